This design comes from an exercise in tuning for small area and a short achievable clock period on the open sky130 flow, not from production work.
At most, simulation tests tie the RTL to the original design; equivalence was not proved.
Order is by start time. A run may have started before the one above it ended, and the first run may already hold edits.
Not every run is shown, and edits may drop behaviour that the tests do not exercise.
For run 3, only the layout was checked, not whether the RTL still works.
Power figures rest on the tool's default switching activity, not on a simulated workload.

[flow/config.mk]
export PLATFORM = sky130hd
export DESIGN_NAME = hybrid_cache
export DESIGN_NICKNAME = hybrid_cache
export VERILOG_FILES = /design/flow/design.v
export SDC_FILE = /design/flow/constraint.sdc
export NUM_CORES = 4
export LEC_CHECK = 0
export CAP_MARGIN = 20
export CORE_MARGIN = 2
export CORE_UTILIZATION = 40
export SLEW_MARGIN = 20
[flow/constraint.sdc]
create_clock -name core_clock -period 14.0 [get_ports {clk}]
set_input_delay 2.8000 -clock core_clock [delete_from_list [all_inputs] [get_ports {clk}]]
set_output_delay 2.8000 -clock core_clock [all_outputs]
set_load 0.01 [all_outputs]
[flow/design.v]
`default_nettype none
`default_nettype wire
`default_nettype none
package cache_pkg;
	localparam int BYTE_OFF_BITS = $clog2(32 / 8);
	localparam int WORD_IDX_BITS = $clog2(4);
	localparam int TAG_BITS = 32 - WORD_IDX_BITS - BYTE_OFF_BITS;
	typedef struct packed {
		logic [TAG_BITS-1:0] tag;
		logic [WORD_IDX_BITS-1:0] word_idx;
		logic [BYTE_OFF_BITS-1:0] byte_off;
	} addr_fields_t;
	typedef union packed {
		logic [32-1:0] raw;
		addr_fields_t fields;
	} addr_t;
	typedef logic [32-1:0] data_t;
	typedef logic [TAG_BITS-1:0] tag_t;
	typedef logic [WORD_IDX_BITS-1:0] word_idx_t;
	typedef logic [8-1:0] hitcnt_t;
	typedef logic [8-1:0] line_mask_t;
endpackage
`default_nettype wire
`default_nettype none
module cache_line (
	input wire clk,
	input wire reset_n,
	input wire cache_pkg::addr_t d_rd_addr,
	input wire cache_pkg::addr_t d_wr_addr,
	input wire cache_pkg::addr_t i_rd_addr,
	input wire cache_pkg::data_t d_wr_data,
	input wire d_wr_en,
	input wire d_rd_en,
	input wire i_rd_en,
	input wire fill,
	input wire cache_pkg::tag_t fill_tag,
	input wire cache_pkg::data_t mem_out,
	input wire mem_out_valid,
	output logic d_rd_hit,
	output logic d_wr_hit,
	output logic i_rd_hit,
	output cache_pkg::data_t d_rd_data,
	output cache_pkg::data_t i_rd_data,
	output cache_pkg::hitcnt_t hitcnt,
	output logic busy,
	output logic [32-1:0] mem_addr,
	output cache_pkg::data_t mem_data,
	output logic mem_wrreq,
	output logic mem_rdreq
);
	localparam logic [1:0] SEQ_IDLE = 2'd0;
	localparam logic [1:0] SEQ_WRITE_BACK = 2'd1;
	localparam logic [1:0] SEQ_READ_REQ = 2'd2;
	localparam logic [1:0] SEQ_READ_WAIT = 2'd3;
	localparam cache_pkg::word_idx_t LAST_WORD = cache_pkg::word_idx_t'(4 - 1);
	logic [1:0] seq_state;
	cache_pkg::word_idx_t seq_word;
	logic valid;
	logic dirty;
	cache_pkg::tag_t tag_r;
	cache_pkg::data_t words [4];
	logic d_rd_acc;
	logic d_wr_acc;
	logic i_rd_acc;
	logic [1:0] hit_inc;
	logic [8:0] hit_sum;
	logic tag_load;
	assign d_rd_hit = valid && (d_rd_addr.fields.tag == tag_r);
	assign d_wr_hit = valid && (d_wr_addr.fields.tag == tag_r);
	assign i_rd_hit = valid && (i_rd_addr.fields.tag == tag_r);
	assign d_rd_data = words[d_rd_addr.fields.word_idx];
	assign i_rd_data = words[i_rd_addr.fields.word_idx];
	assign d_rd_acc = d_rd_en && d_rd_hit;
	assign d_wr_acc = d_wr_en && d_wr_hit;
	assign i_rd_acc = i_rd_en && i_rd_hit;
	assign hit_inc = {1'b0, d_rd_acc} + {1'b0, d_wr_acc} + {1'b0, i_rd_acc};
	assign hit_sum = {1'b0, hitcnt} + {{(8 - 1){1'b0}}, hit_inc};
	assign tag_load = ((seq_state == SEQ_IDLE) && fill && !dirty) ||
		((seq_state == SEQ_WRITE_BACK) && (seq_word == LAST_WORD));
	assign mem_addr = {tag_r, seq_word, {cache_pkg::BYTE_OFF_BITS{1'b0}}};
	assign mem_data = words[seq_word];
	assign mem_wrreq = (seq_state == SEQ_WRITE_BACK);
	assign mem_rdreq = (seq_state == SEQ_READ_REQ);
	always_ff @(posedge clk or negedge reset_n) begin
		if (!reset_n) begin
			seq_state <= SEQ_IDLE;
			seq_word <= '0;
			busy <= 1'b0;
			valid <= 1'b0;
			dirty <= 1'b0;
			hitcnt <= '0;
		end else begin
			if (hit_sum[8])
				hitcnt <= '1;
			else
				hitcnt <= hit_sum[8-1:0];
			if (d_wr_acc)
				dirty <= 1'b1;
			case (seq_state)
				SEQ_IDLE: begin
					if (fill) begin
						busy <= 1'b1;
						valid <= 1'b0;
						hitcnt <= '0;
						seq_word <= '0;
						seq_state <= dirty ? SEQ_WRITE_BACK : SEQ_READ_REQ;
					end
				end
				SEQ_WRITE_BACK: begin
					seq_word <= seq_word + 1'b1;
					if (seq_word == LAST_WORD)
						seq_state <= SEQ_READ_REQ;
				end
				SEQ_READ_REQ: begin
					seq_state <= SEQ_READ_WAIT;
				end
				SEQ_READ_WAIT: begin
					if (mem_out_valid) begin
						seq_word <= seq_word + 1'b1;
						if (seq_word == LAST_WORD) begin
							seq_state <= SEQ_IDLE;
							busy <= 1'b0;
							valid <= 1'b1;
							dirty <= 1'b0;
						end else begin
							seq_state <= SEQ_READ_REQ;
						end
					end
				end
				default: begin
					seq_state <= SEQ_IDLE;
				end
			endcase
		end
	end
	always_ff @(posedge clk) begin
		if (d_wr_acc)
			words[d_wr_addr.fields.word_idx] <= d_wr_data;
		if ((seq_state == SEQ_READ_WAIT) && mem_out_valid)
			words[seq_word] <= mem_out;
		if (tag_load)
			tag_r <= fill_tag;
	end
endmodule
`default_nettype wire
`default_nettype none
module victim_select (
	input wire cache_pkg::hitcnt_t [8-1:0] hitcnts,
	output cache_pkg::line_mask_t victim
);
	cache_pkg::hitcnt_t best_cnt;
	always_comb begin
		best_cnt = hitcnts[0];
		victim = cache_pkg::line_mask_t'(1);
		for (int i = 1; i < 8; i++) begin
			if (hitcnts[i] < best_cnt) begin
				best_cnt = hitcnts[i];
				victim = cache_pkg::line_mask_t'(1) << i;
			end
		end
	end
endmodule
`default_nettype wire
`default_nettype none
module miss_control (
	input wire clk,
	input wire reset_n,
	input wire d_rd_req,
	input wire d_wr_req,
	input wire i_rd_req,
	input wire cache_pkg::addr_t d_rd_addr,
	input wire cache_pkg::addr_t d_wr_addr,
	input wire cache_pkg::addr_t i_rd_addr,
	input wire d_rd_any_hit,
	input wire d_wr_any_hit,
	input wire i_rd_any_hit,
	input wire cache_pkg::line_mask_t victim,
	input wire cache_pkg::line_mask_t line_busy,
	output cache_pkg::line_mask_t fill,
	output cache_pkg::tag_t fill_tag,
	output logic refilling
);
	localparam logic [1:0] ST_NORMAL = 2'd0;
	localparam logic [1:0] ST_REQUEST_SENT = 2'd1;
	localparam logic [1:0] ST_WAIT_FOR_FINISH = 2'd2;
	logic [1:0] state;
	cache_pkg::line_mask_t victim_r;
	logic d_rd_miss;
	logic d_wr_miss;
	logic i_rd_miss;
	logic any_miss;
	logic victim_busy;
	assign d_rd_miss = d_rd_req && !d_rd_any_hit;
	assign d_wr_miss = d_wr_req && !d_wr_any_hit;
	assign i_rd_miss = i_rd_req && !i_rd_any_hit;
	assign any_miss = d_rd_miss || d_wr_miss || i_rd_miss;
	assign victim_busy = |(victim_r & line_busy);
	assign refilling = (state != ST_NORMAL);
	always_ff @(posedge clk or negedge reset_n) begin
		if (!reset_n) begin
			state <= ST_NORMAL;
			fill <= '0;
			victim_r <= '0;
		end else begin
			fill <= '0;
			case (state)
				ST_NORMAL: begin
					if (any_miss) begin
						fill <= victim;
						victim_r <= victim;
						state <= ST_REQUEST_SENT;
					end
				end
				ST_REQUEST_SENT: begin
					if (victim_busy)
						state <= ST_WAIT_FOR_FINISH;
				end
				ST_WAIT_FOR_FINISH: begin
					if (!victim_busy)
						state <= ST_NORMAL;
				end
				default: begin
					state <= ST_NORMAL;
				end
			endcase
		end
	end
	always_ff @(posedge clk) begin
		if (state == ST_NORMAL) begin
			if (d_rd_miss)
				fill_tag <= d_rd_addr.fields.tag;
			else if (d_wr_miss)
				fill_tag <= d_wr_addr.fields.tag;
			else if (i_rd_miss)
				fill_tag <= i_rd_addr.fields.tag;
		end
	end
endmodule
`default_nettype wire
`default_nettype none
module hybrid_cache (
	input wire clk,
	input wire reset_n,
	input wire [32-1:0] dcache_rdaddr,
	input wire dcache_rdreq,
	output logic [32-1:0] dcache_out,
	output logic dcache_out_valid,
	output logic dcache_rd_ready,
	input wire [32-1:0] dcache_wraddr,
	input wire dcache_wrreq,
	input wire [32-1:0] dcache_in,
	output logic dcache_wr_ready,
	input wire [32-1:0] icache_rdaddr,
	input wire icache_rdreq,
	output logic [32-1:0] icache_out,
	output logic icache_out_valid,
	output logic icache_rd_ready,
	output logic [32-1:0] mem_addr,
	output logic [32-1:0] mem_in,
	input wire [32-1:0] mem_out,
	input wire mem_out_valid,
	output logic mem_wrreq,
	output logic mem_rdreq
);
	wire cache_pkg::line_mask_t d_rd_hit;
	wire cache_pkg::line_mask_t d_wr_hit;
	wire cache_pkg::line_mask_t i_rd_hit;
	wire cache_pkg::line_mask_t line_busy;
	wire cache_pkg::line_mask_t line_wrreq;
	wire cache_pkg::line_mask_t line_rdreq;
	wire cache_pkg::data_t [8-1:0] d_rd_data;
	wire cache_pkg::data_t [8-1:0] i_rd_data;
	wire cache_pkg::hitcnt_t [8-1:0] hitcnts;
	wire [8-1:0][32-1:0] line_mem_addr;
	wire cache_pkg::data_t [8-1:0] line_mem_data;
	wire cache_pkg::line_mask_t victim;
	wire cache_pkg::line_mask_t fill;
	wire cache_pkg::tag_t fill_tag;
	wire refilling;
	logic d_rd_any_hit;
	logic d_wr_any_hit;
	logic i_rd_any_hit;
	logic d_rd_en;
	logic d_wr_en;
	logic i_rd_en;
	cache_pkg::data_t d_rd_mux;
	cache_pkg::data_t i_rd_mux;
	logic [32-1:0] mem_addr_mux;
	cache_pkg::data_t mem_data_mux;
	assign d_rd_any_hit = |d_rd_hit;
	assign d_wr_any_hit = |d_wr_hit;
	assign i_rd_any_hit = |i_rd_hit;
	assign dcache_rd_ready = !refilling && d_rd_any_hit;
	assign dcache_wr_ready = !refilling && d_wr_any_hit;
	assign icache_rd_ready = !refilling && i_rd_any_hit;
	assign d_rd_en = dcache_rdreq && dcache_rd_ready;
	assign d_wr_en = dcache_wrreq && dcache_wr_ready;
	assign i_rd_en = icache_rdreq && icache_rd_ready;
	for (genvar i = 0; i < 8; i++) begin : g_line
		cache_line u_line (
			.clk(clk),
			.reset_n(reset_n),
			.d_rd_addr(dcache_rdaddr),
			.d_wr_addr(dcache_wraddr),
			.i_rd_addr(icache_rdaddr),
			.d_wr_data(dcache_in),
			.d_wr_en(d_wr_en),
			.d_rd_en(d_rd_en),
			.i_rd_en(i_rd_en),
			.fill(fill[i]),
			.fill_tag(fill_tag),
			.mem_out(mem_out),
			.mem_out_valid(mem_out_valid),
			.d_rd_hit(d_rd_hit[i]),
			.d_wr_hit(d_wr_hit[i]),
			.i_rd_hit(i_rd_hit[i]),
			.d_rd_data(d_rd_data[i]),
			.i_rd_data(i_rd_data[i]),
			.hitcnt(hitcnts[i]),
			.busy(line_busy[i]),
			.mem_addr(line_mem_addr[i]),
			.mem_data(line_mem_data[i]),
			.mem_wrreq(line_wrreq[i]),
			.mem_rdreq(line_rdreq[i])
		);
	end
	victim_select u_victim_select (
		.hitcnts(hitcnts),
		.victim(victim)
	);
	miss_control u_miss_control (
		.clk(clk),
		.reset_n(reset_n),
		.d_rd_req(dcache_rdreq),
		.d_wr_req(dcache_wrreq),
		.i_rd_req(icache_rdreq),
		.d_rd_addr(dcache_rdaddr),
		.d_wr_addr(dcache_wraddr),
		.i_rd_addr(icache_rdaddr),
		.d_rd_any_hit(d_rd_any_hit),
		.d_wr_any_hit(d_wr_any_hit),
		.i_rd_any_hit(i_rd_any_hit),
		.victim(victim),
		.line_busy(line_busy),
		.fill(fill),
		.fill_tag(fill_tag),
		.refilling(refilling)
	);
	always_comb begin
		d_rd_mux = '0;
		i_rd_mux = '0;
		mem_addr_mux = '0;
		mem_data_mux = '0;
		for (int i = 0; i < 8; i++) begin
			if (d_rd_hit[i])
				d_rd_mux |= d_rd_data[i];
			if (i_rd_hit[i])
				i_rd_mux |= i_rd_data[i];
			if (line_wrreq[i] || line_rdreq[i]) begin
				mem_addr_mux |= line_mem_addr[i];
				mem_data_mux |= line_mem_data[i];
			end
		end
	end
	always_ff @(posedge clk or negedge reset_n) begin
		if (!reset_n) begin
			dcache_out_valid <= 1'b0;
			icache_out_valid <= 1'b0;
			mem_wrreq <= 1'b0;
			mem_rdreq <= 1'b0;
		end else begin
			dcache_out_valid <= d_rd_en;
			icache_out_valid <= i_rd_en;
			mem_wrreq <= |line_wrreq;
			mem_rdreq <= |line_rdreq;
		end
	end
	always_ff @(posedge clk) begin
		if (d_rd_en)
			dcache_out <= d_rd_mux;
		if (i_rd_en)
			icache_out <= i_rd_mux;
		if ((|line_wrreq) || (|line_rdreq)) begin
			mem_addr <= mem_addr_mux;
			mem_in <= mem_data_mux;
		end
	end
endmodule
`default_nettype wire
[flow/run.sh]
#!/bin/bash
# synth_recipe.tcl (not shown) runs the flow's synth.tcl, then flattens the netlist and writes it again
# the make line also repeats each setting of config.mk as NAME=value (left out here)
make -C /OpenROAD-flow-scripts/flow DESIGN_CONFIG=/design/flow/config.mk WORK_HOME=/design/flow/orfs CLKGATE_MAP_FILE= SYNTH_SCRIPT=/design/flow/synth_recipe.tcl finish
==> results of run 1 <==
## critical path: cells and delay by family (launching register included)
kind            cells  cell delay, ns
fa+ha+maj           7            1.95
compound gates     30            5.53
mux                 3            0.75
simple gates       21            3.11
buf+inv             9            1.39
flops               1            0.38
## cell families (layout without fill, tap and decap cells)
family	count (synthesis)	after routing	synth area share, %
DFF	1544	1544	47.0
muxes	1952	1952	29.9
AOI/OAI and AO/OA	907	908	6.62
buffers and inverters	855	1030	3.33
other	1	22	0.00386
xor gates and xnor gates	697	697	6.28
adders and majority gates	148	148	2.03
and+or+nand+nor	899	899	4.82
## cell usage after synthesis, types with 25 or more instances
library cell	n	area (sq um)
a221oi_1	49	429
a22o_1	25	219
nand4_1	145	907
o2bb2ai_1	25	219
inv_1	152	571
a22oi_1	200	1500
mux4_2	661	14900
o21ai_0	90	450
ha_1	132	1650
buf_1	63	236
a21o_1	28	210
a21oi_1	157	786
edfxtp_1	1402	42100
clkbuf_1	633	2380
nand2_1	158	593
xor2_1	393	3440
o22ai_1	120	751
mux2_2	1029	11600
mux2i_1	260	2600
nor3_1	72	360
dfrtp_1	142	3550
nor4_1	118	738
nand3_1	171	856
a222oi_1	74	741
nor2_1	124	465
xnor2_1	304	2660
## layout by cell type, fill, tap and decap left out, types with 33 or more instances in the layout
cell type and n:
xnor2_1 304, dfrtp_1 128, a222oi_1 74, clkinv_1 37, buf_4 238, nand3_1 139
clkbuf_16 179, mux2i_1 259, nor3_1 71, mux4_2 661, nand3_4 33, a21oi_1 146
nand4_1 145, o21ai_4 41, a221oi_1 48, mux2_2 1029, ha_1 124, clkdlybuf4s50_1 268
inv_1 147, o21ai_0 45, nor2_1 120, nand2_1 149, nor4_1 105, xor2_1 393
a22oi_1 199, clkinv_2 41, o22ai_1 119, edfxtp_1 1402
## sequential cells by signal, summed over array words and instances (netlist names), 8 cells and up
signal                   count
g_line.u_line.words       1024
g_line.u_line.tag_r        224
g_line.u_line.hitcnt        64
dcache_out                  32
icache_out                  32
mem_in                      32
mem_addr                    30
u_miss_control.fill_tag     28
g_line.u_line.seq_state     16
g_line.u_line.seq_word      16
g_line.u_line.busy           8
g_line.u_line.dirty          8
g_line.u_line.valid          8
u_miss_control.fill          8
u_miss_control.victim_r      8
## power by group through the flow
| stage | clock network [mW] | logic [mW] | registers, mW |
|---|---|---|---|
| 2_1_floorplan | 0 | 3.11 | 5.78 |
| 3_3_place_gp | 0 | 5.58 | 6.00 |
| 3_5_place_dp | 0 | 5.64 | 6.02 |
| 4_1_cts | 4.92 | 5.65 | 5.93 |
| 5_1_grt | 5.09 | 5.93 | 5.97 |
| 6_report | 4.90 | 5.96 | 5.94 |
## layer usage
| layer | global-route usage [%] | vias up | wire, um |
|---|---|---|---|
| li1 | - | 28000 | - |
| met1 | 45.6 | 37500 | 162000 |
| met2 | 53.4 | 6221 | 198000 |
| met3 | 11.0 | 1535 | 60900 |
| met4 | 24.3 | 22 | 36600 |
| met5 | 0 | - | 118 |
## cell type report
cell class | instances | area, sq um | area share (%)
Clock inverter | 120 | 1390 | 1.25
Timing Repair Buffer | 546 | 4970 | 4.49
Inverter | 153 | 577 | 0.521
Clock buffer | 211 | 4610 | 4.16
Sequential cell | 1544 | 45700 | 41.2
Multi-Input combinational cell | 4606 | 49500 | 44.7
Tap cell | 3185 | 3990 | 3.60
Antenna cell | 20 | 50.0 | 0.0452
## metrics by stage
| step | instance area (sq um) | std cells | setup TNS (ns) | power (mW) | utilization, % |
|---|---|---|---|---|---|
| floorplan | 97200 | 7004 | 0 | 8.89 | - |
| global placement | 104000 | 10000 | -0.842 | 11.6 | 43.3 |
| detailed placement | 104000 | 10000 | -2.93 | 11.7 | 43.3 |
| CTS | 110000 | 10300 | 0 | 16.5 | 45.8 |
| global route | 111000 | 10400 | -1.73 | 17.0 | 46.0 |
| finish | 111000 | 10400 | 0 | 16.8 | 46.0 |
## repair_timing
item / 4_1_cts / 5_1_grt
setup endpoints to repair: 16 / 16
endpoints found under the hold margin: 0 / 0
pin swaps: 0 / 8
hold buffers: 0 / 0
gates resized for setup: 5 / 39
setup buffers: 0 / 11
cloned: 1 / 1
## path summary, 6_finish.rpt
kind	startpoint	endpoint	slack (ns)	cells after the start
max in group asynchronous	reset_n	g_line[7].u_line.hitcnt[5]$_DFF_PN0_	10.84	3
setup / recovery	g_line[0].u_line.hitcnt[7]$_DFF_PN0_	u_miss_control.victim_r[7]$_DFFE_PN0P_	0.73	70
setup reg to reg	g_line[0].u_line.hitcnt[7]$_DFF_PN0_	u_miss_control.victim_r[7]$_DFFE_PN0P_	0.73	70
hold reg to reg	u_miss_control.victim_r[3]$_DFFE_PN0P_	u_miss_control.victim_r[3]$_DFFE_PN0P_	0.49	2
hold / removal	u_miss_control.victim_r[3]$_DFFE_PN0P_	u_miss_control.victim_r[3]$_DFFE_PN0P_	0.49	2
min in group asynchronous	reset_n	dcache_out_valid$_DFF_PN0_	1.94	1
==> results.yml, run 1 <==
status:
  status: "complete, no violations"
clocking:
  cts_sinks: 1544
  clkLatencyLatePin_ns: 0.89
  cts_root_buf: "clkbuf_16"
  htreeDepth: 4
  cts_made_buffers: 178
  clk_pin_slew_worst_paths_ns: 0.06
  clock_path_buffers: 3
  cts_tree: "done"
synth:
  synth_edf_count: 1402
  syn-cell-area_sq_um: 97200
  avgSynthCellArea_sq_um: 13.9
  synth_seq_cells: 1544
  synth_cell_types: 79
  ys_seq_area_share_pct: 47.0
  synthFlopType: "edfxtp_1"
  syn-instance-count: 7003
  synthArstFlopShare_pct: 9.20
  yosys_warnings: 4
sta:
  period_share_pct: 94.8
  tightest_slew_ns: 1.34
  timing.fmax_ghz: 0.0754
  fin_worst_skew_ns: 0.0778
  hold_violations: 0
  fin_hold_ws_ns: 0.492
  setup_violations: 0
  final_max_slew_viol_count: 0
  relSlewSlack_pct: 10.8
  post-route-min-period_ns: 13.27
  setup_ws_ns: 0.730
drt:
  dr.pass1.iters: 9
  first_iter_violations: 12100
  wl_per_cell_um: 44.0
  route.detailed.drc: 0
  routed_wl_mm: 457
  antenna_left: 0
  vias: 73200
  avgViaCountPerCell: 7.05
cells_and_area:
  drive_gt1_share_pct: 33.8
  area_growth_pct: 14.0
  fillCellCount: 21400
  nets: 7343
critical_path:
  path_common_cell: "ha_1"
  end_kind: "flip-flop"
  crit_type: "reg2reg"
  path_max_fanout: 16
  critPathLaunchType: "flip-flop"
  worst_path_largest_cell_delay_ns: 0.38
  crit_arrival_ns: 14.01
  critPathSlowestCell: "dfrtp_1"
  critPathRequiredTime_ns: 14.74
grt:
  grt_first_pass_wirelength_mm: 612
  antenna_found_initial: 41
  grtUsageTotal_pct: 36.1
  overflow: 0
  grt_pass1_vias: 70900
  grt_max_degree: 114
placement:
  place.gp.congestion: 0.989
  dp_slack_ns: -0.230
  dpl.hpwl_mm: 274
  portBuffers: 292
pwr:
  power_per_cell_area_nw_per_um2: 152
  p_int_mw: 10.3
  p_clk_share_pct: 29.2
  p_seq_share_pct: 35.4
  leakagePower_nw: 37.1
  peakVddDrop_v: 0.000173
  p_comb_share_pct: 35.5
  switchingPower_mw: 6.54
  swShare_pct: 38.9
floorplan:
  die_height_um: 497
  die_w_um: 497
  start_util_pct: 40.3
  ios: 301
  core_sq_um: 241000
  design.die.area_sq_um: 247000
  fp-row-count: 180
min_path:
  hp-class: "reg2reg"
job:
  maxCapViolCount: 0
==> inputs of run 2 (changes only) <==
==> flow/design.v (replaced) <==
`default_nettype none
`default_nettype wire
`default_nettype none
package cache_pkg;
	localparam int BYTE_OFF_BITS = $clog2(32 / 8);
	localparam int WORD_IDX_BITS = $clog2(4);
	localparam int TAG_BITS = 32 - WORD_IDX_BITS - BYTE_OFF_BITS;
	typedef struct packed {
		logic [TAG_BITS-1:0] tag;
		logic [WORD_IDX_BITS-1:0] word_idx;
		logic [BYTE_OFF_BITS-1:0] byte_off;
	} addr_fields_t;
	typedef union packed {
		logic [32-1:0] raw;
		addr_fields_t fields;
	} addr_t;
	typedef logic [32-1:0] data_t;
	typedef logic [TAG_BITS-1:0] tag_t;
	typedef logic [WORD_IDX_BITS-1:0] word_idx_t;
	typedef logic [8-1:0] hitcnt_t;
	typedef logic [8-1:0] line_mask_t;
endpackage
`default_nettype wire
`default_nettype none
module hybrid_cache (
	input wire clk,
	input wire reset_n,
	input wire [32-1:0] dcache_rdaddr,
	input wire dcache_rdreq,
	output logic [32-1:0] dcache_out,
	output logic dcache_out_valid,
	output logic dcache_rd_ready,
	input wire [32-1:0] dcache_wraddr,
	input wire dcache_wrreq,
	input wire [32-1:0] dcache_in,
	output logic dcache_wr_ready,
	input wire [32-1:0] icache_rdaddr,
	input wire icache_rdreq,
	output logic [32-1:0] icache_out,
	output logic icache_out_valid,
	output logic icache_rd_ready,
	output logic [32-1:0] mem_addr,
	output logic [32-1:0] mem_in,
	input wire [32-1:0] mem_out,
	input wire mem_out_valid,
	output logic mem_wrreq,
	output logic mem_rdreq
);
	localparam int NL = 8;
	localparam int NW = 4;
	localparam int DW = 32;
	localparam int TW = cache_pkg::TAG_BITS;
	localparam int HW = 8;
	logic [NL*NW-1:0][DW-1:0] words;
	logic [NL-1:0][TW-1:0] tags;
	logic [NL-1:0][HW-1:0] hitcnt;
	logic [NL-1:0] valid;
	logic [NL-1:0] dirty;
	logic busy;
	logic s1, wb, rr, rw, dn;
	logic [1:0] cnt;
	logic [NL-1:0] victim_r;
	logic [TW-1:0] fill_tag;
	logic [DW-1:0] rd_q;
	logic [DW-1:0] ird_q;
	wire [TW-1:0] d_rd_tag = dcache_rdaddr[31:4];
	wire [TW-1:0] d_wr_tag = dcache_wraddr[31:4];
	wire [TW-1:0] i_rd_tag = icache_rdaddr[31:4];
	wire [1:0] d_rd_word = dcache_rdaddr[3:2];
	wire [1:0] d_wr_word = dcache_wraddr[3:2];
	wire [1:0] i_rd_word = icache_rdaddr[3:2];
	logic [NL-1:0] d_rd_hit, d_wr_hit, i_rd_hit;
	always_comb begin
		for (int i = 0; i < NL; i++) begin
			d_rd_hit[i] = valid[i] && (tags[i] == d_rd_tag);
			d_wr_hit[i] = valid[i] && (tags[i] == d_wr_tag);
			i_rd_hit[i] = valid[i] && (tags[i] == i_rd_tag);
		end
	end
	wire d_rd_any = |d_rd_hit;
	wire d_wr_any = |d_wr_hit;
	wire i_rd_any = |i_rd_hit;
	assign dcache_rd_ready = !busy && d_rd_any;
	assign dcache_wr_ready = !busy && d_wr_any;
	assign icache_rd_ready = !busy && i_rd_any;
	wire d_rd_en = dcache_rdreq && dcache_rd_ready;
	wire i_rd_en = icache_rdreq && icache_rd_ready;
	wire d_rd_miss = dcache_rdreq && !d_rd_any;
	wire d_wr_miss = dcache_wrreq && !d_wr_any;
	wire i_rd_miss = icache_rdreq && !i_rd_any;
	wire any_miss = d_rd_miss || d_wr_miss || i_rd_miss;
	logic [3:0][HW-1:0] c1;
	logic [3:0] w1;
	logic [1:0][HW-1:0] c2;
	logic [1:0][1:0] w2;
	logic [2:0] vidx;
	logic [NL-1:0] victim;
	always_comb begin
		for (int i = 0; i < 4; i++) begin
			w1[i] = hitcnt[2*i+1] < hitcnt[2*i];
			c1[i] = w1[i] ? hitcnt[2*i+1] : hitcnt[2*i];
		end
		for (int i = 0; i < 2; i++) begin
			w2[i][1] = c1[2*i+1] < c1[2*i];
			w2[i][0] = w2[i][1] ? w1[2*i+1] : w1[2*i];
			c2[i] = w2[i][1] ? c1[2*i+1] : c1[2*i];
		end
		vidx[2] = c2[1] < c2[0];
		vidx[1:0] = vidx[2] ? w2[1] : w2[0];
		victim = NL'(1) << vidx;
	end
	wire victim_dirty = |(victim_r & dirty);
	always_ff @(posedge clk or negedge reset_n) begin
		if (!reset_n) begin
			busy <= 1'b0;
			s1 <= 1'b0;
			wb <= 1'b0;
			rr <= 1'b0;
			rw <= 1'b0;
			dn <= 1'b0;
		end else begin
			s1 <= !busy && any_miss;
			if (!busy && any_miss)
				busy <= 1'b1;
			if (dn)
				busy <= 1'b0;
			wb <= (s1 && victim_dirty) || (wb && (cnt != 2'd3));
			rr <= (s1 && !victim_dirty) || (wb && (cnt == 2'd3)) ||
				(rw && mem_out_valid && (cnt != 2'd3));
			rw <= rr || (rw && !mem_out_valid);
			dn <= rw && mem_out_valid && (cnt == 2'd3);
		end
	end
	always_ff @(posedge clk) begin
		if (s1)
			cnt <= 2'd0;
		else if (wb || (rw && mem_out_valid))
			cnt <= cnt + 2'd1;
		if (!busy) begin
			victim_r <= victim;
			if (d_rd_miss)
				fill_tag <= d_rd_tag;
			else if (d_wr_miss)
				fill_tag <= d_wr_tag;
			else
				fill_tag <= i_rd_tag;
		end
	end
	always_ff @(posedge clk or negedge reset_n) begin
		if (!reset_n) begin
			valid <= '0;
			dirty <= '0;
			hitcnt <= '0;
		end else begin
			for (int i = 0; i < NL; i++) begin
				logic [1:0] inc;
				logic [HW:0] sum;
				inc = 2'(!busy && dcache_rdreq && d_rd_hit[i]) +
					2'(!busy && dcache_wrreq && d_wr_hit[i]) +
					2'(!busy && icache_rdreq && i_rd_hit[i]);
				sum = {1'b0, hitcnt[i]} + {{(HW-1){1'b0}}, inc};
				if (s1 && victim_r[i]) begin
					hitcnt[i] <= '0;
					dirty[i] <= 1'b0;
					valid[i] <= 1'b1;
				end else begin
					hitcnt[i] <= sum[HW] ? {HW{1'b1}} : sum[HW-1:0];
					if (!busy && dcache_wrreq && d_wr_hit[i])
						dirty[i] <= 1'b1;
				end
			end
		end
	end
	wire [DW-1:0] wdata = busy ? mem_out : dcache_in;
	always_ff @(posedge clk) begin
		for (int i = 0; i < NL; i++) begin
			for (int k = 0; k < NW; k++) begin
				if ((!busy && dcache_wrreq && d_wr_hit[i] && (d_wr_word == 2'(k))) ||
					(rw && mem_out_valid && victim_r[i] && (cnt == 2'(k))))
					words[i*NW+k] <= wdata;
			end
			if (dn && victim_r[i])
				tags[i] <= fill_tag;
		end
	end
	logic [NL-1:0] r_line;
	logic [1:0] r_word;
	logic [DW-1:0] r_mux, i_mux;
	always_comb begin
		r_line = busy ? victim_r : d_rd_hit;
		r_word = busy ? cnt : d_rd_word;
		r_mux = '0;
		i_mux = '0;
		for (int i = 0; i < NL; i++) begin
			for (int k = 0; k < NW; k++) begin
				if (r_line[i] && (r_word == 2'(k)))
					r_mux = r_mux | words[i*NW+k];
				if (i_rd_hit[i] && (i_rd_word == 2'(k)))
					i_mux = i_mux | words[i*NW+k];
			end
		end
	end
	always_ff @(posedge clk) begin
		rd_q <= r_mux;
		ird_q <= i_mux;
	end
	always_ff @(posedge clk or negedge reset_n) begin
		if (!reset_n) begin
			dcache_out_valid <= 1'b0;
			icache_out_valid <= 1'b0;
			mem_wrreq <= 1'b0;
			mem_rdreq <= 1'b0;
		end else begin
			dcache_out_valid <= d_rd_en;
			icache_out_valid <= i_rd_en;
			mem_wrreq <= wb;
			mem_rdreq <= rr;
		end
	end
	logic [TW-1:0] victim_tag;
	always_comb begin
		victim_tag = '0;
		for (int i = 0; i < NL; i++)
			if (victim_r[i])
				victim_tag = victim_tag | tags[i];
	end
	assign dcache_out = rd_q;
	assign icache_out = ird_q;
	assign mem_in = rd_q;
	assign mem_addr = {mem_wrreq ? victim_tag : fill_tag, mem_wrreq ? cnt - 2'd1 : cnt, 2'b00};
endmodule
`default_nettype wire
==> results.yml, run 2 <==
clocking:
  clock_path_buffers: 3
  cts_made_buffers: 155
  cts_resized: 0
  clkLatencyLatePin_ns: 0.84
  cts_setup_buffers: 0
  cts_root_buf: "clkbuf_16"
  cts_sinks: 1440
  clk_pin_slew_worst_paths_ns: 0.06
  htreeDepth: 4
  cts_tree: "done"
  hold_buffers: 0
grt:
  grt_first_pass_wirelength_mm: 488
  busiest_layer: "met2"
  antenna_found_initial: 16
  grt_max_degree: 71
  met3_usage_pct: 13.3
  grt_util_met2_pct: 57.6
  overflow: 0
  grtUsageTotal_pct: 39.8
  grt_pass1_vias: 55600
  met1_usage_pct: 51.1
floorplan:
  start_util_pct: 40.3
  die_height_um: 425
  ios: 301
  core_sq_um: 176000
  die_w_um: 425
  fp-row-count: 154
  design.die.area_sq_um: 181000
critical_path:
  crit_arrival_ns: 7.35
  path_max_fanout: 9
  crit_type: "in2out"
  critPathRequiredTime_ns: 11.20
  end_kind: "output pin"
  critPathLaunchType: "input port"
sta:
  period_share_pct: 72.5
  rsz0062_at_grt: "no"
  fin_worst_skew_ns: 0.0725
  relSlewSlack_pct: 11.1
  setup_ws_ns: 3.85
  finalSetupTns_ns: 0
  timing.fmax_ghz: 0.0985
  post-route-min-period_ns: 10.15
  hold_violations: 0
  fin_hold_ws_ns: 0.447
  final_max_slew_viol_count: 0
  tightest_slew_ns: 1.33
  setup_violations: 0
synth:
  yosys_warnings: 1
  yosys.area.top_type_share_pct: 54.3
  synth_top_area_cell: "edfxtp_1"
  synth_seq_cells: 1440
  ys_seq_area_share_pct: 59.3
  synth.area.top_cells: "edfxtp_1 (54%), a22oi_1 (7.0%), xnor2_1 (5.8%)"
  synth_edf_count: 1284
  syn-cell-area_sq_um: 71000
  synth_cell_types: 76
  yosysMostFrequentCell: "edfxtp_1"
  synthFlopType: "edfxtp_1"
  syn-instance-count: 5630
  synthArstFlopShare_pct: 6.25
  synth_common_cells: "edfxtp_1 (1284), a22oi_1 (665), nand2_1 (548)"
  avgSynthCellArea_sq_um: 12.6
drt:
  avgViaCountPerCell: 7.15
  vias: 59600
  first_iter_violations: 13500
  wl_per_cell_um: 44.4
  antenna_left: 0
  routed_wl_mm: 370
  route.detailed.drc: 0
  dr.pass1.iters: 10
status:
  status: "complete, no violations"
cells_and_area:
  final_cell_count_no_fill: 8327
  fillCellCount: 15900
  layout_common_cells: "edfxtp_1 (1284), a22oi_1 (665), nand2_1 (548), xnor2_1 (473), clkdlybuf4s50_1 (291)"
  reg_top3: "words (1024), tags (224), hitcnt (64)"
  largest_reg_flops: 1024
  fin_util_pct: 46.3
  area_growth_pct: 15.1
  largest_register: "words"
  nets: 6097
  mostFrequentLayoutCell: "edfxtp_1"
  drive_gt1_share_pct: 11.2
placement:
  placedCellCount: 8028
  portBuffers: 292
  dpl.hpwl_mm: 215
  dp_slack_ns: 4.15
  place.gp.congestion: 1.01
min_path:
  hp-class: "reg2reg"
pwr:
  peakVddDrop_v: 0.000138
  power_per_cell_area_nw_per_um2: 155
  leakagePower_nw: 27.6
job:
  maxCapViolCount: 0
[run 2: cell types whose count changed after synthesis, sizes merged, moves of 174 or more]
cell / delta
nand2: +391
clkbuf: -525
a22oi: +465
xor2: -174
mux4: -661
mux2i: -254
mux2: -945
buf: +240
[run 2: critical path: stages]
cell	delay (ns)
clkdlybuf4s50_1	1.00
xor2_1	0.36
nor4_1	0.96
nand4_2	0.59
or2_2	0.51
nand2_1	0.09
or4_1	0.17
and2_1	0.26
clkdlybuf4s50_1	0.60
[run 2: layout make-up]
type / count / area [sq um] / area share (%)
repair buffers: 475 / 4330 / 5.30
flip-flops and latches: 1440 / 42100 / 51.6
clock buffers: 211 / 4350 / 5.32
well taps: 2340 / 2930 / 3.58
inverters: 109 / 409 / 0.501
multi-input cells: 3665 / 26800 / 32.8
diodes: 10 / 25.0 / 0.0306
clock inverters: 77 / 763 / 0.934
[run 2: stage by stage]
stage / cell area (sq um) / power, mW
2_1_floorplan: 71000 / 6.84
3_3_place_gp: 76500 / 8.32
3_5_place_dp: 76500 / 8.35
4_1_cts: 81700 / 12.5
5_1_grt: 81700 / 12.8
6_report: 81700 / 12.7
[run 2: power by group]
part	internal (mW)	leakage, nW	switching [mW]
Clock	2.32	2.49	1.87
Combinational	1.02	11.9	2.36
Sequential	4.92	13.3	0.172
Total	8.26	27.6	4.40
[run 2: worst paths after layout]
check,startpoint,end,slack (ns),depth (start not counted)
worst max register to register,hitcnt[21]$_DFF_PN0_,victim_r[3]$_SDFFCE_PP0N_,8.18,22
worst max-delay path,icache_rdaddr[5],icache_rd_ready,3.85,9
max in group asynchronous,reset_n,busy$_DFFE_PN0P_,10.83,2
worst min register to register,wb$_DFF_PN0_,mem_wrreq$_DFF_PN0_,0.45,0
min in group asynchronous,reset_n,hitcnt[56]$_DFF_PN0_,1.86,1
worst min-delay path,wb$_DFF_PN0_,mem_wrreq$_DFF_PN0_,0.45,0
[run 2: logic make-up (layout without fill, tap and decap cells)]
group | after synthesis | after routing | synth area share [%]
adders and majority gates | 85 | 85 | 1.67
buffers and inverters | 526 | 872 | 3.96
and+or+nand+nor | 1380 | 1380 | 10.1
AOI/OAI and AO/OA | 1414 | 1414 | 15.0
muxes | 92 | 92 | 1.45
other | 1 | 12 | 0.00528
DFF | 1440 | 1440 | 59.3
xor gates and xnor gates | 692 | 692 | 8.54
[run 2: per-layer routing]
| layer | vias to the layer above | wire (um) |
|---|---|---|
| met1 | 29500 | 131000 |
| li1 | 22300 | - |
| met5 | - | 228 |
| met3 | 1568 | 55200 |
| met4 | 22 | 30200 |
| met2 | 6173 | 153000 |
==> inputs of run 3 (changes only) <==
--- a/flow/design.v
+++ b/flow/design.v
@@ -57,2 +57,3 @@
 	logic [NL-1:0] valid;
+	logic [NL-1:0] live;
 	logic [NL-1:0] dirty;
@@ -74,5 +75,5 @@
 		for (int i = 0; i < NL; i++) begin
-			d_rd_hit[i] = valid[i] && (tags[i] == d_rd_tag);
-			d_wr_hit[i] = valid[i] && (tags[i] == d_wr_tag);
-			i_rd_hit[i] = valid[i] && (tags[i] == i_rd_tag);
+			d_rd_hit[i] = live[i] && (tags[i] == d_rd_tag);
+			d_wr_hit[i] = live[i] && (tags[i] == d_wr_tag);
+			i_rd_hit[i] = live[i] && (tags[i] == i_rd_tag);
 		end
@@ -82,10 +83,10 @@
 	wire i_rd_any = |i_rd_hit;
-	assign dcache_rd_ready = !busy && d_rd_any;
-	assign dcache_wr_ready = !busy && d_wr_any;
-	assign icache_rd_ready = !busy && i_rd_any;
+	assign dcache_rd_ready = d_rd_any;
+	assign dcache_wr_ready = d_wr_any;
+	assign icache_rd_ready = i_rd_any;
 	wire d_rd_en = dcache_rdreq && dcache_rd_ready;
 	wire i_rd_en = icache_rdreq && icache_rd_ready;
-	wire d_rd_miss = dcache_rdreq && !d_rd_any;
-	wire d_wr_miss = dcache_wrreq && !d_wr_any;
-	wire i_rd_miss = icache_rdreq && !i_rd_any;
+	wire d_rd_miss = !busy && dcache_rdreq && !d_rd_any;
+	wire d_wr_miss = !busy && dcache_wrreq && !d_wr_any;
+	wire i_rd_miss = !busy && icache_rdreq && !i_rd_any;
 	wire any_miss = d_rd_miss || d_wr_miss || i_rd_miss;
@@ -121,4 +122,4 @@
 		end else begin
-			s1 <= !busy && any_miss;
-			if (!busy && any_miss)
+			s1 <= any_miss;
+			if (any_miss)
 				busy <= 1'b1;
@@ -151,2 +152,3 @@
 			valid <= '0;
+			live <= '0;
 			dirty <= '0;
@@ -154,2 +156,6 @@
 		end else begin
+			if (any_miss)
+				live <= '0;
+			else if (dn)
+				live <= valid;
 			for (int i = 0; i < NL; i++) begin
@@ -157,5 +163,5 @@
 				logic [HW:0] sum;
-				inc = 2'(!busy && dcache_rdreq && d_rd_hit[i]) +
-					2'(!busy && dcache_wrreq && d_wr_hit[i]) +
-					2'(!busy && icache_rdreq && i_rd_hit[i]);
+				inc = 2'(dcache_rdreq && d_rd_hit[i]) +
+					2'(dcache_wrreq && d_wr_hit[i]) +
+					2'(icache_rdreq && i_rd_hit[i]);
 				sum = {1'b0, hitcnt[i]} + {{(HW-1){1'b0}}, inc};
@@ -167,3 +173,3 @@
 					hitcnt[i] <= sum[HW] ? {HW{1'b1}} : sum[HW-1:0];
-					if (!busy && dcache_wrreq && d_wr_hit[i])
+					if (dcache_wrreq && d_wr_hit[i])
 						dirty[i] <= 1'b1;
@@ -177,3 +183,3 @@
 			for (int k = 0; k < NW; k++) begin
-				if ((!busy && dcache_wrreq && d_wr_hit[i] && (d_wr_word == 2'(k))) ||
+				if ((dcache_wrreq && d_wr_hit[i] && (d_wr_word == 2'(k))) ||
 					(rw && mem_out_valid && victim_r[i] && (cnt == 2'(k))))
==> flow/flow/run.sh (new file) <==
#!/bin/bash
# The standard layout, with tighter setup repair, chosen port buffers and
# smaller clock buffers; each tool's output goes to the logs under orfs/logs
set -euo pipefail
cat flow/extra.mk >> config.mk
bash standard.sh > standard.log 2>&1
==> flow/flow/extra.mk (new file) <==
export SETUP_SLACK_MARGIN = 7.5
export BUFFER_PORTS_ARGS = -buffer_cell sky130_fd_sc_hd__buf_1
export CTS_ARGS = -sink_clustering_enable -repair_clock_nets -buf_list sky130_fd_sc_hd__clkbuf_16 -sink_clustering_size 30 -sink_clustering_max_diameter 60 -dont_use_dummy_load
==> flow/standard.sh (new file) <==
#!/bin/bash
# synth_recipe.tcl (not shown) runs the flow's synth.tcl, then flattens the netlist and writes it again
# the make line also repeats each setting of config.mk as NAME=value (left out here)
make -C /OpenROAD-flow-scripts/flow DESIGN_CONFIG=/design/flow/config.mk WORK_HOME=/design/flow/orfs CLKGATE_MAP_FILE= SYNTH_SCRIPT=/design/flow/synth_recipe.tcl "${@:-finish}"
--- a/flow/config.mk
+++ b/flow/config.mk
@@ -9,3 +9,6 @@
 export CORE_MARGIN = 2
-export CORE_UTILIZATION = 40
+export CORE_UTILIZATION = 42
 export SLEW_MARGIN = 20
+export SETUP_SLACK_MARGIN = 7.5
+export BUFFER_PORTS_ARGS = -buffer_cell sky130_fd_sc_hd__buf_1
+export CTS_ARGS = -sink_clustering_enable -repair_clock_nets -buf_list sky130_fd_sc_hd__clkbuf_16 -sink_clustering_size 30 -sink_clustering_max_diameter 60 -dont_use_dummy_load
removed: flow/run.sh
==> results.yml, run 3 <==
critical_path:
  path_max_fanout: 9
  crit_arrival_ns: 4.94
  critPathRequiredTime_ns: 11.20
  critPathLaunchType: "input port"
  crit_path_start: "dcache_rdaddr[4]"
  r2r_start: "hitcnt[37]$_DFF_PN0_"
  critPathBufInv: 4
  crit_type: "in2out"
  r2r_slack_ns: 8.29
  critPathSlowestCell: "nor4_1"
  cp_cell_sequence: "buf_1 > buf_4 > xor2_1 > nor4_1 > nand4_1 > buf_4 > nor2_1 > or4b_4 > or2_4 > buf_6"
  path_common_cell: "buf_4"
  ff2ff_path_depth: 22
  worst_path_largest_cell_delay_ns: 0.77
  rr_endpoint: "victim_r[2]$_SDFFCE_PP0N_"
  end_kind: "output pin"
  crit_family: "simple AND/OR/NAND/NOR gates"
placement:
  place.gp.congestion: 1.03
  portBuffers: 292
  dpl.hpwl_mm: 211
  place_area_sq_um: 74400
cells_and_area:
  drive_gt1_share_pct: 12.7
  mostFrequentLayoutCell: "edfxtp_1"
  largest_register: "words"
  largest_reg_flops: 1024
  final_cell_area_sq_um: 79400
  area_growth_pct: 12.9
  reg_top3: "words (1024), tags (224), hitcnt (64)"
  nets: 6077
  layout_common_cells: "edfxtp_1 (1284), a22oi_1 (791), nand2_1 (410), xnor2_1 (325), xor2_1 (286)"
grt:
  grt_max_degree: 60
  grt_first_pass_wirelength_mm: 477
  grt_pass1_vias: 55000
  antenna_found_initial: 17
  grtUsageTotal_pct: 41.4
  overflow: 0
clocking:
  cts_sinks: 1448
  clk_pin_slew_worst_paths_ns: 0.06
  clkLatencyLatePin_ns: 0.86
  clock_path_buffers: 3
  cts_tree: "done"
  cts_made_buffers: 111
  cts_root_buf: "clkbuf_16"
  htreeDepth: 3
floorplan:
  fp-row-count: 150
  ios: 301
  start_util_pct: 42.2
  design.die.area_sq_um: 171000
  core_sq_um: 167000
  die_w_um: 413
  die_height_um: 413
sta:
  setup_violations: 0
  final_max_slew_viol_count: 0
  period_share_pct: 55.3
  tightest_slew_ns: 1.40
  rsz0062_at_grt: "yes"
  timing.fmax_ghz: 0.129
  fin_worst_skew_ns: 0.195
  hold_violations: 0
  fin_hold_ws_ns: 0.440
  post-route-min-period_ns: 7.74
  relSlewSlack_pct: 6.86
  finalSetupTns_ns: 0
synth:
  yosys_warnings: 1
  synth.area.top_cells: "edfxtp_1 (55%), a22oi_1 (8.4%), xnor2_1 (5.0%)"
  synth_seq_cells: 1448
  synthArstFlopShare_pct: 6.77
  avgSynthCellArea_sq_um: 12.6
  ys_seq_area_share_pct: 60.1
  synth_edf_count: 1284
  synth_common_cells: "edfxtp_1 (1284), a22oi_1 (791), nand2_1 (410)"
  syn-instance-count: 5579
  syn-cell-area_sq_um: 70400
  yosys.area.top_type_share_pct: 54.8
  yosysMostFrequentCell: "edfxtp_1"
  synth_top_area_cell: "edfxtp_1"
  synthFlopType: "edfxtp_1"
  synth_cell_types: 65
min_path:
  hold_start: "wb$_DFF_PN0_"
  hp-class: "reg2reg"
  hold_path_end: "mem_wrreq$_DFF_PN0_"
  holdPathStages: 0
drt:
  dr.pass1.iters: 9
  wl_per_cell_um: 44.9
  avgViaCountPerCell: 7.32
  routed_wl_mm: 362
  first_iter_violations: 13400
  route.detailed.drc: 0
  antenna_left: 0
  vias: 58900
pwr:
  switchingPower_mw: 4.77
  p_comb_share_pct: 31.6
  p_int_mw: 7.70
  p_seq_share_pct: 45.5
  peakVddDrop_v: 0.000144
  power_per_cell_area_nw_per_um2: 157
  p_clk_share_pct: 23.0
  leakagePower_nw: 27.4
  swShare_pct: 38.2
job:
  maxCapViolCount: 0
status:
  status: "complete, no violations"
-- run 3: through the flow --
stage                     setup slack, ns  std cells  utilization [%]  power [mW]
after floorplan                      6.97       5580                -        7.53
after global placement               5.11       7832             44.6        9.34
after detailed placement             5.12       7832             44.6        9.35
after CTS                            6.36       7990             47.1        12.2
after global routing                 6.28       8031             47.6        12.6
final                                6.26       8053             47.6        12.5
-- run 3: how the worst max path moves through the flow --
stage / endpoint / slack (ns) / cells past startpoint
6_report: dcache_rd_ready / 6.26 / 10
5_1_grt: icache_rd_ready / 6.28 / 9
4_1_cts: icache_rd_ready / 6.36 / 8
3_5_place_dp: icache_rd_ready / 5.12 / 7
3_3_place_gp: icache_rd_ready / 5.11 / 7
2_1_floorplan: dcache_rd_ready / 6.97 / 7
-- run 3: kinds of logic (layout without fill, tap and decap cells) --
group	after synthesis	count (layout)	synth area share [%]
adders and majority gates	85	85	1.68
other	1	27	0.00533
muxes	85	85	1.28
DFF	1448	1448	60.1
AOI/OAI and AO/OA	1364	1364	14.6
xor gates and xnor gates	700	700	8.71
buffers and inverters	543	787	3.64
and+or+nand+nor	1353	1353	9.99
-- run 3: final cells by class --
| class | count | area [sq um] |
|---|---|---|
| inverters | 99 | 372 |
| repair buffers | 577 | 3690 |
| multi-input cells | 3589 | 27400 |
| clock buffers | 111 | 2780 |
| fillers | 14700 | 87400 |
| well taps | 2204 | 2760 |
| flip-flops and latches | 1448 | 42300 |
| diodes | 25 | 62.6 |
-- run 3: per-layer routing --
layer	up-vias	share of wire, %	wire (um)	GRT usage, %
li1	22100	-	-	-
met1	28900	35	127000	53.1
met2	6358	42	150000	59.7
met3	1538	15	54700	13.5
met4	10	8.2	29700	27.1
met5	-	0.022	79	0
-- run 3: timing repair --
item | CTS | global route
resized for setup | 237 | 80
hold buffers | 0 | 0
setup buffers | 47 | 36
setup endpoints to repair | 96 | 12
pin swaps | 48 | 33
cloned | 0 | 1
-- run 3: power by group through the flow --
stage               combinational (mW)  sequential [mW]  clock [mW]
finish                            3.93             5.67        2.87
global route                      3.90             5.69        3.00
CTS                               3.66             5.65        2.86
detailed placement                3.62             5.74           0
global placement                  3.61             5.73           0
floorplan                         1.93             5.60           0
==> inputs of run 4 (changes only) <==
--- a/flow/design.v
+++ b/flow/design.v
@@ -22,2 +22,37 @@
 endpackage
+`default_nettype wire
+`default_nettype none
+module line_match (
+	input wire [cache_pkg::TAG_BITS-1:0] line_tag,
+	input wire live,
+	input wire [cache_pkg::TAG_BITS-1:0] tag,
+	output logic hit
+);
+	assign hit = live && (line_tag == tag);
+endmodule
+module tag_match (
+	input wire [8-1:0][cache_pkg::TAG_BITS-1:0] tags,
+	input wire [8-1:0] live,
+	input wire [cache_pkg::TAG_BITS-1:0] tag,
+	output logic [8-1:0] hit,
+	output logic any
+);
+	for (genvar i = 0; i < 8; i++) begin : g_line
+		line_match u_match (.line_tag(tags[i]), .live(live[i]), .tag(tag), .hit(hit[i]));
+	end
+	assign any = |hit;
+endmodule
+`default_nettype wire
+`default_nettype none
+module word_mux (
+	input wire [8*4-1:0][32-1:0] words,
+	input wire [8*4-1:0] sel,
+	output logic [32-1:0] q
+);
+	always_comb begin
+		q = '0;
+		for (int j = 0; j < 8*4; j++)
+			q = q | ({32{sel[j]}} & words[j]);
+	end
+endmodule
 `default_nettype wire
@@ -73,12 +108,6 @@
 	logic [NL-1:0] d_rd_hit, d_wr_hit, i_rd_hit;
-	always_comb begin
-		for (int i = 0; i < NL; i++) begin
-			d_rd_hit[i] = live[i] && (tags[i] == d_rd_tag);
-			d_wr_hit[i] = live[i] && (tags[i] == d_wr_tag);
-			i_rd_hit[i] = live[i] && (tags[i] == i_rd_tag);
-		end
-	end
-	wire d_rd_any = |d_rd_hit;
-	wire d_wr_any = |d_wr_hit;
-	wire i_rd_any = |i_rd_hit;
+	logic d_rd_any, d_wr_any, i_rd_any;
+	tag_match u_d_rd_match (.tags(tags), .live(live), .tag(d_rd_tag), .hit(d_rd_hit), .any(d_rd_any));
+	tag_match u_d_wr_match (.tags(tags), .live(live), .tag(d_wr_tag), .hit(d_wr_hit), .any(d_wr_any));
+	tag_match u_i_rd_match (.tags(tags), .live(live), .tag(i_rd_tag), .hit(i_rd_hit), .any(i_rd_any));
 	assign dcache_rd_ready = d_rd_any;
@@ -191,19 +220,13 @@
 	end
-	logic [NL-1:0] r_line;
-	logic [1:0] r_word;
 	logic [DW-1:0] r_mux, i_mux;
-	always_comb begin
-		r_line = busy ? victim_r : d_rd_hit;
-		r_word = busy ? cnt : d_rd_word;
-		r_mux = '0;
-		i_mux = '0;
-		for (int i = 0; i < NL; i++) begin
+	logic [NL*NW-1:0] r_sel, i_sel;
+	always_comb begin
+		for (int i = 0; i < NL; i++)
 			for (int k = 0; k < NW; k++) begin
-				if (r_line[i] && (r_word == 2'(k)))
-					r_mux = r_mux | words[i*NW+k];
-				if (i_rd_hit[i] && (i_rd_word == 2'(k)))
-					i_mux = i_mux | words[i*NW+k];
+				r_sel[i*NW+k] = busy ? (victim_r[i] && (cnt == 2'(k))) : (d_rd_hit[i] && (d_rd_word == 2'(k)));
+				i_sel[i*NW+k] = i_rd_hit[i] && (i_rd_word == 2'(k));
 			end
-		end
-	end
+	end
+	word_mux u_r_mux (.words(words), .sel(r_sel), .q(r_mux));
+	word_mux u_i_mux (.words(words), .sel(i_sel), .q(i_mux));
 	always_ff @(posedge clk) begin
--- a/flow/config.mk
+++ b/flow/config.mk
@@ -11,2 +11,4 @@
 export SLEW_MARGIN = 20
+export SYNTH_HIERARCHICAL = 1
+export SYNTH_MINIMUM_KEEP_SIZE = 0
 export SETUP_SLACK_MARGIN = 7.5
==> results.yml, run 4 <==
synth:
  yosys_warnings: 8
  synth_edf_count: 1284
  synthArstFlopShare_pct: 6.77
  ys_seq_area_share_pct: 61.7
  synth.area.top_cells: "edfxtp_1 (56%), a22oi_1 (11%), xor2_1 (5.9%)"
  synth_comb_area_leader: "compound AO/OA/AOI/OAI gates"
  synth-xor-area-share_pct: 8.95
  synthSimpleGateAreaFrac_pct: 8.32
  synth_common_cells: "edfxtp_1 (1284), a22oi_1 (1029), xor2_1 (461)"
  synth_top_area_cell: "edfxtp_1"
  synth-adder-area-share_pct: 1.73
  yosysMostFrequentCell: "edfxtp_1"
  synth_cell_types: 57
  synthFlopType: "edfxtp_1"
  synth_compound_area_share_pct: 15.1
  yosys.area.top_type_share_pct: 56.2
  syn-instance-count: 5147
  syn-cell-area_sq_um: 68600
  avgSynthCellArea_sq_um: 13.3
  synthMuxAreaShare_pct: 1.37
  synth_seq_cells: 1448
cells_and_area:
  fillCellCount: 14200
  drive_gt1_share_pct: 11.5
  area_growth_pct: 12.4
  final_cell_area_sq_um: 77100
  mostFrequentLayoutCell: "edfxtp_1"
  reg_top3: "words (1024), tags (224), hitcnt (64)"
  largest_reg_flops: 1024
  fin_util_pct: 47.4
  layout_common_cells: "edfxtp_1 (1284), a22oi_1 (1029), xor2_1 (445), nand4_1 (340), xnor2_1 (240)"
  largest_register: "words"
  nets: 5640
drt:
  dr.pass1.iters: 12
  avgViaCountPerCell: 6.77
  routed_wl_mm: 256
  antenna_left: 0
  first_iter_violations: 8766
  route.detailed.drc: 0
  vias: 51400
  wl_per_cell_um: 33.8
clocking:
  clock_path_buffers: 3
  clk_pin_slew_worst_paths_ns: 0.06
  cts_sinks: 1448
  htreeDepth: 3
  clkLatencyLatePin_ns: 0.83
  cts_made_buffers: 112
  cts_root_buf: "clkbuf_16"
  cts_tree: "done"
  hold_buffers: 0
sta:
  finalSetupTns_ns: 0
  relSlewSlack_pct: 24.2
  fin_worst_skew_ns: 0.168
  timing.fmax_ghz: 0.131
  final_max_slew_viol_count: 0
  hold_violations: 0
  setup_violations: 0
  rsz0062_at_grt: "yes"
  post-route-min-period_ns: 7.64
  period_share_pct: 54.6
  tightest_slew_ns: 1.13
placement:
  place.gp.congestion: 0.932
  portBuffers: 292
  dpl.hpwl_mm: 149
  place_area_sq_um: 72500
critical_path:
  critPathLaunchType: "input port"
  end_kind: "output pin"
  critPathRequiredTime_ns: 11.20
  crit_type: "in2out"
  crit_family: "simple AND/OR/NAND/NOR gates"
  worst_path_largest_cell_delay_ns: 0.49
  path_max_fanout: 6
  crit_arrival_ns: 4.84
  r2r_slack_ns: 8.34
  critPathBufInv: 2
  critPathSlowestCell: "nand4_1"
  cp_cell_sequence: "buf_12 > xor2_2 > nor4_4 > nand4_1 > nor4_4 > nor4_2 > nand2_2 > buf_6"
  path_common_cell: "nor4_4"
grt:
  grt_first_pass_wirelength_mm: 353
  overflow: 0
  grtUsageTotal_pct: 29.5
  grt_pass1_vias: 48900
  grt_max_degree: 61
  antenna_found_initial: 29
job:
  maxCapViolCount: 0
status:
  status: "complete, no violations"
floorplan:
  ios: 301
  die_w_um: 408
  die_height_um: 408
  core_sq_um: 163000
  design.die.area_sq_um: 167000
  fp-row-count: 148
  start_util_pct: 42.2
min_path:
  hp-class: "reg2reg"
pwr:
  peakVddDrop_v: 0.000136
  power_per_cell_area_nw_per_um2: 148
  leakagePower_nw: 24.7
  total_power_mw: 11.4
## run 4: final timing paths
kind,startpoint,end,cells past startpoint
worst min-delay path,rr$_DFF_PN0_,mem_rdreq$_DFF_PN0_,0
worst min register to register,rr$_DFF_PN0_,mem_rdreq$_DFF_PN0_,0
worst max-delay path,dcache_rdaddr[11],dcache_rd_ready,8
max in group asynchronous,reset_n,busy$_DFFE_PN0P_,2
min in group asynchronous,reset_n,hitcnt[9]$_DFF_PN0_,1
worst max register to register,hitcnt[1]$_DFF_PN0_,victim_r[1]$_SDFFCE_PP0N_,20
## run 4: final cells by class
cell class	count	area, sq um	area share [%]
antenna	22	55.1	0.0714
clock buffer	112	2800	3.63
inverter	87	327	0.423
multi-input combinational	3297	26300	34.1
sequential	1448	42300	54.9
tap	2175	2720	3.53
timing repair buffer	443	2600	3.37
## run 4: kinds of logic after synthesis
group | count (synthesis)
flip-flops | 1448
AO/OA/AOI/OAI | 1429
AND/OR/NAND/NOR | 990
XOR/XNOR | 701
buffers and inverters | 403
multiplexers | 90
adder cells (fa/ha/maj) | 85
other | 1
## run 4: through the flow
step	std cells	hold slack (ns)	setup WS, ns
6_report	7584	0.400	6.36
5_1_grt	7579	0.408	6.39
2_1_floorplan	5148	0.355	7.35
3_5_place_dp	7411	0.374	5.32
3_3_place_gp	7411	0.385	5.25
4_1_cts	7548	0.392	6.39
## run 4: per-module statistics from Yosys, one instance, submodules excluded
module	copies in the design	cell area, sq um
hybrid_cache	1	50300
line_match	24	312
tag_match	3	16.3
word_mux	2	5380
## run 4: layer usage
layer	share of wire, %	GRT usage [%]	wire length [um]	vias to the layer above
li1	-	-	-	21000
met1	38	39.2	96800	25700
met2	44	44.1	112000	3899
met3	13	8.04	32600	778
met4	5.6	15.3	14300	14
met5	0.053	0	135	-
## run 4: power by group
part	internal, mW	leakage [nW]	switching [mW]	total, mW
clock	1.39	1.38	1.45	2.85
combinational	0.809	9.88	2.17	2.98
sequential	5.33	13.5	0.228	5.56
total	7.54	24.7	3.85	11.4
## run 4: repair_timing
item,in CTS,in global routing
pin swaps,64,45
setup buffers,25,13
resized for setup,249,53
cloned,0,1
endpoints found under the setup margin,88,9
==> inputs of run 5 (changes only) <==
==> flow/flow/extra.mk (replaced) <==
export SETUP_SLACK_MARGIN = 7.5
export BUFFER_PORTS_ARGS = -buffer_cell sky130_fd_sc_hd__buf_1
export CTS_ARGS = -sink_clustering_enable -repair_clock_nets -buf_list sky130_fd_sc_hd__clkbuf_16 -sink_clustering_size 20 -sink_clustering_max_diameter 100 -dont_use_dummy_load
--- a/flow/config.mk
+++ b/flow/config.mk
@@ -15,2 +15,2 @@
 export BUFFER_PORTS_ARGS = -buffer_cell sky130_fd_sc_hd__buf_1
-export CTS_ARGS = -sink_clustering_enable -repair_clock_nets -buf_list sky130_fd_sc_hd__clkbuf_16 -sink_clustering_size 30 -sink_clustering_max_diameter 60 -dont_use_dummy_load
+export CTS_ARGS = -sink_clustering_enable -repair_clock_nets -buf_list sky130_fd_sc_hd__clkbuf_16 -sink_clustering_size 20 -sink_clustering_max_diameter 100 -dont_use_dummy_load
==> results.yml, run 5 <==
floorplan:
  start_util_pct: 42.2
  die_w_um: 408
  fp-row-count: 148
  die_height_um: 408
  design.die.area_sq_um: 167000
  core_sq_um: 163000
  ios: 301
clocking:
  cts_sinks: 1448
  clock_path_buffers: 3
  cts_tree: "done"
  hold_buffers: 0
  cts_root_buf: "clkbuf_16"
  clkLatencyLatePin_ns: 0.79
  cts_made_buffers: 83
  clk_pin_slew_worst_paths_ns: 0.09
  htreeDepth: 3
synth:
  synthFlopType: "edfxtp_1"
  yosysMostFrequentCell: "edfxtp_1"
  avgSynthCellArea_sq_um: 13.3
  syn-instance-count: 5147
  synth_seq_cells: 1448
  synthArstFlopShare_pct: 6.77
  synth_edf_count: 1284
  synth.area.top_cells: "edfxtp_1 (56%), a22oi_1 (11%), xor2_1 (5.9%)"
  ys_seq_area_share_pct: 61.7
  synth_common_cells: "edfxtp_1 (1284), a22oi_1 (1029), xor2_1 (461)"
  syn-cell-area_sq_um: 68600
  yosys_warnings: 8
  yosys.area.top_type_share_pct: 56.2
  synth_top_area_cell: "edfxtp_1"
  synth_cell_types: 57
grt:
  grt_pass1_vias: 48700
  grtUsageTotal_pct: 29.4
  met3_usage_pct: 8.23
  overflow: 0
  met1_usage_pct: 39.1
  grt_util_met2_pct: 43.6
  antenna_found_initial: 31
  busiest_layer: "met2"
  grt_first_pass_wirelength_mm: 352
  grt_max_degree: 61
pwr:
  total_power_mw: 11.0
  leakagePower_nw: 24.5
  peakVddDrop_v: 0.000117
  power_per_cell_area_nw_per_um2: 143
drt:
  dr.pass1.iters: 7
  antenna_left: 0
  routed_wl_mm: 256
  avgViaCountPerCell: 6.77
  route.detailed.drc: 0
  first_iter_violations: 8805
  vias: 51200
  wl_per_cell_um: 33.8
sta:
  post-route-min-period_ns: 7.58
  fin_worst_skew_ns: 0.130
  setup_violations: 0
  timing.fmax_ghz: 0.132
  setup_ws_ns: 6.42
  tightest_slew_ns: 1.12
  hold_violations: 0
  rsz0062_at_grt: "yes"
  period_share_pct: 54.1
  relSlewSlack_pct: 25.2
  final_max_slew_viol_count: 0
  finalSetupTns_ns: 0
cells_and_area:
  area_growth_pct: 11.8
  final-seq-area_sq_um: 42300
  largest_register: "words"
  multi_input_area_sq_um: 26400
  layout_common_cells: "edfxtp_1 (1284), a22oi_1 (1029), xor2_1 (438), nand4_1 (340), xnor2_1 (240)"
  fillCellCount: 14200
  drive_gt1_share_pct: 11.4
  largest_reg_flops: 1024
  reg_top3: "words (1024), tags (224), hitcnt (64)"
  nets: 5620
  mostFrequentLayoutCell: "edfxtp_1"
min_path:
  hold_path_end: "mem_rdreq$_DFF_PN0_"
  holdPathStages: 0
  hp-class: "reg2reg"
  hold_start: "rr$_DFF_PN0_"
critical_path:
  path_common_cell: "nor4_4"
  worst_path_largest_cell_delay_ns: 0.44
  crit_type: "in2out"
  cp_cell_sequence: "buf_12 > xor2_4 > nor4_4 > nand4_1 > nor4_4 > buf_6 > nor4_4 > nand2_2 > buf_6"
  crit_arrival_ns: 4.78
  ff2ff_path_depth: 20
  critPathSlowestCell: "nor4_4"
  rr_endpoint: "victim_r[1]$_SDFFCE_PP0N_"
  r2r_start: "hitcnt[1]$_DFF_PN0_"
  critPathLaunchType: "input port"
  crit_path_start: "icache_rdaddr[11]"
  path_max_fanout: 8
  r2r_slack_ns: 8.36
  critPathRequiredTime_ns: 11.20
  end_kind: "output pin"
placement:
  portBuffers: 292
  dpl.hpwl_mm: 149
  dp_slack_ns: 5.32
  place.gp.congestion: 0.932
status:
  status: "complete, no violations"
job:
  maxCapViolCount: 0
## run 5: cells by family after synthesis
kind of cell	after synthesis	share of synthesized area, %
compound gates	1429	15.1
xor+xnor	701	8.95
fa+ha+maj	85	1.73
buf+inv	403	2.81
flops	1448	61.7
mux	90	1.37
other cells	1	0.00547
simple gates	990	8.32
## run 5: area by class of cell
type                       instances  area share (%)
antenna                           23          0.0750
sequential                      1448            55.2
multi-input combinational       3297            34.5
inverter                          87           0.426
timing repair buffer             452            3.57
clock buffer                      83            2.71
tap                             2175            3.55
## run 5: repair_timing
item | 4_1_cts | 5_1_grt
gates resized for setup | 249 | 87
pin swaps | 65 | 66
endpoints found under the setup margin | 98 | 9
setup buffers | 25 | 22
gates cloned | 0 | 1
## run 5: worst max-delay path by stage
stage,endpoint,slack [ns],cells past startpoint
global route,icache_rd_ready,6.43,9
global placement,icache_rd_ready,5.25,8
finish,icache_rd_ready,6.42,9
CTS,dcache_rd_ready,6.39,8
detailed placement,icache_rd_ready,5.32,8
floorplan,icache_rd_ready,7.35,6
## run 5: layer usage
layer | up-vias | share of wire, %
met5 | - | 0.041
met4 | 16 | 5.5
met3 | 734 | 13
met2 | 3829 | 44
met1 | 25700 | 38
li1 | 20900 | -
## run 5: through the flow
stage | hold slack [ns] | cells | util, % | instance area, sq um
2_1_floorplan | 0.355 | 5148 | - | 68700
3_3_place_gp | 0.385 | 7411 | 44.6 | 72500
3_5_place_dp | 0.374 | 7411 | 44.6 | 72500
4_1_cts | 0.400 | 7519 | 46.7 | 75900
5_1_grt | 0.417 | 7558 | 47.2 | 76700
6_report | 0.406 | 7565 | 47.2 | 76700
## run 5: where the power goes
group | total (mW) | internal [mW] | switching [mW]
clock network | 2.45 | 1.05 | 1.39
logic | 2.99 | 0.813 | 2.17
registers | 5.56 | 5.33 | 0.229
total | 11.0 | 7.20 | 3.80
## run 5: critical path: cells and delay by family
kind	cells	cell delay [ns]
and+or+nand+nor	5	1.37
buffers and inverters	3	0.42
xor gates and xnor gates	1	0.18
## run 5: per-module statistics from Yosys (local to each module, per instance)
| module | times used | cell area, sq um | cells inside |
|---|---|---|---|
| hybrid_cache | 1 | 50300 | 2690 |
| word_mux | 2 | 5380 | 768 |
| line_match | 24 | 312 | 38 |
| tag_match | 3 | 16.3 | 3 |
==> inputs of run 6 (changes only) <==
--- a/flow/config.mk
+++ b/flow/config.mk
@@ -7,6 +7,6 @@
 export LEC_CHECK = 0
-export CAP_MARGIN = 20
+export CAP_MARGIN = 10
 export CORE_MARGIN = 2
-export CORE_UTILIZATION = 42
-export SLEW_MARGIN = 20
+export CORE_UTILIZATION = 48
+export SLEW_MARGIN = 10
 export SYNTH_HIERARCHICAL = 1
==> results.yml, run 6 <==
status:
  status: "complete, no violations"
pwr:
  p_int_mw: 7.19
  peakVddDrop_v: 0.000146
  p_clk_share_pct: 22.2
  leakagePower_nw: 24.3
  p_seq_share_pct: 50.7
  p_comb_share_pct: 27.0
  switchingPower_mw: 3.76
  swShare_pct: 34.3
  power_per_cell_area_nw_per_um2: 145
synth:
  synth_common_cells: "edfxtp_1 (1284), a22oi_1 (1029), xor2_1 (461)"
  ys_seq_area_share_pct: 61.7
  synth_edf_count: 1284
  synth_top_area_cell: "edfxtp_1"
  yosys_warnings: 8
  syn-cell-area_sq_um: 68600
  synthArstFlopShare_pct: 6.77
  synth_cell_types: 57
  synthFlopType: "edfxtp_1"
  yosys.area.top_type_share_pct: 56.2
  syn-instance-count: 5147
  synth_seq_cells: 1448
  avgSynthCellArea_sq_um: 13.3
  synth.area.top_cells: "edfxtp_1 (56%), a22oi_1 (11%), xor2_1 (5.9%)"
  yosysMostFrequentCell: "edfxtp_1"
cells_and_area:
  layout_common_cells: "edfxtp_1 (1284), a22oi_1 (1029), xor2_1 (451), nand4_1 (340), xnor2_1 (240)"
  final_cell_area_sq_um: 75700
  largest_reg_flops: 1024
  fillCellCount: 11800
  drive_gt1_share_pct: 10.5
  nets: 5603
  mostFrequentLayoutCell: "edfxtp_1"
  largest_register: "words"
  fin_util_pct: 53.4
  reg_top3: "words (1024), tags (224), hitcnt (64)"
  area_growth_pct: 10.3
grt:
  antenna_found_initial: 27
  overflow: 0
  grt_first_pass_wirelength_mm: 353
  grt_pass1_vias: 48300
  grt_max_degree: 68
  grtUsageTotal_pct: 33.8
sta:
  rsz0062_at_grt: "yes"
  relSlewSlack_pct: 25.5
  setup_violations: 0
  period_share_pct: 54.7
  finalSetupTns_ns: 0
  fin_worst_skew_ns: 0.0853
  hold_violations: 0
  fin_hold_ws_ns: 0.461
  tightest_slew_ns: 1.12
  post-route-min-period_ns: 7.65
  final_max_slew_viol_count: 0
  timing.fmax_ghz: 0.131
  setup_ws_ns: 6.35
drt:
  dr.pass1.iters: 10
  vias: 51200
  route.detailed.drc: 0
  avgViaCountPerCell: 7.05
  antenna_left: 0
  wl_per_cell_um: 35.0
  routed_wl_mm: 254
  first_iter_violations: 7902
clocking:
  cts_root_buf: "clkbuf_16"
  cts_sinks: 1448
  hold_buffers: 0
  htreeDepth: 3
  clk_pin_slew_worst_paths_ns: 0.09
  clock_path_buffers: 3
  cts_tree: "done"
  clkLatencyLatePin_ns: 0.75
  cts_made_buffers: 83
critical_path:
  crit_type: "in2out"
  path_max_fanout: 7
  end_kind: "output pin"
  crit_arrival_ns: 4.85
  critPathRequiredTime_ns: 11.20
  critPathLaunchType: "input port"
placement:
  dpl.hpwl_mm: 148
  dp_slack_ns: 5.40
  place_area_sq_um: 72200
  place.gp.congestion: 0.924
  portBuffers: 292
floorplan:
  design.die.area_sq_um: 146000
  start_util_pct: 48.4
  ios: 301
  die_w_um: 382
  fp-row-count: 138
  core_sq_um: 142000
  die_height_um: 382
job:
  maxCapViolCount: 0
min_path:
  hp-class: "reg2reg"
run 6: area by class of cell:
class                   count  area, sq um  share of cell area, %
repair buffers            435         2480                   3.28
well taps                1890         2360                   3.12
inverters                  87          327                  0.432
diodes                     21         52.6                 0.0694
flip-flops and latches   1448        42300                   55.9
multi-input cells        3297        26000                   34.4
clock buffers              83         2080                   2.74
run 6: final timing paths:
path                                      start  slack (ns)                         to  depth (start not counted)
setup / recovery              icache_rdaddr[11]        6.35            icache_rd_ready                          8
hold / removal                     wb$_DFF_PN0_        0.46        mem_wrreq$_DFF_PN0_                          0
setup reg to reg           hitcnt[34]$_DFF_PN0_        8.37  victim_r[1]$_SDFFCE_PP0N_                         18
min in group asynchronous               reset_n        2.18       hitcnt[13]$_DFF_PN0_                          1
hold reg to reg                    wb$_DFF_PN0_        0.46        mem_wrreq$_DFF_PN0_                          0
max in group asynchronous               reset_n       10.57           busy$_DFFE_PN0P_                          2
run 6: kinds of logic (layout without fill, tap and decap cells):
family	after synthesis	in the layout	synth area share [%]
compound gates	1429	1429	15.1
flops	1448	1448	61.7
other cells	1	23	0.00547
mux	90	90	1.37
simple gates	990	990	8.32
fa+ha+maj	85	85	1.73
buf+inv	403	605	2.81
xor+xnor	701	701	8.95
run 6: Yosys stat by module (local to each module, per instance):
| module | flops+latches | cell area [sq um] | cells | times used |
|---|---|---|---|---|
| line_match | 0 | 312 | 38 | 24 |
| word_mux | 0 | 5380 | 768 | 2 |
| hybrid_cache | 1448 | 50300 | 2690 | 1 |
| tag_match | 0 | 16.3 | 3 | 3 |
run 6: critical path, stage by stage:
cell,delay [ns]
buf_12,0.12
xor2_1,0.16
nor4_2,0.49
nand4_1,0.32
nor4_4,0.42
nor4_1,0.11
nand2_1,0.23
buf_2,0.19
run 6: power groups by stage:
stage          Sequential [mW]  Combinational [mW]  Clock, mW
6_report                  5.55                2.96       2.43
3_3_place_gp              5.63                2.80          0
4_1_cts                   5.54                2.86       2.46
3_5_place_dp              5.64                2.83          0
5_1_grt                   5.59                3.06       2.59
2_1_floorplan             5.59                1.60          0
run 6: per-layer routing:
| layer | part of all wire (%) | vias to the layer above | track usage (%) |
|---|---|---|---|
| met5 | 0.020 | - | 0 |
| met2 | 44 | 3752 | 51.4 |
| met4 | 5.4 | 8 | 16.0 |
| met3 | 12 | 767 | 7.47 |
| li1 | - | 20900 | - |
| met1 | 39 | 25700 | 46.1 |
run 6: repair_timing:
item / in CTS / in global routing
resized for setup: 215 / 35
setup buffers: 18 / 12
setup endpoints to repair: 95 / 3
pin swaps: 59 / 40
cloned: 0 / 0
run 6: per-stage QoR:
step | std cells | power (mW)
floorplan | 5148 | 7.19
global placement | 7127 | 8.43
detailed placement | 7127 | 8.47
CTS | 7228 | 10.9
global route | 7251 | 11.2
finish | 7261 | 10.9
==> inputs of run 7 (changes only) <==
--- a/flow/flow/extra.mk
+++ b/flow/flow/extra.mk
@@ -1,2 +1,2 @@
-export SETUP_SLACK_MARGIN = 7.5
+export SETUP_SLACK_MARGIN = 6.6
 export BUFFER_PORTS_ARGS = -buffer_cell sky130_fd_sc_hd__buf_1
--- a/flow/config.mk
+++ b/flow/config.mk
@@ -13,3 +13,3 @@
 export SYNTH_MINIMUM_KEEP_SIZE = 0
-export SETUP_SLACK_MARGIN = 7.5
+export SETUP_SLACK_MARGIN = 6.6
 export BUFFER_PORTS_ARGS = -buffer_cell sky130_fd_sc_hd__buf_1
==> results.yml, run 7 <==
drt:
  wl_per_cell_um: 35.9
  routed_wl_mm: 260
  route.detailed.drc: 0
  vias: 51400
  avgViaCountPerCell: 7.08
  dr.pass1.iters: 8
  first_iter_violations: 8568
  antenna_left: 0
clocking:
  cts_sinks: 1448
  clock_path_buffers: 3
  clk_pin_slew_worst_paths_ns: 0.07
  cts_root_buf: "clkbuf_16"
  htreeDepth: 3
  clkLatencyLatePin_ns: 0.73
  hold_buffers: 0
  cts_tree: "done"
  cts_made_buffers: 84
floorplan:
  start_util_pct: 48.4
  design.die.area_sq_um: 146000
  die_height_um: 382
  fp-row-count: 138
  die_w_um: 382
  core_sq_um: 142000
  ios: 301
grt:
  grt_pass1_vias: 48700
  antenna_found_initial: 25
  grtUsageTotal_pct: 34.5
  overflow: 0
  grt_max_degree: 68
  grt_first_pass_wirelength_mm: 359
status:
  status: "complete, no violations"
pwr:
  switchingPower_mw: 3.80
  p_comb_share_pct: 27.3
  p_seq_share_pct: 50.5
  swShare_pct: 34.5
  power_per_cell_area_nw_per_um2: 145
  peakVddDrop_v: 0.000171
  p_int_mw: 7.20
  leakagePower_nw: 24.3
  total_power_mw: 11.0
  p_clk_share_pct: 22.2
sta:
  period_share_pct: 54.6
  post-route-min-period_ns: 7.64
  setup_ws_ns: 6.36
  rsz0062_at_grt: "yes"
  hold_violations: 0
  final_max_slew_viol_count: 0
  tightest_slew_ns: 1.20
  fin_worst_skew_ns: 0.0801
  finalSetupTns_ns: 0
  fin_hold_ws_ns: 0.462
  timing.fmax_ghz: 0.131
  relSlewSlack_pct: 19.8
  setup_violations: 0
cells_and_area:
  final-seq-area_sq_um: 42300
  area_growth_pct: 10.6
  fillCellCount: 11800
  final_cell_count_no_fill: 7257
  layout_common_cells: "edfxtp_1 (1284), a22oi_1 (1029), xor2_1 (449), nand4_1 (340), xnor2_1 (240)"
  mostFrequentLayoutCell: "edfxtp_1"
  nets: 5609
  largest_register: "words"
  final_cell_area_sq_um: 75900
  fin_util_pct: 53.5
  reg_top3: "words (1024), tags (224), hitcnt (64)"
  multi_input_area_sq_um: 26200
  largest_reg_flops: 1024
  drive_gt1_share_pct: 10.6
synth:
  yosys_warnings: 8
  synth_top_area_cell: "edfxtp_1"
  synthFlopType: "edfxtp_1"
  synth_cell_types: 57
  synthArstFlopShare_pct: 6.77
  synth_seq_cells: 1448
  yosys.area.top_type_share_pct: 56.2
  syn-cell-area_sq_um: 68600
  synth.area.top_cells: "edfxtp_1 (56%), a22oi_1 (11%), xor2_1 (5.9%)"
  synth_common_cells: "edfxtp_1 (1284), a22oi_1 (1029), xor2_1 (461)"
  synth_edf_count: 1284
  avgSynthCellArea_sq_um: 13.3
  syn-instance-count: 5147
  ys_seq_area_share_pct: 61.7
  yosysMostFrequentCell: "edfxtp_1"
critical_path:
  critPathLaunchType: "input port"
  ff2ff_path_depth: 20
  critPathRequiredTime_ns: 11.20
  end_kind: "output pin"
  path_max_fanout: 3
  crit_type: "in2out"
  crit_arrival_ns: 4.84
placement:
  place.gp.congestion: 0.913
  dp_slack_ns: 5.12
  dpl.hpwl_mm: 150
  portBuffers: 292
  place_area_sq_um: 72100
  placedCellCount: 7125
min_path:
  hp-class: "reg2reg"
  holdPathStages: 0
job:
  maxCapViolCount: 0
## run 7: cell counts after synthesis
No cell type changed its count.
## run 7: final timing paths
check,startpoint,endpoint,slack (ns)
min,wb$_DFF_PN0_,mem_wrreq$_DFF_PN0_,0.46
max,dcache_wraddr[11],dcache_wr_ready,6.36
min reg2reg,wb$_DFF_PN0_,mem_wrreq$_DFF_PN0_,0.46
max in group asynchronous,reset_n,mem_wrreq$_DFF_PN0_,10.57
max reg2reg,hitcnt[50]$_DFF_PN0_,victim_r[1]$_SDFFCE_PP0N_,8.34
min in group asynchronous,reset_n,hitcnt[27]$_DFF_PN0_,2.08
## run 7: power groups by stage
stage               registers [mW]  logic (mW)  clock network [mW]
global placement              5.63        2.81                   0
detailed placement            5.64        2.83                   0
CTS                           5.55        2.87                2.46
global route                  5.59        3.09                2.60
floorplan                     5.60        1.60                   0
finish                        5.56        3.00                2.45
## run 7: layout make-up
type	instances	area share, %
Sequential cell	1448	55.8
Inverter	87	0.430
Clock buffer	84	2.77
Antenna cell	11	0.0363
Tap cell	1890	3.12
Multi-Input combinational cell	3297	34.6
Timing Repair Buffer	440	3.31
## run 7: per-module statistics from Yosys (local to each module, per instance)
module / flops+latches / area (sq um)
word_mux: 0 / 5380
tag_match: 0 / 16.3
hybrid_cache: 1448 / 50300
line_match: 0 / 312
## run 7: cells by family (layout without fill, tap and decap cells)
family          Yosys count  after routing  share of synthesized area [%]
simple gates            990            990                           8.32
mux                      90             90                           1.37
buf+inv                 403            611                           2.81
flops                  1448           1448                           61.7
fa+ha+maj                85             85                           1.73
xor+xnor                701            701                           8.95
compound gates         1429           1429                           15.1
other cells               1             13                        0.00547
## run 7: critical path, cell delays in order
cell and delay, ns:
buf_12 0.11, buf_6 0.13, xor2_2 0.19, nor4_4 0.47
nand4_1 0.33, nor4_4 0.43, nor4_2 0.09, nand2_2 0.15
buf_6 0.12
## run 7: timing repair
item                       in CTS  in global routing
pin swaps                      53                 42
setup endpoints to repair       3                  3
setup buffers                  25                 11
resized for setup             221                 49
cloned                          1                  0
## run 7: layer usage
layer	up-vias	track usage [%]	share of wire, %
met5	-	0.0331	0.035
met3	858	9.26	13
met2	3844	51.2	43
met4	18	17.4	5.9
li1	20900	-	-
met1	25800	46.8	38
==> inputs of run 8 (changes only) <==
--- a/flow/flow/extra.mk
+++ b/flow/flow/extra.mk
@@ -1,2 +1,2 @@
-export SETUP_SLACK_MARGIN = 6.6
+export SETUP_SLACK_MARGIN = 7.5
 export BUFFER_PORTS_ARGS = -buffer_cell sky130_fd_sc_hd__buf_1
--- a/flow/config.mk
+++ b/flow/config.mk
@@ -7,9 +7,10 @@
 export LEC_CHECK = 0
-export CAP_MARGIN = 10
+export CAP_MARGIN = 20
 export CORE_MARGIN = 2
-export CORE_UTILIZATION = 48
-export SLEW_MARGIN = 10
+export CORE_UTILIZATION = 42
+export PLACE_DENSITY = 0.72
+export SLEW_MARGIN = 20
 export SYNTH_HIERARCHICAL = 1
 export SYNTH_MINIMUM_KEEP_SIZE = 0
-export SETUP_SLACK_MARGIN = 6.6
+export SETUP_SLACK_MARGIN = 7.5
 export BUFFER_PORTS_ARGS = -buffer_cell sky130_fd_sc_hd__buf_1
==> results.yml, run 8 <==
status:
  status: "complete, no violations"
drt:
  dr.pass1.iters: 12
  antenna_left: 0
  first_iter_violations: 9711
  vias: 52000
  route.detailed.drc: 0
  routed_wl_mm: 248
  wl_per_cell_um: 32.9
  avgViaCountPerCell: 6.88
placement:
  dp_slack_ns: 5.21
  place_area_sq_um: 72300
  dpl.hpwl_mm: 144
  portBuffers: 292
  place.gp.congestion: 0.925
sta:
  fin_worst_skew_ns: 0.117
  tightest_slew_ns: 1.32
  period_share_pct: 55.5
  rsz0062_at_grt: "yes"
  fin_hold_ws_ns: 0.395
  setup_ws_ns: 6.23
  finalSetupTns_ns: 0
  post-route-min-period_ns: 7.77
  final_max_slew_viol_count: 0
  relSlewSlack_pct: 12.1
  setup_violations: 0
  hold_violations: 0
  timing.fmax_ghz: 0.129
critical_path:
  crit_family: "simple AND/OR/NAND/NOR gates"
  rr_endpoint: "victim_r[4]$_SDFFCE_PN0N_"
  worst_path_largest_cell_delay_ns: 0.52
  critPathBufInv: 2
  end_kind: "output pin"
  path_max_fanout: 9
  critPathSlowestCell: "nor4_2"
  critPathLaunchType: "input port"
  path_depth: 8
  crit_path_start: "dcache_rdaddr[4]"
  crit_type: "in2out"
  r2r_start: "hitcnt[1]$_DFF_PN0_"
  cp_cell_sequence: "buf_2 > xor2_1 > nor4_2 > nand4_1 > nor4_4 > nor4_2 > nand2_2 > buf_6"
  critPathRequiredTime_ns: 11.20
  ff2ff_path_depth: 20
  r2r_slack_ns: 8.25
  critPathCapture: "dcache_rd_ready"
  crit_arrival_ns: 4.97
  path_common_cell: "nor4_2"
synth:
  avgSynthCellArea_sq_um: 13.3
  yosys.area.top_type_share_pct: 56.2
  syn-instance-count: 5147
  synth.area.top_cells: "edfxtp_1 (56%), a22oi_1 (11%), xor2_1 (5.9%)"
  synth_seq_cells: 1448
  ys_seq_area_share_pct: 61.7
  synth_top_area_cell: "edfxtp_1"
  synth_common_cells: "edfxtp_1 (1284), a22oi_1 (1029), xor2_1 (461)"
  yosys_warnings: 8
  synth_edf_count: 1284
  synthArstFlopShare_pct: 6.77
  synthFlopType: "edfxtp_1"
  yosysMostFrequentCell: "edfxtp_1"
  syn-cell-area_sq_um: 68600
  synth_cell_types: 57
floorplan:
  design.die.area_sq_um: 167000
  fp-row-count: 148
  die_w_um: 408
  start_util_pct: 42.2
  ios: 301
  core_sq_um: 163000
  die_height_um: 408
pwr:
  p_seq_share_pct: 50.7
  p_int_mw: 7.22
  power_per_cell_area_nw_per_um2: 144
  swShare_pct: 34.3
  peakVddDrop_v: 0.000131
  p_clk_share_pct: 22.3
  leakagePower_nw: 24.4
  p_comb_share_pct: 27.0
  switchingPower_mw: 3.78
grt:
  overflow: 0
  grtUsageTotal_pct: 28.4
  grt_first_pass_wirelength_mm: 345
  grt_util_met2_pct: 41.6
  met1_usage_pct: 37.2
  antenna_found_initial: 38
  met3_usage_pct: 9.21
  grt_pass1_vias: 49500
  grt_max_degree: 60
  busiest_layer: "met2"
clocking:
  cts_sinks: 1448
  cts_tree: "done"
  cts_root_buf: "clkbuf_16"
  clkLatencyLatePin_ns: 0.78
  htreeDepth: 3
  cts_made_buffers: 85
  clock_path_buffers: 3
  clk_pin_slew_worst_paths_ns: 0.08
  hold_buffers: 0
cells_and_area:
  final-seq-area_sq_um: 42300
  multi_input_area_sq_um: 26200
  layout_common_cells: "edfxtp_1 (1284), a22oi_1 (1029), xor2_1 (443), nand4_1 (340), xnor2_1 (240)"
  nets: 5619
  area_growth_pct: 11.3
  drive_gt1_share_pct: 10.9
  final_cell_area_sq_um: 76400
  largest_register: "words"
  reg_top3: "words (1024), tags (224), hitcnt (64)"
  fillCellCount: 14100
  mostFrequentLayoutCell: "edfxtp_1"
  largest_reg_flops: 1024
min_path:
  hp-class: "reg2reg"
job:
  maxCapViolCount: 0
-- run 8: cell types whose count changed in the layout (fill, tap and decap cells not counted), moves of 4 or more --
cell / before / now
nor4_1: 33 / 45
buf_1: 229 / 218
clkbuf_2: 2 / 13
diode_2: 11 / 22
and2_2: 32 / 24
and2_4: 0 / 8
nor4_4: 57 / 49
xor2_1: 449 / 443
xor2_2: 8 / 14
buf_2: 30 / 35
clkbuf_16: 84 / 88
nor4_2: 38 / 34
-- run 8: per-module statistics from Yosys, one instance, submodules excluded --
| module | cell area, sq um | copies in the design | cells | flops+latches |
|---|---|---|---|---|
| hybrid_cache | 50300 | 1 | 2690 | 1448 |
| tag_match | 16.3 | 3 | 3 | 0 |
| word_mux | 5380 | 2 | 768 | 0 |
| line_match | 312 | 24 | 38 | 0 |
-- run 8: what timing repair did --
item,CTS,global route
setup buffers,49,15
setup endpoints to repair,135,46
resized for setup,198,73
pin swaps,54,49
cloned,0,4
-- run 8: area by class of cell --
type / count / share of cell area [%]
Tap cell: 2175 / 3.56
Timing Repair Buffer: 448 / 3.47
Inverter: 87 / 0.428
Multi-Input combinational cell: 3298 / 34.3
Sequential cell: 1448 / 55.4
Clock buffer: 85 / 2.78
Antenna cell: 22 / 0.0721
-- run 8: stage by stage --
stage / power [mW] / utilization, % / instances
final: 11.0 / 47.0 / 7563
after global routing: 11.2 / 47.0 / 7559
after CTS: 10.8 / 46.6 / 7521
after detailed placement: 8.41 / 44.5 / 7387
after global placement: 8.34 / 44.5 / 7387
after floorplan: 7.19 / - / 5148
-- run 8: power groups by stage --
| stage | Combinational [mW] | Sequential (mW) | Clock (mW) |
|---|---|---|---|
| after floorplan | 1.60 | 5.59 | 0 |
| after global placement | 2.70 | 5.64 | 0 |
| after detailed placement | 2.75 | 5.66 | 0 |
| after CTS | 2.79 | 5.56 | 2.46 |
| after global routing | 3.03 | 5.61 | 2.59 |
| final | 2.96 | 5.58 | 2.46 |
-- run 8: worst min path at each step --
stage | start | endpoint | slack, ns | cells after the start
detailed placement | rr$_DFF_PN0_ | mem_rdreq$_DFF_PN0_ | 0.37 | 0
global placement | rr$_DFF_PN0_ | mem_rdreq$_DFF_PN0_ | 0.36 | 0
floorplan | rr$_DFF_PN0_ | mem_rdreq$_DFF_PN0_ | 0.36 | 0
global route | rr$_DFF_PN0_ | mem_rdreq$_DFF_PN0_ | 0.40 | 0
CTS | rr$_DFF_PN0_ | mem_rdreq$_DFF_PN0_ | 0.39 | 0
finish | rr$_DFF_PN0_ | mem_rdreq$_DFF_PN0_ | 0.40 | 0
-- run 8: routing by layer --
layer / vias to the layer above / wire (um)
li1: 21000 / -
met1: 25400 / 89100
met2: 4643 / 106000
met3: 959 / 37000
met4: 26 / 16000
met5: - / 193
-- run 8: cell families after synthesis --
| kind of cell | after synthesis | share of synthesized area (%) |
|---|---|---|
| xor+xnor | 701 | 8.95 |
| mux | 90 | 1.37 |
| other cells | 1 | 0.00547 |
| simple gates | 990 | 8.32 |
| fa+ha+maj | 85 | 1.73 |
| compound gates | 1429 | 15.1 |
| flops | 1448 | 61.7 |
| buf+inv | 403 | 2.81 |
==> inputs of run 9 (changes only) <==
--- a/flow/design.v
+++ b/flow/design.v
@@ -24,5 +24,17 @@
 `default_nettype none
+module g_xor2 (input wire a, input wire b, output logic y);
+	assign y = a ^ b;
+endmodule
+module g_nor2 (input wire a, input wire b, output logic y);
+	assign y = !(a || b);
+endmodule
+module g_nand2 (input wire a, input wire b, output logic y);
+	assign y = !(a && b);
+endmodule
+module g_or2 (input wire a, input wire b, output logic y);
+	assign y = a || b;
+endmodule
 module line_match (
 	input wire [cache_pkg::TAG_BITS-1:0] line_tag,
-	input wire live,
+	input wire live_n,
 	input wire [cache_pkg::TAG_BITS-1:0] tag,
@@ -30,3 +42,23 @@
 );
-	assign hit = live && (line_tag == tag);
+	logic [27:0] x;    
+	logic [13:0] e2;   
+	logic [6:0] d4;    
+	logic [3:0] e8;    
+	logic [1:0] d16;   
+	for (genvar j = 0; j < 28; j++) begin : g_x
+		g_xor2 u (.a(line_tag[j]), .b(tag[j]), .y(x[j]));
+	end
+	for (genvar j = 0; j < 14; j++) begin : g_e2
+		g_nor2 u (.a(x[2*j]), .b(x[2*j+1]), .y(e2[j]));
+	end
+	for (genvar j = 0; j < 7; j++) begin : g_d4
+		g_nand2 u (.a(e2[2*j]), .b(e2[2*j+1]), .y(d4[j]));
+	end
+	for (genvar j = 0; j < 3; j++) begin : g_e8
+		g_nor2 u (.a(d4[2*j]), .b(d4[2*j+1]), .y(e8[j]));
+	end
+	g_nor2 u_e8_3 (.a(d4[6]), .b(live_n), .y(e8[3]));
+	g_nand2 u_d16_0 (.a(e8[0]), .b(e8[1]), .y(d16[0]));
+	g_nand2 u_d16_1 (.a(e8[2]), .b(e8[3]), .y(d16[1]));
+	g_nor2 u_hit (.a(d16[0]), .b(d16[1]), .y(hit));
 endmodule
@@ -39,6 +71,13 @@
 );
+	logic [3:0] n2;
+	logic [1:0] o4;
 	for (genvar i = 0; i < 8; i++) begin : g_line
-		line_match u_match (.line_tag(tags[i]), .live(live[i]), .tag(tag), .hit(hit[i]));
-	end
-	assign any = |hit;
+		line_match u_match (.line_tag(tags[i]), .live_n(!live[i]), .tag(tag), .hit(hit[i]));
+	end
+	for (genvar i = 0; i < 4; i++) begin : g_n2
+		g_nor2 u (.a(hit[2*i]), .b(hit[2*i+1]), .y(n2[i]));
+	end
+	g_nand2 u_o4_0 (.a(n2[0]), .b(n2[1]), .y(o4[0]));
+	g_nand2 u_o4_1 (.a(n2[2]), .b(n2[3]), .y(o4[1]));
+	g_or2 u_any (.a(o4[0]), .b(o4[1]), .y(any));
 endmodule
--- a/flow/config.mk
+++ b/flow/config.mk
@@ -10,3 +10,2 @@
 export CORE_UTILIZATION = 42
-export PLACE_DENSITY = 0.72
 export SLEW_MARGIN = 20
==> results.yml, run 9 <==
job:
  maxCapViolCount: 0
critical_path:
  worst_path_largest_cell_delay_ns: 0.19
  crit_type: "in2out"
  r2r_start: "hitcnt[42]$_DFF_PN0_"
  crit_arrival_ns: 4.30
  critPathSlowestCell: "nor2_1"
  critPathLaunchType: "input port"
  cp_cell_sequence: "buf_12 > xor2_1 > nor2_1 > nand2_1 > nor2_4 > nand2_4 > nor2_4 > buf_6 > nor2_2 > nand2_1 > or2_4 > buf_6"
  crit_path_start: "icache_rdaddr[15]"
  path_max_fanout: 5
  critPathRequiredTime_ns: 11.20
  critPathCapture: "icache_rd_ready"
  r2r_slack_ns: 8.35
  ff2ff_path_depth: 17
  rr_endpoint: "victim_r[3]$_SDFFCE_PP0N_"
  end_kind: "output pin"
synth:
  avgSynthCellArea_sq_um: 12.4
  syn-instance-count: 5617
  yosys_warnings: 8
  synth_common_cells: "edfxtp_1 (1284), a22oi_1 (1029), xor2_1 (678)"
  yosysMostFrequentCell: "edfxtp_1"
  synth_seq_cells: 1448
  synth.area.top_cells: "edfxtp_1 (55%), a22oi_1 (11%), xor2_1 (8.5%)"
  yosys.area.top_type_share_pct: 55.3
  ys_seq_area_share_pct: 60.8
  synth_top_area_cell: "edfxtp_1"
  synthArstFlopShare_pct: 6.77
  syn-cell-area_sq_um: 69700
  synth_cell_types: 59
  synthFlopType: "edfxtp_1"
  synth_edf_count: 1284
clocking:
  cts_tree: "done"
  hold_buffers: 0
  clk_pin_slew_worst_paths_ns: 0.09
  htreeDepth: 3
  clock_path_buffers: 3
  cts_made_buffers: 86
  clkLatencyLatePin_ns: 0.77
  cts_root_buf: "clkbuf_16"
  cts_sinks: 1448
cells_and_area:
  reg_top3: "words (1024), tags (224), hitcnt (64)"
  fin_util_pct: 47.3
  layout_common_cells: "edfxtp_1 (1284), a22oi_1 (1029), xor2_1 (667), nor2_1 (467), nand2_1 (279)"
  drive_gt1_share_pct: 11.7
  mostFrequentLayoutCell: "edfxtp_1"
  nets: 6088
  largest_register: "words"
  area_growth_pct: 11.8
  final_cell_area_sq_um: 77900
  largest_reg_flops: 1024
placement:
  place_area_sq_um: 73500
  dpl.hpwl_mm: 147
  portBuffers: 292
  place.gp.congestion: 0.896
drt:
  routed_wl_mm: 260
  antenna_left: 0
  vias: 53000
  avgViaCountPerCell: 6.60
  route.detailed.drc: 0
  wl_per_cell_um: 32.3
  dr.pass1.iters: 8
  first_iter_violations: 8596
floorplan:
  core_sq_um: 165000
  start_util_pct: 42.3
  die_height_um: 411
  die_w_um: 411
  design.die.area_sq_um: 169000
  ios: 301
  fp-row-count: 149
sta:
  rsz0062_at_grt: "yes"
  setup_violations: 0
  hold_violations: 0
  finalSetupTns_ns: 0
  fin_hold_ws_ns: 0.395
  post-route-min-period_ns: 7.10
  timing.fmax_ghz: 0.141
  final_max_slew_viol_count: 0
  fin_worst_skew_ns: 0.138
  period_share_pct: 50.7
  tightest_slew_ns: 1.24
  relSlewSlack_pct: 17.0
grt:
  grt_first_pass_wirelength_mm: 359
  grt_max_degree: 69
  grtUsageTotal_pct: 29.6
  overflow: 0
  antenna_found_initial: 14
  grt_pass1_vias: 49500
pwr:
  leakagePower_nw: 25.7
  peakVddDrop_v: 0.000131
  power_per_cell_area_nw_per_um2: 142
status:
  status: "complete, no violations"
min_path:
  hp-class: "reg2reg"
[run 9: worst min-delay path by stage]
stage,startpoint,endpoint,cells after the start
final,rr$_DFF_PN0_,mem_rdreq$_DFF_PN0_,0
after global routing,rr$_DFF_PN0_,mem_rdreq$_DFF_PN0_,0
after CTS,rr$_DFF_PN0_,mem_rdreq$_DFF_PN0_,0
after detailed placement,rr$_DFF_PN0_,mem_rdreq$_DFF_PN0_,0
after global placement,rr$_DFF_PN0_,mem_rdreq$_DFF_PN0_,0
after floorplan,rr$_DFF_PN0_,mem_rdreq$_DFF_PN0_,0
[run 9: final cells by class]
type,instances,area [sq um]
timing repair buffer,446,3230
tap,2189,2740
clock buffer,86,2150
sequential,1448,42300
multi-input combinational,3746,27000
antenna,8,20.0
inverter,109,409
fill,14600,86900
[run 9: per-stage QoR]
stage | cells | total power, mW | setup slack (ns)
6_report | 8032 | 11.1 | 6.90
5_1_grt | 8028 | 11.4 | 6.88
4_1_cts | 8006 | 11.0 | 6.92
3_5_place_dp | 7890 | 8.51 | 5.73
3_3_place_gp | 7890 | 8.46 | 5.71
2_1_floorplan | 5618 | 7.22 | 7.52
[run 9: metal layers]
| layer | global-route usage [%] | vias to the layer above | share of wire [%] |
|---|---|---|---|
| li1 | - | 21900 | - |
| met1 | 39.9 | 26500 | 38 |
| met2 | 45.1 | 3920 | 44 |
| met3 | 7.31 | 750 | 13 |
| met4 | 13.4 | 10 | 5.2 |
| met5 | 0 | - | 0.026 |
[run 9: worst max-delay path: cells and delay by family]
| kind | cells | cell delay (ns) |
|---|---|---|
| xor gates and xnor gates | 1 | 0.16 |
| buffers and inverters | 3 | 0.35 |
| and+or+nand+nor | 8 | 0.97 |
[run 9: what timing repair did]
action,in CTS,in global routing
gates cloned,4,7
setup buffers,26,11
setup endpoints to repair,8,3
resized for setup,375,209
pin swaps,114,160
[run 9: logic make-up after synthesis]
logic type / synth area share [%]
buf+inv: 2.88
other cells: 0.00538
fa+ha+maj: 1.70
compound gates: 14.9
mux: 1.34
simple gates: 9.59
flops: 60.8
xor+xnor: 8.80
[run 9: report_power, final]
part	switching (mW)	total (mW)	internal [mW]	leakage, nW
clock	1.40	2.48	1.09	1.06
sequential	0.252	5.58	5.33	13.5
combinational	2.17	3.00	0.826	11.2
[run 9: per-module statistics from Yosys (local to each module, per instance), excerpt]
module / cells inside / flip-flops and latches / area, sq um / copies in the design
word_mux: 768 / 0 / 5380 / 2
g_or2: 1 / 0 / 6.26 / 3
g_xor2: 1 / 0 / 8.76 / 672
tag_match: 8 / 0 / 30.0 / 3
g_nand2: 1 / 0 / 3.75 / 222
hybrid_cache: 2692 / 1448 / 50300 / 1
g_nor2: 1 / 0 / 3.75 / 468
==> inputs of run 10 (changes only) <==
--- a/flow/design.v
+++ b/flow/design.v
@@ -66,3 +66,3 @@
 	input wire [8-1:0][cache_pkg::TAG_BITS-1:0] tags,
-	input wire [8-1:0] live,
+	input wire [8-1:0] live_n,
 	input wire [cache_pkg::TAG_BITS-1:0] tag,
@@ -74,3 +74,3 @@
 	for (genvar i = 0; i < 8; i++) begin : g_line
-		line_match u_match (.line_tag(tags[i]), .live_n(!live[i]), .tag(tag), .hit(hit[i]));
+		line_match u_match (.line_tag(tags[i]), .live_n(live_n[i]), .tag(tag), .hit(hit[i]));
 	end
@@ -85,2 +85,30 @@
 `default_nettype none
+module g_aoi222 (input wire a0, input wire a1, input wire b0, input wire b1,
+		input wire c0, input wire c1, output logic y);
+	assign y = !((a0 && a1) || (b0 && b1) || (c0 && c1));
+endmodule
+module g_nand4 (input wire a, input wire b, input wire c, input wire d, output logic y);
+	assign y = !(a && b && c && d);
+endmodule
+module g_or3 (input wire a, input wire b, input wire c, output logic y);
+	assign y = a || b || c;
+endmodule
+module bit_mux (
+	input wire [31:0] d,
+	input wire [31:0] sel,
+	output logic q
+);
+	logic [11:0] z;
+	logic [2:0] o;
+	for (genvar j = 0; j < 10; j++) begin : g_t
+		g_aoi222 u (.a0(d[3*j]), .a1(sel[3*j]), .b0(d[3*j+1]), .b1(sel[3*j+1]),
+			.c0(d[3*j+2]), .c1(sel[3*j+2]), .y(z[j]));
+	end
+	g_nand2 u_t10 (.a(d[30]), .b(sel[30]), .y(z[10]));
+	g_nand2 u_t11 (.a(d[31]), .b(sel[31]), .y(z[11]));
+	g_nand4 u_o0 (.a(z[0]), .b(z[1]), .c(z[2]), .d(z[3]), .y(o[0]));
+	g_nand4 u_o1 (.a(z[4]), .b(z[5]), .c(z[6]), .d(z[7]), .y(o[1]));
+	g_nand4 u_o2 (.a(z[8]), .b(z[9]), .c(z[10]), .d(z[11]), .y(o[2]));
+	g_or3 u_q (.a(o[0]), .b(o[1]), .c(o[2]), .y(q));
+endmodule
 module word_mux (
@@ -90,6 +118,8 @@
 );
-	always_comb begin
-		q = '0;
-		for (int j = 0; j < 8*4; j++)
-			q = q | ({32{sel[j]}} & words[j]);
+	for (genvar b = 0; b < 32; b++) begin : g_bit
+		logic [31:0] d;
+		for (genvar j = 0; j < 32; j++) begin : g_d
+			assign d[j] = words[j][b];
+		end
+		bit_mux u_bit (.d(d), .sel(sel), .q(q[b]));
 	end
@@ -131,3 +161,3 @@
 	logic [NL-1:0] valid;
-	logic [NL-1:0] live;
+	logic [NL-1:0] live_n;
 	logic [NL-1:0] dirty;
@@ -148,5 +178,5 @@
 	logic d_rd_any, d_wr_any, i_rd_any;
-	tag_match u_d_rd_match (.tags(tags), .live(live), .tag(d_rd_tag), .hit(d_rd_hit), .any(d_rd_any));
-	tag_match u_d_wr_match (.tags(tags), .live(live), .tag(d_wr_tag), .hit(d_wr_hit), .any(d_wr_any));
-	tag_match u_i_rd_match (.tags(tags), .live(live), .tag(i_rd_tag), .hit(i_rd_hit), .any(i_rd_any));
+	tag_match u_d_rd_match (.tags(tags), .live_n(live_n), .tag(d_rd_tag), .hit(d_rd_hit), .any(d_rd_any));
+	tag_match u_d_wr_match (.tags(tags), .live_n(live_n), .tag(d_wr_tag), .hit(d_wr_hit), .any(d_wr_any));
+	tag_match u_i_rd_match (.tags(tags), .live_n(live_n), .tag(i_rd_tag), .hit(i_rd_hit), .any(i_rd_any));
 	assign dcache_rd_ready = d_rd_any;
@@ -220,3 +250,3 @@
 			valid <= '0;
-			live <= '0;
+			live_n <= '1;
 			dirty <= '0;
@@ -225,5 +255,5 @@
 			if (any_miss)
-				live <= '0;
+				live_n <= '1;
 			else if (dn)
-				live <= valid;
+				live_n <= ~valid;
 			for (int i = 0; i < NL; i++) begin
==> results.yml, run 10 <==
status:
  status: "complete, no violations"
floorplan:
  start_util_pct: 42.4
  fp-row-count: 146
  die_height_um: 404
  design.die.area_sq_um: 163000
  ios: 301
  core_sq_um: 159000
  die_w_um: 404
drt:
  route.detailed.drc: 0
  antenna_left: 0
  routed_wl_mm: 257
  dr.pass1.iters: 15
  avgViaCountPerCell: 6.78
  first_iter_violations: 11100
  vias: 51400
  wl_per_cell_um: 33.9
critical_path:
  path_max_fanout: 9
  crit_type: "in2out"
  critPathRequiredTime_ns: 11.20
  end_kind: "output pin"
  critPathLaunchType: "input port"
  crit_arrival_ns: 4.31
pwr:
  p_comb_share_pct: 28.1
  p_int_mw: 7.28
  power_per_cell_area_nw_per_um2: 146
  p_seq_share_pct: 50.0
  leakagePower_nw: 25.5
  total_power_mw: 11.1
  switchingPower_mw: 3.86
  peakVddDrop_v: 0.000161
  swShare_pct: 34.6
  p_clk_share_pct: 21.9
grt:
  grtUsageTotal_pct: 30.2
  grt_max_degree: 69
  overflow: 0
  antenna_found_initial: 30
  grt_first_pass_wirelength_mm: 352
  grt_pass1_vias: 49100
cells_and_area:
  largest_register: "words"
  drive_gt1_share_pct: 12.5
  largest_reg_flops: 1024
  mostFrequentLayoutCell: "edfxtp_1"
  reg_top3: "words (1024), tags (224), hitcnt (64)"
  nets: 5744
  final_cell_count_no_fill: 7573
  area_growth_pct: 13.2
  layout_common_cells: "edfxtp_1 (1284), xor2_1 (667), a222oi_1 (640), nor2_1 (442), nand2_1 (431)"
min_path:
  hp-class: "reg2reg"
sta:
  final_max_slew_viol_count: 0
  period_share_pct: 50.8
  setup_violations: 0
  fin_worst_skew_ns: 0.0955
  tightest_slew_ns: 1.29
  timing.fmax_ghz: 0.141
  relSlewSlack_pct: 14.0
  hold_violations: 0
  post-route-min-period_ns: 7.11
  setup_ws_ns: 6.89
  rsz0062_at_grt: "yes"
  finalSetupTns_ns: 0
placement:
  dpl.hpwl_mm: 146
  place.gp.congestion: 0.888
  placedCellCount: 7432
  dp_slack_ns: 5.63
  portBuffers: 292
synth:
  yosysMostFrequentCell: "edfxtp_1"
  synth_edf_count: 1284
  synth_seq_cells: 1448
  synth_top_area_cell: "edfxtp_1"
  synthFlopType: "edfxtp_1"
  syn-instance-count: 5091
  yosys.area.top_type_share_pct: 57.3
  syn-cell-area_sq_um: 67300
  ys_seq_area_share_pct: 62.9
  yosys_warnings: 7
  synthArstFlopShare_pct: 6.77
  synth_cell_types: 57
  synth.area.top_cells: "edfxtp_1 (57%), a222oi_1 (9.5%), xor2_1 (8.8%)"
  synth_common_cells: "edfxtp_1 (1284), xor2_1 (677), a222oi_1 (640)"
  avgSynthCellArea_sq_um: 13.2
clocking:
  clkLatencyLatePin_ns: 0.74
  cts_made_buffers: 84
  clock_path_buffers: 3
  htreeDepth: 3
  cts_sinks: 1448
  hold_buffers: 0
  cts_root_buf: "clkbuf_16"
  clk_pin_slew_worst_paths_ns: 0.10
  cts_tree: "done"
job:
  maxCapViolCount: 0
-- run 10: power groups by stage --
stage	Clock, mW	Sequential [mW]	Combinational (mW)
finish	2.44	5.57	3.13
global route	2.60	5.60	3.22
CTS	2.46	5.58	2.96
detailed placement	0	5.68	2.94
global placement	0	5.66	2.91
floorplan	0	5.60	1.66
-- run 10: Yosys stat by module, one instance, submodules excluded, excerpt --
module        cells inside  copies in the design  flops+latches  cell area (sq um)
hybrid_cache          2702                     1           1448              50300
g_aoi222                 1                   640              0               10.0
g_xor2                   1                   672              0               8.76
g_nand4                  1                   192              0               6.26
g_or2                    1                     3              0               6.26
g_or3                    1                    64              0               6.26
g_nand2                  1                   350              0               3.75
g_nor2                   1                   468              0               3.75
-- run 10: layout make-up --
type,count,area [sq um]
Multi-Input combinational cell,3433,25700
Fill cell,13700,82600
Sequential cell,1448,42300
Antenna cell,10,25.0
Timing Repair Buffer,439,3090
Tap cell,2072,2590
Clock buffer,84,2100
Inverter,87,327
-- run 10: kinds of logic (layout without fill, tap and decap cells) --
group	count (synthesis)	in the layout	share of synthesized area [%]
AO/OA/AOI/OAI	1055	1055	13.6
multiplexers	81	81	1.26
other	1	12	0.00557
buffers and inverters	211	610	1.39
flip-flops	1448	1448	62.9
XOR/XNOR	700	700	9.11
AND/OR/NAND/NOR	1510	1510	9.98
adder cells (fa/ha/maj)	85	85	1.76
-- run 10: path summary, 6_finish.rpt --
| path | from | to | slack [ns] | cells after the start |
|---|---|---|---|---|
| setup / recovery | icache_rdaddr[5] | icache_rd_ready | 6.89 | 11 |
| hold / removal | wb$_DFF_PN0_ | mem_wrreq$_DFF_PN0_ | 0.43 | 0 |
| setup reg to reg | hitcnt[34]$_DFF_PN0_ | victim_r[1]$_SDFFCE_PP0N_ | 8.10 | 18 |
| hold reg to reg | wb$_DFF_PN0_ | mem_wrreq$_DFF_PN0_ | 0.43 | 0 |
| max in group asynchronous | reset_n | mem_wrreq$_DFF_PN0_ | 10.57 | 2 |
| min in group asynchronous | reset_n | hitcnt[39]$_DFF_PN0_ | 2.21 | 1 |
-- run 10: per-layer routing --
layer	global-route usage, %	vias to the layer above	wire length [um]
li1	-	21200	-
met1	38.7	25400	92500
met2	46.5	4045	114000
met3	8.47	733	35400
met4	16.2	14	15100
met5	0	-	80
-- run 10: critical path, stage by stage --
cell	delay [ns]
buf_6	0.13
xor2_1	0.18
nor2_2	0.19
nand2_1	0.15
nor2_2	0.15
nand2_2	0.10
nor2_4	0.17
nor2_1	0.07
nand2_1	0.09
or2_4	0.17
buf_6	0.11
-- run 10: what timing repair did --
action	CTS	global route
gates resized for setup	313	268
setup endpoints to repair	3	3
gates cloned	1	7
pin swaps	72	174
setup buffers	21	16
-- run 10: through the flow --
stage | hold slack [ns] | instance area (sq um) | util (%)
after floorplan | 0.355 | 67300 | -
after global placement | 0.406 | 71900 | 45.3
after detailed placement | 0.410 | 71900 | 45.3
after CTS | 0.431 | 75000 | 47.3
after global routing | 0.441 | 76200 | 48.0
final | 0.430 | 76200 | 48.0
==> inputs of run 11 (changes only) <==
--- a/flow/design.v
+++ b/flow/design.v
@@ -36,2 +36,11 @@
 endmodule
+module g_nor3 (input wire a, input wire b, input wire c, output logic y);
+	assign y = !(a || b || c);
+endmodule
+module g_nand3 (input wire a, input wire b, input wire c, output logic y);
+	assign y = !(a && b && c);
+endmodule
+module g_inv (input wire a, output logic y);
+	assign y = !a;
+endmodule
 module line_match (
@@ -40,9 +49,8 @@
 	input wire [cache_pkg::TAG_BITS-1:0] tag,
-	output logic hit
+	output logic miss_n
 );
 	logic [27:0] x;    
-	logic [13:0] e2;   
-	logic [6:0] d4;    
-	logic [3:0] e8;    
-	logic [1:0] d16;   
+	logic [9:0] e;     
+	logic [3:0] d;     
+	logic [1:0] f;     
 	for (genvar j = 0; j < 28; j++) begin : g_x
@@ -50,15 +58,13 @@
 	end
-	for (genvar j = 0; j < 14; j++) begin : g_e2
-		g_nor2 u (.a(x[2*j]), .b(x[2*j+1]), .y(e2[j]));
+	for (genvar j = 0; j < 9; j++) begin : g_e
+		g_nor3 u (.a(x[3*j]), .b(x[3*j+1]), .c(x[3*j+2]), .y(e[j]));
 	end
-	for (genvar j = 0; j < 7; j++) begin : g_d4
-		g_nand2 u (.a(e2[2*j]), .b(e2[2*j+1]), .y(d4[j]));
-	end
-	for (genvar j = 0; j < 3; j++) begin : g_e8
-		g_nor2 u (.a(d4[2*j]), .b(d4[2*j+1]), .y(e8[j]));
-	end
-	g_nor2 u_e8_3 (.a(d4[6]), .b(live_n), .y(e8[3]));
-	g_nand2 u_d16_0 (.a(e8[0]), .b(e8[1]), .y(d16[0]));
-	g_nand2 u_d16_1 (.a(e8[2]), .b(e8[3]), .y(d16[1]));
-	g_nor2 u_hit (.a(d16[0]), .b(d16[1]), .y(hit));
+	g_nor2 u_e9 (.a(x[27]), .b(live_n), .y(e[9]));
+	g_nand3 u_d0 (.a(e[0]), .b(e[1]), .c(e[2]), .y(d[0]));
+	g_nand3 u_d1 (.a(e[3]), .b(e[4]), .c(e[5]), .y(d[1]));
+	g_nand2 u_d2 (.a(e[6]), .b(e[7]), .y(d[2]));
+	g_nand2 u_d3 (.a(e[8]), .b(e[9]), .y(d[3]));
+	g_nor2 u_f0 (.a(d[0]), .b(d[1]), .y(f[0]));
+	g_nor2 u_f1 (.a(d[2]), .b(d[3]), .y(f[1]));
+	g_nand2 u_m (.a(f[0]), .b(f[1]), .y(miss_n));
 endmodule
@@ -71,13 +77,11 @@
 );
-	logic [3:0] n2;
-	logic [1:0] o4;
+	logic [8-1:0] miss_n;
+	logic [1:0] o;
 	for (genvar i = 0; i < 8; i++) begin : g_line
-		line_match u_match (.line_tag(tags[i]), .live_n(live_n[i]), .tag(tag), .hit(hit[i]));
-	end
-	for (genvar i = 0; i < 4; i++) begin : g_n2
-		g_nor2 u (.a(hit[2*i]), .b(hit[2*i+1]), .y(n2[i]));
+		line_match u_match (.line_tag(tags[i]), .live_n(live_n[i]), .tag(tag), .miss_n(miss_n[i]));
+		g_inv u_hit (.a(miss_n[i]), .y(hit[i]));
 	end
-	g_nand2 u_o4_0 (.a(n2[0]), .b(n2[1]), .y(o4[0]));
-	g_nand2 u_o4_1 (.a(n2[2]), .b(n2[3]), .y(o4[1]));
-	g_or2 u_any (.a(o4[0]), .b(o4[1]), .y(any));
+	g_nand4 u_o0 (.a(miss_n[0]), .b(miss_n[1]), .c(miss_n[2]), .d(miss_n[3]), .y(o[0]));
+	g_nand4 u_o1 (.a(miss_n[4]), .b(miss_n[5]), .c(miss_n[6]), .d(miss_n[7]), .y(o[1]));
+	g_or2 u_any (.a(o[0]), .b(o[1]), .y(any));
 endmodule
@@ -184,7 +188,7 @@
 	assign icache_rd_ready = i_rd_any;
-	wire d_rd_en = dcache_rdreq && dcache_rd_ready;
-	wire i_rd_en = icache_rdreq && icache_rd_ready;
-	wire d_rd_miss = !busy && dcache_rdreq && !d_rd_any;
-	wire d_wr_miss = !busy && dcache_wrreq && !d_wr_any;
-	wire i_rd_miss = !busy && icache_rdreq && !i_rd_any;
+	wire d_rd_en = dcache_rdreq && (|d_rd_hit);
+	wire i_rd_en = icache_rdreq && (|i_rd_hit);
+	wire d_rd_miss = !busy && dcache_rdreq && !(|d_rd_hit);
+	wire d_wr_miss = !busy && dcache_wrreq && !(|d_wr_hit);
+	wire i_rd_miss = !busy && icache_rdreq && !(|i_rd_hit);
 	wire any_miss = d_rd_miss || d_wr_miss || i_rd_miss;
==> results.yml, run 11 <==
synth:
  synthFlopType: "edfxtp_1"
  synth_compound_area_share_pct: 13.5
  synth-adder-area-share_pct: 1.74
  ys_seq_area_share_pct: 62.4
  avgSynthCellArea_sq_um: 14.0
  synth_edf_count: 1284
  synth_comb_area_leader: "compound AO/OA/AOI/OAI gates"
  yosysMostFrequentCell: "edfxtp_1"
  yosys_warnings: 7
  synth_common_cells: "edfxtp_1 (1284), xor2_1 (677), a222oi_1 (640)"
  synthArstFlopShare_pct: 6.77
  synthMuxAreaShare_pct: 1.25
  synth_seq_cells: 1448
  synth_cell_types: 60
  synthSimpleGateAreaFrac_pct: 10.5
  synth-xor-area-share_pct: 9.04
  syn-instance-count: 4848
  synth.area.top_cells: "edfxtp_1 (57%), a222oi_1 (9.4%), xor2_1 (8.7%)"
  yosys.area.top_type_share_pct: 56.8
  syn-cell-area_sq_um: 67800
  synth_top_area_cell: "edfxtp_1"
floorplan:
  fp-row-count: 147
  ios: 301
  design.die.area_sq_um: 165000
  start_util_pct: 42.3
  die_height_um: 406
  die_w_um: 406
  core_sq_um: 161000
critical_path:
  r2r_start: "hitcnt[1]$_DFF_PN0_"
  critPathLaunchType: "input port"
  r2r_slack_ns: 8.25
  end_kind: "output pin"
  crit_type: "in2out"
  critPathRequiredTime_ns: 11.20
  path_max_fanout: 9
  crit_arrival_ns: 4.37
  rr_endpoint: "victim_r[1]$_SDFFCE_PP0N_"
  ff2ff_path_depth: 20
drt:
  dr.pass1.iters: 12
  avgViaCountPerCell: 6.71
  first_iter_violations: 9415
  route.detailed.drc: 0
  routed_wl_mm: 244
  vias: 50200
  antenna_left: 0
  wl_per_cell_um: 32.6
cells_and_area:
  drive_gt1_share_pct: 16.7
  reg_top3: "words (1024), tags (224), hitcnt (64)"
  layout_common_cells: "edfxtp_1 (1284), xor2_1 (655), a222oi_1 (640), nand2_1 (293), nand4_1 (214)"
  largest_reg_flops: 1024
  nets: 5556
  area_growth_pct: 13.5
  final_cell_area_sq_um: 77000
  mostFrequentLayoutCell: "edfxtp_1"
  fin_util_pct: 48.0
  fillCellCount: 14100
  largest_register: "words"
pwr:
  p_int_mw: 7.30
  power_per_cell_area_nw_per_um2: 146
  leakagePower_nw: 25.7
  peakVddDrop_v: 0.000107
  p_comb_share_pct: 28.6
  total_power_mw: 11.2
  p_seq_share_pct: 49.6
  switchingPower_mw: 3.92
  p_clk_share_pct: 21.7
  swShare_pct: 34.9
min_path:
  hp-class: "reg2reg"
  hold_path_end: "mem_wrreq$_DFF_PN0_"
  hold_start: "wb$_DFF_PN0_"
  holdPathStages: 0
sta:
  relSlewSlack_pct: 21.7
  hold_violations: 0
  tightest_slew_ns: 1.17
  final_max_slew_viol_count: 0
  finalSetupTns_ns: 0
  setup_violations: 0
  rsz0062_at_grt: "yes"
  timing.fmax_ghz: 0.139
  period_share_pct: 51.2
  setup_ws_ns: 6.83
  post-route-min-period_ns: 7.17
  fin_worst_skew_ns: 0.107
placement:
  dp_slack_ns: 6.11
  dpl.hpwl_mm: 145
  place_area_sq_um: 72600
  portBuffers: 292
  place.gp.congestion: 0.918
grt:
  antenna_found_initial: 27
  busiest_layer: "met2"
  met1_usage_pct: 37.9
  grt_first_pass_wirelength_mm: 338
  grt_util_met2_pct: 43.8
  grt_max_degree: 66
  grtUsageTotal_pct: 28.4
  met3_usage_pct: 5.82
  grt_pass1_vias: 47900
  overflow: 0
clocking:
  hold_buffers: 0
  cts_sinks: 1448
  cts_tree: "done"
  cts_made_buffers: 84
  htreeDepth: 3
  cts_root_buf: "clkbuf_16"
  clk_pin_slew_worst_paths_ns: 0.09
  clkLatencyLatePin_ns: 0.75
  clock_path_buffers: 3
status:
  status: "complete, no violations"
job:
  maxCapViolCount: 0
run 11: kinds of logic after synthesis:
group,after synthesis
buffers and inverters,238
other,1
muxes,81
adders and majority gates,85
DFF,1448
AOI/OAI and AO/OA,1059
and+or+nand+nor,1236
xor gates and xnor gates,700
run 11: repair_timing:
item | 4_1_cts | 5_1_grt
resized for setup | 249 | 215
pin swaps | 80 | 114
setup endpoints to repair | 3 | 114
setup buffers | 64 | 33
cloned | 1 | 3
run 11: modules after synthesis, one instance, submodules excluded, excerpt:
module	cells	cell area [sq um]
g_or3	1	6.26
g_nand2	1	3.75
g_aoi222	1	10.0
g_or2	1	6.26
g_nor3	1	10.0
hybrid_cache	2711	50400
g_nor2	1	3.75
g_nand4	1	6.26
g_xor2	1	8.76
g_inv	1	3.75
run 11: how the worst max path moves through the flow:
stage	start	cells past startpoint	slack, ns	end
after floorplan	dcache_rdaddr[20]	7	7.64	dcache_rd_ready
after global placement	dcache_rdaddr[8]	9	6.11	dcache_rd_ready
after detailed placement	dcache_rdaddr[8]	9	6.11	dcache_rd_ready
after CTS	dcache_wraddr[10]	9	6.91	dcache_wr_ready
after global routing	dcache_rdaddr[20]	32	6.87	hitcnt[57]$_DFF_PN0_
final	dcache_rdaddr[9]	9	6.83	dcache_rd_ready
run 11: critical path, cell delays in order:
cell and delay (ns):
buf_8 0.13, xor2_1 0.17, nor3_2 0.31, nand3_2 0.18, nor2_4 0.22, nand2_1 0.12, nand4_1 0.14, or2_4 0.18
buf_6 0.11
run 11: final cells by class:
| type | instances | area [sq um] | share of cell area, % |
|---|---|---|---|
| Timing Repair Buffer | 495 | 3310 | 4.30 |
| Sequential cell | 1448 | 42300 | 55.0 |
| Antenna cell | 18 | 45.0 | 0.0585 |
| Clock buffer | 84 | 2100 | 2.73 |
| Inverter | 112 | 433 | 0.562 |
| Tap cell | 2160 | 2700 | 3.51 |
| Multi-Input combinational cell | 3164 | 26100 | 33.9 |
run 11: metal layers:
metal | vias up | wire length, um | part of all wire, %
li1 | 20900 | - | -
met1 | 25200 | 91900 | 38
met2 | 3453 | 110000 | 45
met3 | 587 | 27800 | 11
met4 | 28 | 14300 | 5.9
met5 | - | 156 | 0.064
run 11: power groups by stage:
stage / clock network (mW) / logic, mW / registers (mW)
2_1_floorplan: 0 / 1.68 / 5.61
3_3_place_gp: 0 / 3.01 / 5.63
3_5_place_dp: 0 / 3.05 / 5.65
4_1_cts: 2.46 / 3.07 / 5.56
5_1_grt: 2.60 / 3.31 / 5.60
6_report: 2.44 / 3.21 / 5.56
run 11: per-stage QoR:
step           instances  hold WS, ns
2_1_floorplan       4849        0.355
3_3_place_gp        7278        0.408
3_5_place_dp        7278        0.414
4_1_cts             7427        0.465
5_1_grt             7469        0.475
6_report            7481        0.467
==> inputs of run 12 (changes only) <==
--- a/flow/config.mk
+++ b/flow/config.mk
@@ -7,6 +7,6 @@
 export LEC_CHECK = 0
-export CAP_MARGIN = 20
+export CAP_MARGIN = 10
 export CORE_MARGIN = 2
 export CORE_UTILIZATION = 42
-export SLEW_MARGIN = 20
+export SLEW_MARGIN = 10
 export SYNTH_HIERARCHICAL = 1
==> results.yml, run 12 <==
synth:
  synthFlopType: "edfxtp_1"
  synth.area.top_cells: "edfxtp_1 (57%), a222oi_1 (9.4%), xor2_1 (8.7%)"
  synth_top_area_cell: "edfxtp_1"
  synthArstFlopShare_pct: 6.77
  synth_common_cells: "edfxtp_1 (1284), xor2_1 (677), a222oi_1 (640)"
  synth_cell_types: 60
  yosys_warnings: 7
  syn-cell-area_sq_um: 67800
  synth_edf_count: 1284
  synth_seq_cells: 1448
  yosys.area.top_type_share_pct: 56.8
  syn-instance-count: 4848
  yosysMostFrequentCell: "edfxtp_1"
  ys_seq_area_share_pct: 62.4
  avgSynthCellArea_sq_um: 14.0
grt:
  grt_max_degree: 66
  antenna_found_initial: 27
  grtUsageTotal_pct: 28.4
  grt_first_pass_wirelength_mm: 338
  overflow: 0
  grt_pass1_vias: 47900
drt:
  first_iter_violations: 9415
  wl_per_cell_um: 32.6
  route.detailed.drc: 0
  dr.pass1.iters: 12
  avgViaCountPerCell: 6.71
  vias: 50200
  routed_wl_mm: 244
  antenna_left: 0
cells_and_area:
  final_cell_area_sq_um: 77000
  largest_register: "words"
  drive_gt1_share_pct: 16.7
  area_growth_pct: 13.5
  largest_reg_flops: 1024
  layout_common_cells: "edfxtp_1 (1284), xor2_1 (655), a222oi_1 (640), nand2_1 (293), nand4_1 (214)"
  fillCellCount: 14100
  multi_input_area_sq_um: 26100
  mostFrequentLayoutCell: "edfxtp_1"
  final-seq-area_sq_um: 42300
  reg_top3: "words (1024), tags (224), hitcnt (64)"
  nets: 5556
sta:
  timing.fmax_ghz: 0.139
  post-route-min-period_ns: 7.17
  final_max_slew_viol_count: 0
  fin_worst_skew_ns: 0.107
  hold_violations: 0
  rsz0062_at_grt: "yes"
  fin_hold_ws_ns: 0.467
  period_share_pct: 51.2
  relSlewSlack_pct: 21.7
  tightest_slew_ns: 1.17
  setup_violations: 0
  finalSetupTns_ns: 0
job:
  maxCapViolCount: 0
critical_path:
  critPathLaunchType: "input port"
  critPathRequiredTime_ns: 11.20
  crit_type: "in2out"
  end_kind: "output pin"
  crit_arrival_ns: 4.37
  path_max_fanout: 9
placement:
  place.gp.congestion: 0.918
  portBuffers: 292
  place_area_sq_um: 72600
  dpl.hpwl_mm: 145
pwr:
  peakVddDrop_v: 0.000107
  leakagePower_nw: 25.7
  power_per_cell_area_nw_per_um2: 146
  total_power_mw: 11.2
floorplan:
  start_util_pct: 42.3
  design.die.area_sq_um: 165000
  die_w_um: 406
  ios: 301
  core_sq_um: 161000
  fp-row-count: 147
  die_height_um: 406
clocking:
  clock_path_buffers: 3
  cts_sinks: 1448
  cts_made_buffers: 84
  clk_pin_slew_worst_paths_ns: 0.09
  clkLatencyLatePin_ns: 0.75
  cts_root_buf: "clkbuf_16"
  hold_buffers: 0
  htreeDepth: 3
  cts_tree: "done"
min_path:
  hp-class: "reg2reg"
status:
  status: "complete, no violations"
-- run 12: cell counts after synthesis --
No cell type changed its count.
-- run 12: power breakdown --
part	total [mW]	switching, mW	internal (mW)
clock network	2.44	1.37	1.07
logic	3.21	2.32	0.893
registers	5.56	0.227	5.34
total	11.2	3.92	7.30
-- run 12: path summary, 6_finish.rpt --
path / from / endpoint / slack [ns] / depth (start not counted)
max: dcache_rdaddr[9] / dcache_rd_ready / 6.83 / 9
min: wb$_DFF_PN0_ / mem_wrreq$_DFF_PN0_ / 0.47 / 0
max reg2reg: hitcnt[1]$_DFF_PN0_ / victim_r[1]$_SDFFCE_PP0N_ / 8.25 / 20
min reg2reg: wb$_DFF_PN0_ / mem_wrreq$_DFF_PN0_ / 0.47 / 0
max in group asynchronous: reset_n / mem_wrreq$_DFF_PN0_ / 10.60 / 2
min in group asynchronous: reset_n / hitcnt[8]$_DFF_PN0_ / 2.21 / 1
-- run 12: layout make-up --
cell class                      instances  share of cell area, %
Timing Repair Buffer                  495                   4.30
Multi-Input combinational cell       3164                   33.9
Sequential cell                      1448                   55.0
Inverter                              112                  0.562
Antenna cell                           18                 0.0585
Clock buffer                           84                   2.73
Tap cell                             2160                   3.51
-- run 12: logic make-up (layout without fill, tap and decap cells) --
group	after synthesis	count (layout)	share of synthesized area [%]
buffers and inverters	238	691	1.53
AOI/OAI and AO/OA	1059	1059	13.5
DFF	1448	1448	62.4
xor gates and xnor gates	700	700	9.04
adders and majority gates	85	85	1.74
muxes	81	81	1.25
and+or+nand+nor	1236	1237	10.5
other	1	20	0.00553
-- run 12: per-layer routing --
metal / track usage [%] / vias to the layer above / routed length (um)
met2: 43.8 / 3453 / 110000
li1: - / 20900 / -
met4: 15.0 / 28 / 14300
met1: 37.9 / 25200 / 91900
met3: 5.82 / 587 / 27800
met5: 0 / - / 156
-- run 12: per-stage QoR --
stage | worst slack, ns | cells | util (%)
6_report | 6.83 | 7481 | 48.0
3_5_place_dp | 6.11 | 7278 | 45.2
3_3_place_gp | 6.11 | 7278 | 45.2
4_1_cts | 6.91 | 7427 | 47.3
2_1_floorplan | 7.64 | 4849 | -
5_1_grt | 6.87 | 7469 | 48.0
-- run 12: worst max-delay path, stage by stage --
cell	delay (ns)
buf_8	0.13
xor2_1	0.17
nor3_2	0.31
nand3_2	0.18
nor2_4	0.22
nand2_1	0.12
nand4_1	0.14
or2_4	0.18
buf_6	0.11
-- run 12: repair_timing --
item	in CTS	in global routing
cloned	1	3
endpoints found under the setup margin	3	114
pin swaps	80	114
setup buffers	64	33
resized for setup	249	215
-- run 12: modules after synthesis (local to each module, per instance), excerpt --
module,flip-flops and latches,cells
g_nand3,0,1
g_xor2,0,1
g_or3,0,1
g_inv,0,1
g_nand2,0,1
g_or2,0,1
==> inputs of run 13 (changes only) <==
==> flow/design.v: back to that of run 10 <==
==> results.yml, run 13 <==
sta:
  hold_violations: 0
  fin_hold_ws_ns: 0.434
  post-route-min-period_ns: 7.11
  setup_violations: 0
  timing.fmax_ghz: 0.141
  finalSetupTns_ns: 0
  fin_worst_skew_ns: 0.0967
  rsz0062_at_grt: "yes"
  relSlewSlack_pct: 13.1
  tightest_slew_ns: 1.30
  period_share_pct: 50.8
  final_max_slew_viol_count: 0
clocking:
  clk_pin_slew_worst_paths_ns: 0.09
  hold_buffers: 0
  cts_tree: "done"
  cts_sinks: 1448
  cts_made_buffers: 84
  htreeDepth: 3
  clock_path_buffers: 3
  cts_root_buf: "clkbuf_16"
  clkLatencyLatePin_ns: 0.76
cells_and_area:
  nets: 5733
  mostFrequentLayoutCell: "edfxtp_1"
  layout_common_cells: "edfxtp_1 (1284), xor2_1 (663), a222oi_1 (640), nor2_1 (446), nand2_1 (432)"
  drive_gt1_share_pct: 12.3
  largest_reg_flops: 1024
  largest_register: "words"
  area_growth_pct: 12.6
  reg_top3: "words (1024), tags (224), hitcnt (64)"
min_path:
  hold_path_end: "mem_wrreq$_DFF_PN0_"
  holdPathStages: 0
  hold_start: "wb$_DFF_PN0_"
  hp-class: "reg2reg"
drt:
  routed_wl_mm: 256
  dr.max_layer_used: "met5"
  wl_per_cell_um: 33.8
  wl_met1_mm: 93.6
  avgViaCountPerCell: 6.75
  wl_met2_mm: 113
  vias: 51000
  dr.pass1.iters: 13
  route.detailed.drc: 0
  antenna_left: 0
  wl_met3_mm: 34.2
  first_iter_violations: 11000
critical_path:
  worst_path_largest_cell_delay_ns: 0.19
  critPathLaunchType: "input port"
  critPathRequiredTime_ns: 11.20
  crit_type: "in2out"
  rr_endpoint: "victim_r[1]$_SDFFCE_PP0N_"
  ff2ff_path_depth: 18
  crit_family: "simple AND/OR/NAND/NOR gates"
  crit_arrival_ns: 4.31
  critPathSlowestCell: "nor2_2"
  critPathBufInv: 2
  r2r_slack_ns: 8.17
  r2r_start: "hitcnt[34]$_DFF_PN0_"
  cp_cell_sequence: "buf_12 > xor2_1 > nor2_2 > nand2_1 > nor2_2 > nand2_2 > nor2_4 > nor2_1 > nand2_1 > or2_4 > buf_6"
  end_kind: "output pin"
  path_max_fanout: 8
synth:
  avgSynthCellArea_sq_um: 13.2
  yosys.area.top_type_share_pct: 57.3
  ys_seq_area_share_pct: 62.9
  syn-instance-count: 5091
  yosysMostFrequentCell: "edfxtp_1"
  synth_edf_count: 1284
  synth.area.top_cells: "edfxtp_1 (57%), a222oi_1 (9.5%), xor2_1 (8.8%)"
  synth_seq_cells: 1448
  synth_common_cells: "edfxtp_1 (1284), xor2_1 (677), a222oi_1 (640)"
  syn-cell-area_sq_um: 67300
  synth_top_area_cell: "edfxtp_1"
  yosys_warnings: 7
  synthArstFlopShare_pct: 6.77
  synth_cell_types: 57
  synthFlopType: "edfxtp_1"
floorplan:
  core_sq_um: 159000
  ios: 301
  design.die.area_sq_um: 163000
  die_height_um: 404
  start_util_pct: 42.4
  fp-row-count: 146
  die_w_um: 404
grt:
  grtUsageTotal_pct: 30.2
  grt_first_pass_wirelength_mm: 351
  grt_pass1_vias: 49200
  overflow: 0
  antenna_found_initial: 26
  grt_max_degree: 69
status:
  status: "complete, no violations"
job:
  maxCapViolCount: 0
placement:
  place.gp.congestion: 0.888
  portBuffers: 292
  dpl.hpwl_mm: 146
pwr:
  peakVddDrop_v: 0.000112
  power_per_cell_area_nw_per_um2: 147
  leakagePower_nw: 25.3
-- run 13: changes by cell type after synthesis, sizes merged, moves of 8 or more --
cell   change
nor2     +369
nand3     -48
nand2    +177
a21oi     -28
nor3     -215
inv       -26
o21ai     +30
nand4      -8
-- run 13: cell families (layout without fill, tap and decap cells) --
family | Yosys count | count (layout) | share of synthesized area, %
other cells | 1 | 14 | 0.00557
mux | 81 | 81 | 1.26
buf+inv | 211 | 599 | 1.39
simple gates | 1510 | 1510 | 9.98
fa+ha+maj | 85 | 85 | 1.76
flops | 1448 | 1448 | 62.9
compound gates | 1055 | 1055 | 13.6
xor+xnor | 700 | 700 | 9.11
-- run 13: final cells by class --
| type | instances | area, sq um |
|---|---|---|
| Fill cell | 13800 | 82900 |
| Sequential cell | 1448 | 42300 |
| Multi-Input combinational cell | 3433 | 25700 |
| Timing Repair Buffer | 428 | 2730 |
| Tap cell | 2072 | 2590 |
| Clock buffer | 84 | 2100 |
| Inverter | 87 | 327 |
| Antenna cell | 12 | 30.0 |
-- run 13: worst max path at each step --
stage                                  from         endpoint  slack, ns  cells after the start
after floorplan           icache_rdaddr[25]  icache_rd_ready       7.52                      9
after global routing       icache_rdaddr[9]  icache_rd_ready       6.91                     12
final                     dcache_rdaddr[14]  dcache_rd_ready       6.89                     11
after global placement    icache_rdaddr[27]  icache_rd_ready       5.68                     11
after CTS                 icache_rdaddr[15]  icache_rd_ready       6.92                     11
after detailed placement  icache_rdaddr[27]  icache_rd_ready       5.61                     11
-- run 13: power by group --
part | switching, mW | internal [mW] | leakage (nW)
registers | 0.261 | 5.33 | 13.4
logic | 2.22 | 0.871 | 10.9
clock network | 1.38 | 1.07 | 1.04
total | 3.86 | 7.27 | 25.3
-- run 13: worst register-to-register path: stages (launching register included) --
cell,delay (ns)
dfrtp_1,0.40
inv_1,0.10
ha_1,0.32
a211oi_1,0.20
o21ai_1,0.15
a211oi_4,0.65
a21oi_1,0.23
ha_1,0.35
nand4_1,0.16
o31ai_2,0.94
mux2i_1,0.37
ha_1,0.29
o21ai_0,0.23
a211oi_1,0.12
a211o_1,0.32
nor2_1,0.17
o221ai_2,0.17
o22a_2,0.25
and3_1,0.19
-- run 13: timing repair --
action | CTS | global route
setup buffers | 25 | 9
pin swaps | 68 | 141
resized for setup | 316 | 212
setup endpoints to repair | 3 | 3
cloned | 0 | 2
hold endpoints to repair | 0 | 0
-- run 13: metrics by stage --
| step | setup slack [ns] | utilization, % | cell area (sq um) | cells | power [mW] |
|---|---|---|---|---|---|
| 6_report | 6.89 | 47.8 | 75800 | 7564 | 11.1 |
| 5_1_grt | 6.91 | 47.7 | 75800 | 7561 | 11.4 |
| 4_1_cts | 6.92 | 47.3 | 75100 | 7541 | 11.0 |
| 3_5_place_dp | 5.61 | 45.3 | 71900 | 7432 | 8.61 |
| 3_3_place_gp | 5.68 | 45.3 | 71900 | 7432 | 8.57 |
| 2_1_floorplan | 7.52 | - | 67300 | 5092 | 7.26 |
-- run 13: modules after synthesis, one instance, submodules excluded, a selection --
module | times used | cells
g_aoi222 | 640 | 1
g_nand2 | 350 | 1
g_nand4 | 192 | 1
g_nor2 | 468 | 1
g_or2 | 3 | 1
g_or3 | 64 | 1
g_xor2 | 672 | 1
hybrid_cache | 1 | 2702
-- run 13: per-layer routing --
layer / up-vias / global-route usage, %
met5: - / 0
met4: 14 / 16.3
met3: 759 / 8.62
met2: 3885 / 46.0
met1: 25200 / 38.8
li1: 21200 / -

-- static timing again, ports no longer ideal --
The flow's constraints put no driver on any port. The routed layouts listed below were extracted and timed again, unchanged, in two steps.
Step 1 sets driving cells, clkbuf_16 on the clock port and buf_2 on the other inputs (assumed; they add their load-dependent delay and slew).
Step 2, shift: input delay + t, output delay - t, t = (earliest + latest rising clock arrival at the registers) / 2. This alone moves slack from input paths to output paths.
Slacks: no drivers / after step 1 / after step 2; pairs: no drivers / after step 1.
run | t, ns | setup slack, ns | hold slack, ns
run 1 | 0.945 | 0.730 / 0.730 / 0.730 | 0.492 / 0.492 / 0.492
run 2 | 0.887 | 3.850 / 3.828 / 3.828 | 0.447 / 0.447 / 0.447
run 3 | 0.848 | 6.259 / 6.237 / 6.237 | 0.440 / 0.440 / 0.440
run 4 | 0.827 | 6.356 / 6.309 / 6.309 | 0.400 / 0.400 / 0.400
run 5 | 0.807 | 6.421 / 6.374 / 6.374 | 0.406 / 0.406 / 0.406
run 6 | 0.783 | 6.348 / 6.295 / 6.295 | 0.461 / 0.461 / 0.461
run 7 | 0.776 | 6.362 / 6.311 / 6.311 | 0.462 / 0.462 / 0.462
run 8 | 0.798 | 6.230 / 6.209 / 5.744 | 0.395 / 0.395 / 0.395
run 9 | 0.777 | 6.896 / 6.810 / 6.810 | 0.395 / 0.395 / 0.395
run 10 | 0.769 | 6.887 / 6.814 / 6.814 | 0.430 / 0.430 / 0.430
run 11 | 0.783 | 6.831 / 6.773 / 6.210 | 0.467 / 0.467 / 0.467
run 12 | 0.783 | 6.831 / 6.773 / 6.210 | 0.467 / 0.467 / 0.467
run 13 | 0.780 | 6.895 / 6.842 / 6.842 | 0.434 / 0.434 / 0.434
After both steps setup and hold are still met in every run listed.
